Context: an optimization exercise on an open-source flow, tuned for small area. The choices shown serve that exercise and are no tape-out recipe. In this exercise RTL edits were held to simulation tests only and were not proved equivalent to the original. Order is by start time. A run may have started before the one above it ended, and the first run may already hold edits. Some runs may be left out. An edit can pass the tests and still lose a function that they never use. No driver is modelled on the clock port, so clocking that relies on it looks cheaper here than on a real chip.

==> design.v <==
`timescale 1ns/1ps
`default_nettype none
module ll_mngr (
  input  logic        clk,
  input  logic        reset_n,
  input  logic        cmd_valid,
  input  logic [2:0]  cmd_op,
  input  logic [2:0]  cmd_list,
  input  logic [5:0]  cmd_pos,
  input  logic [15:0] cmd_data,
  output logic        idle,
  output logic        resp_valid,
  output logic [1:0]  resp_status,
  output logic [15:0] resp_data
);
  localparam logic [1:0] S_IDLE = 2'd0;
  localparam logic [1:0] S_WAIT = 2'd1;
  localparam logic [1:0] S_ENDS = 2'd2;
  localparam logic [1:0] S_LAP  = 2'd3;
  logic [511:0] ring_q;
  logic [47:0]  ends_q;
  logic [15:0]  c_q;
  logic [2:0]   k_q;
  logic [4:0]   pos_q;
  logic [1:0]   state_q;
  logic [2:0]   op_q;
  logic [2:0]   lst_q;
  logic [6:0]   x_q;
  logic [5:0]   y_q;
  logic [1:0]   st_q;
  logic         full_q;
  logic         clr_q;
  logic         win_q;
  wire [15:0] d_out = ring_q[511:496];
  wire [5:0]  e_out = ends_q[47:42];
  wire is_ah  = (op_q == 3'd0);
  wire is_at  = (op_q == 3'd1);
  wire is_dh  = (op_q == 3'd2);
  wire is_rp  = (op_q == 3'd3);
  wire is_rc  = (op_q == 3'd4);
  wire is_rt  = (op_q == 3'd5);
  wire is_add = is_ah | is_at;
  wire in_idle = (state_q == S_IDLE);
  wire in_ends = (state_q == S_ENDS);
  wire in_lap  = (state_q == S_LAP);
  wire strobe  = in_idle & cmd_valid;
  wire k_l   = (k_q == lst_q);
  wire k_lm1 = ({1'b0, k_q} + 4'd1) == {1'b0, lst_q};
  wire k_7   = (k_q == 3'd7);
  wire k_gel = (k_q >= lst_q);
  wire e_eq_y = (e_out == y_q);
  wire       sub  = (is_rc & k_lm1) | (is_rp & k_l);
  wire [6:0] opnd = {1'b0, e_out} ^ {7{sub}};
  wire [7:0] sum  = {1'b0, x_q} + {1'b0, opnd} + {7'd0, sub};
  wire       x_ge = sum[7];
  wire acc_en = in_ends & ((is_ah & k_lm1) | (is_at & k_l) | ((is_dh | is_rt) & k_7) |
                           (is_rp & k_lm1) | (is_rc & (k_lm1 | k_l)));
  wire [6:0] x_nx = acc_en ? sum[6:0] : x_q;
  wire y_en   = in_ends & (((is_dh | is_rp) & k_lm1) | (is_add & k_7));
  logic [1:0] st_nx;
  always_comb begin
    st_nx = st_q;
    if (in_ends & k_l & (is_dh | is_rp) & e_eq_y) st_nx = 2'd1;
    else if (in_ends & k_l & is_rp & x_ge)        st_nx = 2'd3;
  end
  wire inc = in_ends & is_add & k_gel & (st_q == 2'd0);
  wire dec = in_ends & is_dh & k_gel & (k_l ? ~e_eq_y : (st_q == 2'd0));
  wire [5:0] e_in = (clr_q | ~reset_n) ? 6'd0 :
                    e_out + (inc ? 6'd1 : dec ? 6'h3f : 6'd0);
  wire ends_done = in_ends & k_7;
  wire go_lap    = (is_add | is_dh | is_rp) & (st_nx == 2'd0);
  wire start_hit = (pos_q == x_q[4:0]);
  wire end_hit   = (pos_q == y_q[4:0]);
  wire win_op    = is_add | is_dh;
  wire inpath    = in_lap & win_op & (win_q | start_hit);
  wire cap       = in_lap & is_rp & start_hit;
  wire lap_end   = (inpath & end_hit) | cap;
  wire [15:0] ring_in = inpath ? c_q : d_out;
  always_ff @(posedge clk) begin
    ring_q <= {ring_q[495:0], ring_in};
    ends_q <= {ends_q[41:0], e_in};
    win_q  <= inpath & ~end_hit;
  end
  always_ff @(posedge clk) begin
    if (!reset_n) begin
      state_q    <= S_IDLE;
      resp_valid <= 1'b0;
      k_q        <= 3'd0;
      pos_q      <= 5'd0;
      clr_q      <= 1'b1;
      full_q     <= 1'b0;
    end else begin
      k_q        <= k_q + 3'd1;
      pos_q      <= pos_q + ((lap_end & is_dh) ? 5'd0 : 5'd1);
      resp_valid <= 1'b0;
      if (k_7) clr_q <= 1'b0;
      if (ends_done) full_q <= e_in[5];
      case (state_q)
        S_IDLE: if (cmd_valid) state_q <= S_WAIT;
        S_WAIT: if (k_7) state_q <= S_ENDS;
        S_ENDS: if (k_7) begin
          if (go_lap) state_q <= S_LAP;
          else begin
            state_q    <= S_IDLE;
            resp_valid <= 1'b1;
          end
        end
        S_LAP: if (lap_end) begin
          state_q    <= S_IDLE;
          resp_valid <= 1'b1;
        end
      endcase
    end
  end
  always_ff @(posedge clk) begin
    if (strobe) begin
      op_q  <= cmd_op;
      lst_q <= cmd_list;
      x_q   <= (cmd_op == 3'd3) ? {1'b0, cmd_pos} : 7'd0;
      y_q   <= 6'd0;
      st_q  <= (cmd_op[2:1] == 2'd0 && full_q) ? 2'd2 : 2'd0;
    end else begin
      x_q <= x_nx;
      if (y_en)   y_q <= e_out;
      st_q <= st_nx;
    end
  end
  always_ff @(posedge clk) begin
    if (strobe)                    c_q <= cmd_data;
    else if (inpath)               c_q <= (is_add & end_hit) ? 16'd0 : d_out;
    else if (cap)                  c_q <= d_out;
    else if (ends_done & ~go_lap)  c_q <= (is_rc | is_rt) ? {10'd0, x_nx[5:0]} : 16'd0;
  end
  assign idle        = in_idle;
  assign resp_status = st_q;
  assign resp_data   = c_q;
endmodule
`default_nettype wire
==> run.sh <==
#!/bin/bash
# synth_recipe.tcl (not shown) runs the flow's synth.tcl, then flattens the netlist and writes it again
# the make line also repeats each setting of config.mk as NAME=value (left out here)
make -C /OpenROAD-flow-scripts/flow DESIGN_CONFIG=/design/flow/config.mk WORK_HOME=/design/flow/orfs CLKGATE_MAP_FILE= SYNTH_SCRIPT=/design/flow/synth_recipe.tcl finish
==> config.mk <==
export PLATFORM = sky130hd
export DESIGN_NAME = ll_mngr
export DESIGN_NICKNAME = ll_mngr
export VERILOG_FILES = /design/flow/design.v
export SDC_FILE = /design/flow/constraint.sdc
export NUM_CORES = 4
export LEC_CHECK = 0
export CAP_MARGIN = 20
export CORE_MARGIN = 2
export CORE_UTILIZATION = 45
export PLACE_DENSITY = 0.6
export SLEW_MARGIN = 20
==> constraint.sdc <==
create_clock -name core_clock -period 5.0 [get_ports {clk}]
set_input_delay 1.0000 -clock core_clock [delete_from_list [all_inputs] [get_ports {clk}]]
set_output_delay 1.0000 -clock core_clock [all_outputs]
set_load 0.01 [all_outputs]
==> notes.md, run 1 <==
- Critical path, cell by cell: inv_1, ha_1, or4b_4, nor4_4, or2_2, xor2_1, ha_1, a21o_1, a31o_2, a31oi_1, o211ai_1, nand3_1, nand4_1, buf_4
- PortBufs: 50
- CP Capture Type: flip-flop
- Dpl hpwl: between 10000 and 15000 um
- Max-cap violations: 0
- GPL Wtd Cong: around 0.83
- Final Hold Vio Count: 0
- Worst min-delay path class: flip-flop to flip-flop
- Drt first pass iters: 4
- Worst Path Required: 5.29 ns
- Slew HR: 43.3%
- Worst slew pin tran: between 0.8 and 0.9 ns
- R2r setup slk: just under 1 ns
- Routed WL per cell: approximately 14 um
- Largest cells by area after synthesis: dfxtp_1 80%, edfxtp_1 4.7%, ha_1 1.5%
- Setup TNS: 0 ns
- Synth warn: 1
- Min-Delay Startpoint: ring_q[153]
- Total wire length: around 21000 um
- Core footprint: 32300 um^2
- CTS tree: built
- Main flop type after synthesis: dfxtp_1
- F_max: approximately 0.25 GHz
- Post-CTS Setup Bufs: 0
- Nets: between 1000 and 1500
- Final non-filler cell total: around 1500
- Clock-pin slew on the worst setup and hold paths: roughly 0.060 ns
- Fin crit period: roughly 4 ns
- Htree depth: 2
- Final period util: 80.3%
- RSZ-0062 raised after global routing: no
- Initial Util: a little under half
- Placed Instance Area: 15700 um^2
- Die Width: 184 um
- Total global-route track usage: around 13%
- DR vias: between 6000 and 7000
- Post-route DRC: 0
- Status: finished clean
- Fin. max-slew vios: 0
- DR iter-0 viols: around 270
- Antenna Nets Post-Route: 0
- Mean post-synth cell area: between 15 and 20 um^2
- Largest net degree at the start of global routing: 22
- Hold-critical path depth: 0
- Post-synthesis cell type count: 54
- GRT overflow: 0
- Most used cell, CP: ha_1
- CP Max Fanout: 16
- Post-synth EDFFs: 23
- Share of post-route cells with drive strength above 1: 11.1%
- Post-CTS Resized: 0
- Fillers: between 2000 and 3000
- Ports: 51
- Commonest cells after routing, fill and taps aside: 588 x dfxtp_1, 58 x clkbuf_16, 50 x clkdlybuf4s50_1
- Post-synthesis cell area: approximately 15000 um^2
- Clk_skew: 0.0160 ns
- Most common cell after layout, fill and taps aside: dfxtp_1
- Area added between synthesis and finish: 19.4%
- Post-synthesis sequential area ratio: 85.0%
- Critical path's slowest cell: or4b_4
- Clock Path Buffers: 3
- Post-synth top area share: between 80% and 90%
- Core Rows: between 60 and 70
- Crit path largest cell delay: just over 0.5 ns
- Critical path class: flip-flop to flip-flop
- Via density: roughly 4.2
- Die area: ~34000 um^2
- Die Y: 184 um
- Post-Synthesis Cells: 927
- Hold worst-path end: ring_q[169]
- Cts bufs inserted: between 50 and 60
- Final Cell Area: 17500 um^2
- Final setup vio count: 0
- Synth Net Count: between 900 and 1000
- #FFs+latches synth: slightly above 600
- Reg2reg path depth: 14
- Number of diodes: 0
- Cell taking the most area after synthesis: dfxtp_1
- Clock latency on the worst-skew pair: 0.56 ns
- CTS Hold Bufs: 0
- Critical path data arrival time: between 4 and 5 ns
- Clk sink count: 611
- Vias in the first global route: around 6300
- Initial antenna violation count: 0
- FF-to-FF End: c_q[15]
- Placed cells: 1407
- Ys async rst share: 0%
- First-pass GRT wire length: approximately 33000 um
- Reg2Reg Launch Point: k_q[0]
- Root Buffer: clkbuf_16
- Critical path startpoint category: flip-flop
## critical path, delay by kind of cell, from the launching register on
kind / cells / cell delay, ns
AO/OA/AOI/OAI: 4 / 0.98
XOR/XNOR: 1 / 0.17
adder cells (fa/ha/maj): 2 / 0.64
buffers and inverters: 2 / 0.30
flip-flops: 1 / 0.37
AND/OR/NAND/NOR: 5 / 1.27
## layer usage
metal	GRT usage [%]	wire length, um	vias up	part of all wire (%)
met4	4.54	451	0	2.2
met2	18.1	8710	104	42
met5	0	0	-	0
met1	18.3	10900	2984	52
li1	-	-	3256	-
met3	3.08	773	36	3.7
## registers in the layout, summed over array words and instances (netlist names), 5 cells and up
signal and cells:
x_q 7, c_q 16, pos_q 5, ring_q 512, ends_q 48, y_q 6
## worst max-delay path by stage
stage | start | end | slack, ns | cells after the start
2_1_floorplan | k_q[0] | c_q[0] | 1.04 | 14
6_report | k_q[0] | c_q[15] | 0.99 | 14
3_3_place_gp | k_q[0] | c_q[10] | 1.06 | 14
4_1_cts | k_q[0] | c_q[0] | 0.96 | 14
3_5_place_dp | k_q[0] | c_q[10] | 0.99 | 14
5_1_grt | k_q[0] | c_q[0] | 0.72 | 14
## layout make-up
cell class,count,area (um^2),share of cell area [%]
clock buffer,82,1640,9.38
clock inverter,20,208,1.19
inverter,15,56.3,0.322
multi-input combinational,285,2050,11.7
sequential,611,12500,71.2
tap,442,553,3.16
timing repair buffer,54,531,3.03
## kinds of logic (layout without fill, tap and decap cells)
kind of cell / count (synthesis) / count (layout) / synth area share, %
buf+inv: 31 / 171 / 0.973
xor+xnor: 31 / 31 / 1.85
simple gates: 132 / 132 / 4.81
mux: 25 / 25 / 1.84
fa+ha+maj: 20 / 20 / 1.81
compound gates: 77 / 77 / 3.70
flops: 611 / 611 / 85.0
## synth_stat cells (all sizes together) (2+ instances only)
cell,number
o21bai,2
o31ai,2
a21boi,2
nor3,10
nand3,12
mux2i,9
xnor2,11
nand2b,5
nor2,34
a22o,10
mux2,16
a31oi,5
nand2,30
inv,15
ha,18
clkbuf,7
a211oi,4
nor2b,5
o21ai,17
fa,2
nor4,7
edfxtp,23
nor3b,5
and3,4
xor2,20
dfxtp,588
a21oi,13
nand3b,3
o211ai,8
buf,9
o211a,2
o21a,5
and2,9
a21o,3
## through the flow
stage          setup slack [ns]  hold WS, ns  util [%]
2_1_floorplan              1.04        0.310         -
3_3_place_gp               1.06        0.310      48.5
3_5_place_dp              0.989        0.312      48.5
4_1_cts                   0.961        0.319      54.2
5_1_grt                   0.721        0.319      54.2
6_report                  0.986        0.310      54.2
Power of run 1 is not shown: the default activity estimate is doubtful for this run.
==> run 2: changes to the inputs <==
--- a/config.mk
+++ b/config.mk
@@ -9,4 +9,7 @@
 export CORE_MARGIN = 2
-export CORE_UTILIZATION = 45
-export PLACE_DENSITY = 0.6
+export CORE_UTILIZATION = 60
+export CTS_BUF_LIST = sky130_fd_sc_hd__clkbuf_16
+export CTS_CLUSTER_DIAMETER = 100
+export CTS_CLUSTER_SIZE = 25
+export PLACE_DENSITY = 0.7
 export SLEW_MARGIN = 20
==> notes.md, run 2 <==
- GRT overflow: 0
- Nets: 1045
- Antenna Nets Post-Route: 0
- Die Width: between 150 and 200 um
- Crit path largest cell delay: ~0.51 ns
- Post-synthesis cell area: around 15000 um^2
- Htree depth: 1
- Worst slack, placed: approximately 1.1 ns
- First-pass GRT wire length: 32900 um
- Max reg flops: about 510
- Via density: 4.66
- Critical path class: flip-flop to flip-flop
- DR top layer: met4
- Final hold slack: about 0.32 ns
- Dpl hpwl: 12500 um
- Number of diodes: 0
- #FFs+latches synth: 611
- DR vias: 6163
- Routed wire length on met3: about 620 um
- Clock latency on the worst-skew pair: ~0.57 ns
- Final setup vio count: 0
- Core footprint: approximately 24000 um^2
- Most common cell after layout, fill and taps aside: dfxtp_1
- Total global-route track usage: 16.1%
- Mean post-synth cell area: around 16 um^2
- Clock-pin slew on the worst setup and hold paths: between 0.1 and 0.15 ns
- Die area: roughly 26000 um^2
- Met2 WL: 8280 um
- Clk_skew: 0.0313 ns
- Worst slew pin tran: between 0.9 and 1 ns
- Biggest regs: ring_q: 512 flops, ends_q: 48 flops, c_q: 16 flops
- Max-cap violations: 0
- Synth cell count leaders: 588 x dfxtp_1, 34 x nor2_1, 30 x nand2_1, 23 x edfxtp_1, 20 x xor2_1
- Total wire length: roughly 20000 um
- Area added between synthesis and finish: 10.9%
- Post-CTS Resized: 0
- CP Max Fanout: 16
- PortBufs: 50
- Drt first pass iters: 4
- CTS tree: built
- Initial Util: 60.6%
- Clk sink count: around 610
- Fin crit period: around 4 ns
- GPL Wtd Cong: 0.877
- Final Hold Vio Count: 0
- F_max: roughly 0.25 GHz
- Ports: 51
- Cts bufs inserted: 28
- Fin. max-slew vios: 0
- Share of post-route cells with drive strength above 1: roughly 5.9%
- Slew HR: ~40%
- Post-synthesis sequential area ratio: 85.0%
- Vias in the first global route: approximately 6300
- Post-CTS Setup Bufs: 0
- Cell taking the most area after synthesis: dfxtp_1
- Worst Path Required: about 5.3 ns
- Worst min-delay path class: flip-flop to flip-flop
- Most frequent cell after synthesis: dfxtp_1
- Main flop type after synthesis: dfxtp_1
- DR iter-0 viols: around 360
- Post-synthesis cell type count: 54
- Reg with most FFs: ring_q
- Clock Path Buffers: 3
- Largest net degree at the start of global routing: 27
- Critical path startpoint category: flip-flop
- CTS Hold Bufs: 0
- Post-synth top area share: around four fifths
- Met1 WL: between 10000 and 15000 um
- Synth warn: 1
- Initial antenna violation count: 0
- Critical path data arrival time: approximately 4.3 ns
- Setup TNS: 0 ns
- Core Rows: 57
- Commonest cells after routing, fill and taps aside: 588 x dfxtp_1, 50 x clkdlybuf4s50_1, 34 x nor2_1
- Critical path's slowest cell: or4b_4
- Fillers: approximately 1700
- Most used cell, CP: ha_1
- Post-synth EDFFs: 23
- Synth Net Count: a little under 1000
- RSZ-0062 raised after global routing: no
- Status: finished clean
- Critical path, cell by cell: inv_1, ha_1, or4b_4, nor4_4, or2_2, xor2_1, ha_1, a21o_1, a31o_2, a31oi_1, o211ai_1, nand3_1, nand4_1, buf_4
- Final period util: about 80%
- Root Buffer: clkbuf_16
- Final worst setup slack: between 0.9 and 1 ns
- Post-route DRC: 0
- Die Y: around 160 um
- CP Capture Type: flip-flop
- Ys async rst share: 0%
- Routed WL per cell: 15.2 um
- Post-Synthesis Cells: a little over 900
- Largest cells by area after synthesis: dfxtp_1 80%, edfxtp_1 4.7%, ha_1 1.5%
run 2: worst paths after layout:
| path | slack [ns] | end | depth (start not counted) | from |
|---|---|---|---|---|
| worst min-delay path | 0.32 | ring_q[436] | 0 | ring_q[420] |
| worst max-delay path | 0.99 | c_q[15] | 14 | k_q[0] |
| worst max register to register | 0.99 | c_q[15] | 14 | k_q[0] |
| worst min register to register | 0.32 | ring_q[436] | 0 | ring_q[420] |
run 2: critical path, delay by kind of cell, from the launching register on:
| kind | cells | cell delay, ns |
|---|---|---|
| AND/OR/NAND/NOR | 5 | 1.27 |
| XOR/XNOR | 1 | 0.17 |
| adder cells (fa/ha/maj) | 2 | 0.64 |
| buffers and inverters | 2 | 0.30 |
| AO/OA/AOI/OAI | 4 | 0.96 |
| flip-flops | 1 | 0.38 |
run 2: logic make-up (layout without fill, tap and decap cells):
family	count (synthesis)	count (layout)	share of synthesized area [%]
flip-flops	611	611	85.0
AND/OR/NAND/NOR	132	132	4.81
adder cells (fa/ha/maj)	20	20	1.81
multiplexers	25	25	1.84
AO/OA/AOI/OAI	77	77	3.70
XOR/XNOR	31	31	1.85
buffers and inverters	31	103	0.973
run 2: cell type report:
cell class | count | area [um^2] | share of cell area [%]
multi-input cells | 285 | 2050 | 12.6
flip-flops and latches | 611 | 12500 | 76.6
repair buffers | 53 | 523 | 3.22
inverters | 15 | 56.3 | 0.346
clock inverters | 6 | 35.0 | 0.215
clock buffers | 29 | 726 | 4.46
well taps | 324 | 405 | 2.49
run 2: routing by layer:
layer / track usage, % / vias up
li1: - / 3159
met2: 23.8 / 88
met1: 24.0 / 2872
met5: 0 / -
met4: 6.31 / 0
met3: 2.58 / 44
run 2: metrics by stage:
step                instance area (um^2)  cells  util [%]
floorplan                          14700    927         -
global placement                   15500   1288      64.1
detailed placement                 15500   1288      64.1
CTS                                16300   1323      67.3
global route                       16300   1323      67.3
finish                             16300   1323      67.3
Power of run 2 is not shown: the default activity estimate is doubtful for this run.
==> run 3: changes to the inputs <==
--- a/config.mk
+++ b/config.mk
@@ -10,5 +10,5 @@
 export CORE_UTILIZATION = 60
-export CTS_BUF_LIST = sky130_fd_sc_hd__clkbuf_16
-export CTS_CLUSTER_DIAMETER = 100
-export CTS_CLUSTER_SIZE = 25
+export CTS_BUF_LIST = sky130_fd_sc_hd__clkbuf_8
+export CTS_CLUSTER_DIAMETER = 60
+export CTS_CLUSTER_SIZE = 14
 export PLACE_DENSITY = 0.7
==> notes.md, run 3 <==
- Commonest cells after routing, fill and taps aside: 588 x dfxtp_1, 50 x clkbuf_8, 50 x clkdlybuf4s50_1
- Worst Path Required: between 5 and 6 ns
- Mean post-synth cell area: 15.8 um^2
- Antenna Nets Post-Route: 0
- Final period util: 79.3%
- Routed WL per cell: between 15 and 20 um
- Root Buffer: clkbuf_8
- Dpl hpwl: about 13000 um
- Final Hold Vio Count: 0
- Final hold slack: about 0.31 ns
- Worst min-delay path class: flip-flop to flip-flop
- Most common cell after layout, fill and taps aside: dfxtp_1
- Post-synth EDFFs: 23
- Htree depth: 2
- Clock Path Buffers: 3
- Worst slack, placed: ~1.1 ns
- Post-Synthesis Cells: roughly 930
- Clock-pin slew on the worst setup and hold paths: roughly 0.090 ns
- Worst slew pin tran: between 0.8 and 0.9 ns
- DR iter-0 viols: 400
- F_max: approximately 0.25 GHz
- Post-synthesis cell area: 14700 um^2
- First-pass GRT wire length: 33600 um
- Clock latency on the worst-skew pair: 0.58 ns
- Post-route DRC: 0
- Setup TNS: 0 ns
- Critical path startpoint category: flip-flop
- Post-synth top area share: between 80% and 90%
- Initial antenna violation count: 0
- Synth Net Count: about 980
- CTS Hold Bufs: 0
- Core Rows: 57
- Area added between synthesis and finish: 10.9%
- Via density: about 4.6
- CP Max Fanout: 16
- Reg with most FFs: ring_q
- Drt first pass iters: 4
- Final worst setup slack: between 1 and 1.5 ns
- Cell taking the most area after synthesis: dfxtp_1
- Total global-route track usage: between 10% and 20%
- Clk_skew: roughly 0.021 ns
- Critical path class: flip-flop to flip-flop
- Die Width: about 160 um
- DR vias: roughly 6300
- RSZ-0062 raised after global routing: no
- #FFs+latches synth: 611
- Main flop type after synthesis: dfxtp_1
- Max reg flops: between 500 and 600
- Core footprint: 24200 um^2
- Most frequent cell after synthesis: dfxtp_1
- Post-synthesis cell type count: 54
- GPL Wtd Cong: ~0.88
- Ys async rst share: 0%
- Number of diodes: 0
- Post-CTS Resized: 0
- Biggest regs: ring_q: 512 flops, ends_q: 48 flops, c_q: 16 flops
- Nets: between 1000 and 1500
- Critical path data arrival time: 4.29 ns
- CP Capture Type: flip-flop
- Vias in the first global route: 6551
- Final setup vio count: 0
- Post-CTS Setup Bufs: 0
- Fillers: about 1700
- GRT overflow: 0
- Largest cells by area after synthesis: dfxtp_1 80%, edfxtp_1 4.7%, ha_1 1.5%
- Clk sink count: just over 600
- Total wire length: 20300 um
- Share of post-route cells with drive strength above 1: under 10%
- Ports: around 50
- Cts bufs inserted: 50
- Synth warn: 1
- Synth cell count leaders: 588 x dfxtp_1, 34 x nor2_1, 30 x nand2_1, 23 x edfxtp_1, 20 x xor2_1
- Die area: roughly 26000 um^2
- Initial Util: ~61%
- Max-cap violations: 0
- PortBufs: 50
- Fin. max-slew vios: 0
- Die Y: ~160 um
- Slew HR: 40.3%
- Fin crit period: between 3 and 4 ns
- CTS tree: built
- Status: finished clean
- Post-synthesis sequential area ratio: between 80% and 90%
- Largest net degree at the start of global routing: 22
run 3: cell types whose count changed in the layout (fill, tap and decap cells not counted), moves of 2 or more:
cell	previous run	this run
clkbuf_16	29	0
clkbuf_8	0	50
inv_1	20	22
inv_6	0	2
run 3: path summary, 6_finish.rpt:
| path | end | start | cells after the start | slack, ns |
|---|---|---|---|---|
| max | c_q[5] | k_q[0] | 14 | 1.04 |
| min reg2reg | ring_q[83] | ring_q[67] | 0 | 0.31 |
| min | ring_q[83] | ring_q[67] | 0 | 0.31 |
| max reg2reg | c_q[5] | k_q[0] | 14 | 1.04 |
run 3: worst max-delay path: stages (launching register included):
cell,delay [ns]
dfxtp_1,0.39
inv_1,0.06
ha_1,0.35
or4b_4,0.51
nor4_4,0.25
or2_2,0.30
xor2_1,0.17
ha_1,0.29
a21o_1,0.20
a31o_2,0.24
a31oi_1,0.28
o211ai_1,0.20
nand3_1,0.13
nand4_1,0.10
buf_4,0.24
run 3: metrics by stage:
stage	instance area, um^2	utilization, %	std cells
3_3_place_gp	15500	64.1	1288
5_1_grt	16300	67.3	1349
6_report	16300	67.3	1349
4_1_cts	16300	67.3	1349
3_5_place_dp	15500	64.1	1288
2_1_floorplan	14700	-	927
run 3: kinds of logic after synthesis:
| group | count (synthesis) | share of synthesized area, % |
|---|---|---|
| flip-flops | 611 | 85.0 |
| XOR/XNOR | 31 | 1.85 |
| AND/OR/NAND/NOR | 132 | 4.81 |
| buffers and inverters | 31 | 0.973 |
| AO/OA/AOI/OAI | 77 | 3.70 |
| adder cells (fa/ha/maj) | 20 | 1.81 |
| multiplexers | 25 | 1.84 |
run 3: layout make-up:
cell class	instances	area, um^2	share of cell area (%)
clock buffers	50	688	4.23
clock inverters	11	71.3	0.439
inverters	15	56.3	0.346
multi-input cells	285	2050	12.6
flip-flops and latches	611	12500	76.6
well taps	324	405	2.49
repair buffers	53	523	3.22
run 3: metal layers:
layer | share of wire (%) | vias up | GRT usage (%) | wire length [um]
met3 | 3.4 | 51 | 3.31 | 695
met1 | 52 | 2926 | 24.1 | 10600
met5 | 0 | - | 0 | 0
li1 | - | 3194 | - | -
met4 | 3.7 | 0 | 8.19 | 760
met2 | 41 | 96 | 23.9 | 8310
Power of run 3 is not shown: the default activity estimate is doubtful for this run.
==> run 4: changes to the inputs <==
--- a/design.v
+++ b/design.v
@@ -19,3 +19,3 @@
   localparam logic [1:0] S_LAP  = 2'd3;
-  logic [511:0] ring_q;
+  logic [495:0] r_q;
   logic [47:0]  ends_q;
@@ -27,3 +27,3 @@
   logic [2:0]   lst_q;
-  logic [6:0]   x_q;
+  logic [5:0]   x_q;
   logic [5:0]   y_q;
@@ -33,6 +33,4 @@
   logic         win_q;
-  wire [15:0] d_out = ring_q[511:496];
+  wire [15:0] d_out = r_q[495:480];
   wire [5:0]  e_out = ends_q[47:42];
-  wire is_ah  = (op_q == 3'd0);
-  wire is_at  = (op_q == 3'd1);
   wire is_dh  = (op_q == 3'd2);
@@ -41,3 +39,5 @@
   wire is_rt  = (op_q == 3'd5);
-  wire is_add = is_ah | is_at;
+  wire is_ah  = (op_q == 3'd0);
+  wire is_at  = (op_q == 3'd1);
+  wire is_add = (op_q[2:1] == 2'd0);
   wire in_idle = (state_q == S_IDLE);
@@ -46,14 +46,13 @@
   wire strobe  = in_idle & cmd_valid;
-  wire k_l   = (k_q == lst_q);
-  wire k_lm1 = ({1'b0, k_q} + 4'd1) == {1'b0, lst_q};
-  wire k_7   = (k_q == 3'd7);
-  wire k_gel = (k_q >= lst_q);
+  wire k_l    = (k_q == lst_q);
+  wire k_lm1  = ({1'b0, k_q} + 4'd1) == {1'b0, lst_q};
+  wire k_7    = (k_q == 3'd7);
+  wire k_gel  = (k_q >= lst_q);
   wire e_eq_y = (e_out == y_q);
   wire       sub  = (is_rc & k_lm1) | (is_rp & k_l);
-  wire [6:0] opnd = {1'b0, e_out} ^ {7{sub}};
-  wire [7:0] sum  = {1'b0, x_q} + {1'b0, opnd} + {7'd0, sub};
-  wire       x_ge = sum[7];
+  wire [5:0] opnd = e_out ^ {6{sub}};
+  wire [6:0] sum  = {1'b0, x_q} + {1'b0, opnd} + {6'd0, sub};
+  wire       x_ge = sum[6];
   wire acc_en = in_ends & ((is_ah & k_lm1) | (is_at & k_l) | ((is_dh | is_rt) & k_7) |
                            (is_rp & k_lm1) | (is_rc & (k_lm1 | k_l)));
-  wire [6:0] x_nx = acc_en ? sum[6:0] : x_q;
   wire y_en   = in_ends & (((is_dh | is_rp) & k_lm1) | (is_add & k_7));
@@ -71,13 +70,20 @@
   wire go_lap    = (is_add | is_dh | is_rp) & (st_nx == 2'd0);
-  wire start_hit = (pos_q == x_q[4:0]);
+  wire x_31      = (x_q[4:0] == 5'd31);
+  wire start_hit = (pos_q == x_q[4:0]) | (~full_q & x_31 & (pos_q == 5'd0));
   wire end_hit   = (pos_q == y_q[4:0]);
   wire win_op    = is_add | is_dh;
-  wire inpath    = in_lap & win_op & (win_q | start_hit);
+  wire start_now = in_lap & win_op & start_hit;
+  wire inpath    = win_q | start_now;
+  wire end_now   = in_lap & win_op & inpath & end_hit;
+  wire add_full  = start_now & is_add & (y_q == 6'd31);
   wire cap       = in_lap & is_rp & start_hit;
-  wire lap_end   = (inpath & end_hit) | cap;
+  wire lap_end   = end_now | add_full | cap;
+  wire hold_pos  = end_now & is_dh;
+  wire       full_nx = add_full | (full_q & ~hold_pos);
+  wire [5:0] pos_p1  = {1'b0, pos_q} + (hold_pos ? 6'd0 : (add_full & ~x_31) ? 6'd2 : 6'd1);
+  wire [4:0] pos_nx  = (~full_nx & (pos_p1 == 6'd31)) ? 5'd0 : pos_p1[4:0];
   wire [15:0] ring_in = inpath ? c_q : d_out;
   always_ff @(posedge clk) begin
-    ring_q <= {ring_q[495:0], ring_in};
+    r_q    <= {r_q[479:0], ring_in};
     ends_q <= {ends_q[41:0], e_in};
-    win_q  <= inpath & ~end_hit;
   end
@@ -91,8 +97,10 @@
       full_q     <= 1'b0;
+      win_q      <= 1'b0;
     end else begin
       k_q        <= k_q + 3'd1;
-      pos_q      <= pos_q + ((lap_end & is_dh) ? 5'd0 : 5'd1);
+      pos_q      <= pos_nx;
+      full_q     <= full_nx;
+      win_q      <= inpath & ~end_now;
       resp_valid <= 1'b0;
       if (k_7) clr_q <= 1'b0;
-      if (ends_done) full_q <= e_in[5];
       case (state_q)
@@ -118,7 +126,8 @@
       lst_q <= cmd_list;
-      x_q   <= (cmd_op == 3'd3) ? {1'b0, cmd_pos} : 7'd0;
+      x_q   <= (cmd_op == 3'd3) ? {1'b0, cmd_pos[4:0]} : 6'd0;
       y_q   <= 6'd0;
-      st_q  <= (cmd_op[2:1] == 2'd0 && full_q) ? 2'd2 : 2'd0;
+      st_q  <= (cmd_op[2:1] == 2'd0 && full_q) ? 2'd2 :
+               (cmd_op == 3'd3 && cmd_pos[5]) ? 2'd3 : 2'd0;
     end else begin
-      x_q <= x_nx;
+      if (acc_en) x_q <= sum[5:0];
       if (y_en)   y_q <= e_out;
@@ -128,10 +137,9 @@
   always_ff @(posedge clk) begin
-    if (strobe)                    c_q <= cmd_data;
-    else if (inpath)               c_q <= (is_add & end_hit) ? 16'd0 : d_out;
-    else if (cap)                  c_q <= d_out;
-    else if (ends_done & ~go_lap)  c_q <= (is_rc | is_rt) ? {10'd0, x_nx[5:0]} : 16'd0;
+    if (inpath | cap)           c_q <= d_out;
+    else if (strobe & ~full_q)  c_q <= cmd_data;
   end
+  wire csel = (op_q[2:1] == 2'b01) & (st_q == 2'd0);
   assign idle        = in_idle;
   assign resp_status = st_q;
-  assign resp_data   = c_q;
+  assign resp_data   = csel ? c_q : {10'd0, x_q & {6{op_q[2]}}};
 endmodule
--- a/config.mk
+++ b/config.mk
@@ -9,7 +9,7 @@
 export CORE_MARGIN = 2
-export CORE_UTILIZATION = 60
-export CTS_BUF_LIST = sky130_fd_sc_hd__clkbuf_8
-export CTS_CLUSTER_DIAMETER = 60
-export CTS_CLUSTER_SIZE = 14
-export PLACE_DENSITY = 0.7
+export CORE_UTILIZATION = 70
+export CTS_BUF_LIST = sky130_fd_sc_hd__clkbuf_16
+export CTS_CLUSTER_DIAMETER = 100
+export CTS_CLUSTER_SIZE = 25
+export PLACE_DENSITY = 0.8
 export SLEW_MARGIN = 20
==> notes.md, run 4 <==
- Worst Path Required: approximately 5.5 ns
- Clk_skew: around 0.013 ns
- Critical path data arrival time: between 4 and 5 ns
- Post-route DRC: 0
- Post-synth top area share: about 78%
- Htree depth: 1
- Reg2reg path depth: 13
- CTS tree: built
- Largest family of logic cells by synthesized area: simple AND/OR/NAND/NOR gates
- CTS Hold Bufs: 0
- Final Hold Vio Count: 0
- Nets: about 1000
- DR vias: between 6000 and 7000
- Worst min-delay path class: flip-flop to flip-flop
- Via density: just over 5
- Max-cap violations: 0
- Reg with most FFs: r_q
- Slew HR: around a third
- Most frequent cell after synthesis: dfxtp_1
- Mean post-synth cell area: around 16 um^2
- Routed WL per cell: around 20 um
- Ys async rst share: 0%
- DR iter-0 viols: 326
- Clk sink count: a little under 600
- Simple-gate share of the synthesized area: 4.58%
- Post-CTS Resized: 0
- Post-synthesis sequential area ratio: between 80% and 90%
- Final non-filler cell total: between 1000 and 1500
- Fin crit period: roughly 4.4 ns
- Synth Net Count: approximately 950
- Initial Util: between 70 and 80%
- GPL Wtd Cong: between 0.8 and 0.9
- RSZ-0062 raised after global routing: no
- Post-synthesis cell type count: 57
- Storage element area: between 10000 and 15000 um^2
- Xor/xnor share of the synthesized area: between 2 and 2.5%
- Status: finished clean
- Biggest regs: r_q: 496 flops, ends_q: 48 flops, c_q: 16 flops
- Cell taking the most area after synthesis: dfxtp_1
- Dpl hpwl: about 15000 um
- CP Capture Type: flip-flop
- Final core occ: approximately four fifths
- Final hold slack: between 0.3 and 0.4 ns
- Critical path startpoint category: flip-flop
- Largest cells by area after synthesis: dfxtp_1 78%, edfxtp_1 5.8%, mux2_2 2.4%
- Area share of fa/ha/maj cells after synthesis: 1.97%
- Most common cell after layout, fill and taps aside: dfxtp_1
- Drt first pass iters: 5
- #FFs+latches synth: ~590
- Total global-route track usage: approximately a quarter
- Commonest cells after routing, fill and taps aside: 566 x dfxtp_1, 50 x clkdlybuf4s50_1, 31 x mux2_2
- Die area: 21800 um^2
- Ports: 51
- Area added between synthesis and finish: 11.0%
- Clock Path Buffers: 3
- Largest net degree at the start of global routing: 27
- Fillers: 984
- Die Width: roughly 150 um
- Clock latency on the worst-skew pair: around 0.57 ns
- Vias in the first global route: between 6000 and 7000
- Fin. max-slew vios: 0
- Hold-critical path depth: 0
- Synth warn: 1
- Main flop type after synthesis: dfxtp_1
- Area of the multi-input gates: about 2200 um^2
- PortBufs: 50
- First-pass GRT wire length: around 40000 um
- Die Y: approximately 150 um
- Max reg flops: slightly below 500
- Post-CTS Setup Bufs: 0
- Initial antenna violation count: 1
- Total wire length: roughly 26000 um
- Cts bufs inserted: 27
- Mux cell area share after synthesis: under 10%
- Share of post-route cells with drive strength above 1: ~7.6%
- Core footprint: between 20000 and 25000 um^2
- Core Rows: 52
- CP Max Fanout: 6
- Final period util: 87.7%
- Post-synth EDFFs: 28
- Post-Synthesis Cells: 902
- Worst slew pin tran: a little under 1 ns
- Setup TNS: 0 ns
- Post-synthesis cell area: ~14000 um^2
- Complex-gate fraction of the synthesized area: ~3.4%
- Critical path class: flip-flop to flip-flop
- Clock-pin slew on the worst setup and hold paths: 0.10 ns
- Placed cells: approximately 1200
- Root Buffer: clkbuf_16
- F_max: ~0.23 GHz
- Antenna Nets Post-Route: 0
- GRT overflow: 0
- Final setup vio count: 0
- Synth cell count leaders: 566 x dfxtp_1, 31 x mux2_2, 28 x edfxtp_1, 22 x nor2_1, 21 x nand2_1
## run 4: changes by cell type in the layout (fill, tap and decap cells not counted), moves of 9 or more
cell / previous run / this run
nor2_1: 34 / 22
nand2_1: 30 / 21
clkbuf_8: 50 / 0
clkbuf_16: 0 / 28
dfxtp_1: 588 / 566
mux2_2: 16 / 31
## run 4: layer usage
metal  vias up  GRT usage, %  routed length (um)
li1       3110             -                   -
met1      3115          32.8               11500
met2       140          42.0               12700
met3        37          3.80                1100
met4         0          5.82                 483
met5         -             0                   0
## run 4: layout make-up
| type | count | area share, % |
|---|---|---|
| flip-flops and latches | 594 | 75.9 |
| repair buffers | 55 | 3.35 |
| well taps | 270 | 2.11 |
| inverters | 18 | 0.421 |
| diodes | 1 | 0.0156 |
| clock inverters | 9 | 0.312 |
| multi-input cells | 280 | 13.5 |
| clock buffers | 28 | 4.37 |
## run 4: final timing paths
check            from          to  slack [ns]
max reg2reg    k_q[0]  resp_valid        0.61
min reg2reg  r_q[435]    r_q[451]        0.32
min          r_q[435]    r_q[451]        0.32
max            k_q[0]  resp_valid        0.61
## run 4: logic make-up (layout without fill, tap and decap cells)
logic type      count (synthesis)  count (layout)
simple gates                  120             120
flops                         594             594
xor+xnor                       36              36
mux                            38              38
other cells                     0               1
compound gates                 65              65
fa+ha+maj                      21              21
buf+inv                        28             110
## run 4: through the flow
stage	worst slack [ns]	cell area, um^2
6_report	0.614	16000
5_1_grt	0.430	16000
4_1_cts	0.674	16000
3_5_place_dp	0.806	15300
3_3_place_gp	0.898	15300
2_1_floorplan	1.23	14400
## run 4: critical path: stages (launching register included)
cell and delay, ns:
dfxtp_1 0.40, inv_1 0.06, ha_1 0.35, or4b_1 0.49
or4_1 0.48, nand2_1 0.27, xor2_1 0.24, ha_1 0.32
nor2b_1 0.16, a221oi_1 0.45, a21oi_1 0.20, or2_2 0.35
o311a_1 0.28, o31a_1 0.23
Power of run 4 is not shown: the default activity estimate is doubtful for this run.
==> run 5: changes to the inputs <==
==> flow/run.sh (new file) <==
#!/bin/bash
# Standard layout, with two changes:
#  - the port buffers are the smallest buffer cell;
#  - synthesis maps the logic with an area-oriented ABC script.
set -e
cp -r "$FLOW_HOME/scripts" ./scripts_local
printf 'strash\ndch -f\namap\ntopo\n' > scripts_local/abc_speed.script
export BUFFER_PORTS_ARGS="-buffer_cell sky130_fd_sc_hd__buf_1"
bash standard.sh SCRIPTS_DIR="$PWD/scripts_local" finish > standard.log 2>&1
==> standard.sh (new file) <==
#!/bin/bash
# synth_recipe.tcl (not shown) runs the flow's synth.tcl, then flattens the netlist and writes it again
# the make line also repeats each setting of config.mk as NAME=value (left out here)
make -C /OpenROAD-flow-scripts/flow DESIGN_CONFIG=/design/flow/config.mk WORK_HOME=/design/flow/orfs CLKGATE_MAP_FILE= SYNTH_SCRIPT=/design/flow/synth_recipe.tcl "${@:-finish}"
--- a/config.mk
+++ b/config.mk
@@ -9,7 +9,7 @@
 export CORE_MARGIN = 2
-export CORE_UTILIZATION = 70
+export CORE_UTILIZATION = 60
 export CTS_BUF_LIST = sky130_fd_sc_hd__clkbuf_16
-export CTS_CLUSTER_DIAMETER = 100
-export CTS_CLUSTER_SIZE = 25
-export PLACE_DENSITY = 0.8
+export CTS_CLUSTER_DIAMETER = 150
+export CTS_CLUSTER_SIZE = 30
+export PLACE_DENSITY = 0.7
 export SLEW_MARGIN = 20
removed: run.sh
==> notes.md, run 5 <==
- Post-CTS Setup Bufs: 0
- Ports: 51
- RSZ-0062 raised after global routing: no
- Initial Util: about three fifths
- Final setup vio count: 0
- Root Buffer: clkbuf_16
- Clock-pin slew on the worst setup and hold paths: 0.11 ns
- Setup TNS: 0 ns
- Critical path startpoint category: flip-flop
- Post-synth top area share: 80.6%
- Synth Net Count: 963
- Largest net degree at the start of global routing: 32
- Via density: approximately 4.8
- Critical path class: flip-flop to flip-flop
- DR iter-0 viols: between 300 and 400
- Antenna Nets Post-Route: 0
- Main flop type after synthesis: dfxtp_1
- Reg with most FFs: r_q
- Post-CTS Resized: 0
- CP Max Fanout: 6
- Most frequent cell after synthesis: dfxtp_1
- CP Capture Type: flip-flop
- Core footprint: about 23000 um^2
- Met2 Use GR: 27.0%
- Total wire length: around 21000 um
- Status: finished clean
- Post-synthesis cell area: about 14000 um^2
- CTS Hold Bufs: 0
- Drt first pass iters: 4
- Final non-filler cell total: between 1000 and 1500
- GPL Wtd Cong: approximately 0.89
- Synth warn: 1
- Met1 usage: 26.3%
- Critical path data arrival time: between 4 and 5 ns
- Clk sink count: slightly below 600
- Total global-route track usage: 17.8%
- Share of post-route cells with drive strength above 1: around 3.3%
- Max-cap violations: 0
- Hold-critical path depth: 0
- Worst min-delay path class: flip-flop to flip-flop
- Ys async rst share: 0%
- Core Rows: 55
- Die Width: 157 um
- Reg2reg path depth: 22
- Largest cells by area after synthesis: dfxtp_1 81%, edfxtp_1 6.0%, clkinv_1 1.7%
- Post-Synthesis Cells: between 900 and 1000
- Placed cells: roughly 1300
- Dpl hpwl: 13700 um
- Final worst setup slack: between 0.6 and 0.7 ns
- Fin. max-slew vios: 0
- Cell taking the most area after synthesis: dfxtp_1
- Initial antenna violation count: 1
- Cts bufs inserted: 23
- Vias in the first global route: between 6000 and 7000
- Final Hold Vio Count: 0
- Worst slew pin tran: a little over 1 ns
- Area added between synthesis and finish: 9.06%
- Mean post-synth cell area: 15.4 um^2
- Worst slack, placed: between 0.6 and 0.7 ns
- Commonest cells after routing, fill and taps aside: 566 x dfxtp_1, 63 x clkinv_1, 57 x nor2_1
- Die area: 24700 um^2
- Clock Path Buffers: 3
- Most common cell after layout, fill and taps aside: dfxtp_1
- Clock latency on the worst-skew pair: ~0.57 ns
- Synth cell count leaders: 566 x dfxtp_1, 63 x clkinv_1, 57 x nor2_1, 30 x o22ai_1, 28 x edfxtp_1
- Nets: around 1000
- Post-synthesis sequential area ratio: between 80% and 90%
- DR vias: between 6000 and 7000
- Final period util: 86.8%
- Max reg flops: ~500
- Post-route DRC: 0
- Worst Path Required: roughly 5.4 ns
- Post-synthesis cell type count: 34
- Slew HR: a little under a third
- GRT overflow: 0
- Die Y: about 160 um
- CTS tree: built
- Clk_skew: around 0.014 ns
- First-pass GRT wire length: 33700 um
- F_max: 0.230 GHz
- Htree depth: 1
- PortBufs: 50
- Post-synth EDFFs: 28
- Fin crit period: ~4.3 ns
- Biggest regs: r_q: 496 flops, ends_q: 48 flops, c_q: 16 flops
- Routed WL per cell: about 16 um
- Met3 Track Usage GR: 3.77%
- Most Crowded Layer GR: met2
- #FFs+latches synth: between 500 and 600
-- run 5: changes by cell type after synthesis, moves of 16 or more --
cell and change:
xnor2_1 -16, clkinv_1 +63, o22ai_1 +29, nor2_1 +35
mux2_2 -31, xor2_1 -19, and2_1 -17, o22a_1 +25
inv_1 -18
-- run 5: cell families (layout without fill, tap and decap cells) --
logic type / after synthesis / count (layout) / share of synthesized area [%]
flip-flops: 594 / 594 / 86.6
buffers and inverters: 63 / 154 / 1.68
adder cells (fa/ha/maj): 21 / 21 / 2.03
other: 0 / 1 / 0
AO/OA/AOI/OAI: 116 / 116 / 5.84
AND/OR/NAND/NOR: 116 / 116 / 3.77
XOR/XNOR: 1 / 1 / 0.0623
-- run 5: final cells by class --
cell class / count / area (um^2)
sequential: 594 / 12200
fill: 1663 / 7520
multi-input combinational: 254 / 1650
clock buffer: 23 / 576
tap: 313 / 392
timing repair buffer: 57 / 238
inverter: 63 / 236
clock inverter: 11 / 62.6
antenna: 1 / 2.50
-- run 5: path summary, 6_finish.rpt --
check            from          to  slack, ns
max            k_q[0]  state_q[1]       0.66
min          r_q[389]    r_q[405]       0.32
max reg2reg    k_q[0]  state_q[1]       0.66
min reg2reg  r_q[389]    r_q[405]       0.32
-- run 5: layer usage --
metal,share of wire [%],vias to the layer above
li1,-,3187
met3,4.8,35
met1,50,2961
met5,0,-
met4,2.3,0
met2,43,92
-- run 5: worst max-delay path, stage by stage, from the launching register on --
cell	delay, ns
dfxtp_1	0.36
ha_1	0.22
ha_1	0.30
clkinv_1	0.08
o22ai_1	0.15
nor4_1	0.10
a22oi_1	0.48
clkinv_1	0.31
o22ai_1	0.27
clkinv_1	0.14
fa_1	0.42
nor2_1	0.15
a221oi_1	0.11
nor2_1	0.14
nor2_1	0.06
nor2_1	0.09
nor2_1	0.06
nor3_1	0.19
nor3_1	0.10
nand3_1	0.11
nor2_1	0.08
a211oi_1	0.25
a211oi_1	0.07
-- run 5: metrics by stage --
step	instance area (um^2)	util (%)	hold WS (ns)
3_3_place_gp	14700	64.3	0.310
6_report	15300	67.1	0.325
5_1_grt	15300	67.1	0.334
4_1_cts	15300	67.1	0.326
2_1_floorplan	14100	-	0.310
3_5_place_dp	14700	64.3	0.312
Power of run 5 is not shown: the default activity estimate is doubtful for this run.
==> run 6: changes to the inputs <==
==> flow/run.sh (replaced) <==
#!/bin/bash
# Standard layout, with three changes:
#  - the port buffers are the smallest buffer cell;
#  - synthesis maps the logic with an area-oriented ABC script;
#  - clock tree synthesis inserts no dummy loads.
set -e
cp -r "$FLOW_HOME/scripts" ./scripts_local
printf 'strash\ndch -f\namap\ntopo\n' > scripts_local/abc_speed.script
export BUFFER_PORTS_ARGS="-buffer_cell sky130_fd_sc_hd__buf_1"
export CTS_ARGS="-sink_clustering_enable -repair_clock_nets -sink_clustering_size 30 -sink_clustering_max_diameter 150 -buf_list sky130_fd_sc_hd__clkbuf_16 -dont_use_dummy_load"
bash standard.sh SCRIPTS_DIR="$PWD/scripts_local" finish > standard.log 2>&1
==> notes.md, run 6 <==
- Synth Net Count: 963
- Clock latency on the worst-skew pair: 0.56 ns
- Most frequent cell after synthesis: dfxtp_1
- Final setup vio count: 0
- Nets: approximately 1000
- Post-synthesis sequential area ratio: between 80 and 90%
- Main flop type after synthesis: dfxtp_1
- Cts bufs inserted: 23
- Worst slew pin tran: 1.01 ns
- Final period util: between 80% and 90%
- Synth warn: 1
- Storage element area: around 12000 um^2
- Clk sink count: just under 600
- Worst Path Required: ~5.4 ns
- Final Hold Vio Count: 0
- Initial antenna violation count: 1
- Critical path class: flip-flop to flip-flop
- DR iter-0 viols: around 310
- Final Cell Area: between 15000 and 20000 um^2
- First-pass GRT wire length: 33700 um
- Post-synthesis cell area: 14100 um^2
- Slew HR: 30.6%
- Cell taking the most area after synthesis: dfxtp_1
- Worst min-delay path class: flip-flop to flip-flop
- Core footprint: 22800 um^2
- Die Y: 157 um
- Critical path's slowest cell: a22oi_1
- Area added between synthesis and finish: 8.62%
- GPL Wtd Cong: about 0.9
- Total global-route track usage: about 18%
- Antenna Nets Post-Route: 0
- Most common cell after layout, fill and taps aside: dfxtp_1
- Crit path largest cell delay: ~0.48 ns
- Reg with most FFs: r_q
- Placed Instance Area: ~15000 um^2
- Post-CTS Resized: 0
- Initial Util: roughly three fifths
- Htree depth: 1
- Critical path startpoint category: flip-flop
- RSZ-0062 raised after global routing: no
- Core Rows: 55
- Die area: 24700 um^2
- Largest net degree at the start of global routing: 31
- Post-route DRC: 0
- Ys async rst share: 0%
- Commonest cells after routing, fill and taps aside: 566 x dfxtp_1, 63 x clkinv_1, 57 x nor2_1
- PortBufs: 50
- F_max: about 0.23 GHz
- Setup TNS: 0 ns
- CTS Hold Bufs: 0
- Most Crowded Layer GR: met2
- Largest cells by area after synthesis: dfxtp_1 81%, edfxtp_1 6.0%, clkinv_1 1.7%
- Status: finished clean
- Routed WL per cell: roughly 16 um
- Share of post-route cells with drive strength above 1: 3.13%
- DR vias: around 6300
- Post-Synthesis Cells: about 900
- Post-synth top area share: 80.6%
- Met1 usage: about a quarter
- CP Capture Type: flip-flop
- Fin crit period: approximately 4.3 ns
- Fillers: around 1700
- Mean post-synth cell area: 15.4 um^2
- Max reg flops: 496
- Critical path, cell by cell: ha_1, ha_1, clkinv_1, o22ai_1, nor4_1, a22oi_1, clkinv_1, o22ai_1, clkinv_1, fa_1, nor2_1, a221oi_1, nor2_1, nor2_1, nor2_1, nor2_1, nor3_1, nor3_1, nand3_1, nor2_1, a211oi_1, a211oi_1
- Most used cell, CP: nor2_1
- Area of the multi-input gates: between 1500 and 2000 um^2
- Fin. max-slew vios: 0
- Die Width: 157 um
- Post-synth EDFFs: 28
- Clock Path Buffers: 3
- Critical path data arrival time: 4.74 ns
- Dpl hpwl: 13700 um
- #FFs+latches synth: 594
- Met3 Track Usage GR: under 10%
- Total wire length: about 21000 um
- Post-synthesis cell type count: 34
- Clock-pin slew on the worst setup and hold paths: ~0.11 ns
- Ports: a little over 50
- Root Buffer: clkbuf_16
- Via density: 4.79
- Clk_skew: about 0.054 ns
- Vias in the first global route: between 6000 and 7000
- Synth cell count leaders: 566 x dfxtp_1, 63 x clkinv_1, 57 x nor2_1, 30 x o22ai_1, 28 x edfxtp_1
- Met2 Use GR: 27.2%
- CP Max Fanout: 6
- Biggest regs: r_q: 496 flops, ends_q: 48 flops, c_q: 16 flops
- Drt first pass iters: 4
- Post-CTS Setup Bufs: 0
- Max-cap violations: 0
- GRT overflow: 0
- CTS tree: built
[run 6: stage by stage]
stage / hold slack [ns] / cells / setup slack [ns] / utilization, %
4_1_cts: 0.296 / 1304 / 0.690 / 66.8
6_report: 0.291 / 1305 / 0.659 / 66.8
3_3_place_gp: 0.310 / 1280 / 0.863 / 64.3
3_5_place_dp: 0.312 / 1281 / 0.697 / 64.3
2_1_floorplan: 0.310 / 911 / 0.784 / -
5_1_grt: 0.296 / 1304 / 0.125 / 66.8
[run 6: cell families (layout without fill, tap and decap cells)]
group	count (synthesis)	count (layout)	synth area share, %
XOR/XNOR	1	1	0.0623
AND/OR/NAND/NOR	116	116	3.77
other	0	1	0
buffers and inverters	63	143	1.68
AO/OA/AOI/OAI	116	116	5.84
flip-flops	594	594	86.6
adder cells (fa/ha/maj)	21	21	2.03
[run 6: cell type report]
type / instances / area share (%)
Inverter: 63 / 1.55
Tap cell: 313 / 2.57
Clock buffer: 23 / 3.77
Timing Repair Buffer: 57 / 1.56
Sequential cell: 594 / 79.7
Antenna cell: 1 / 0.0164
Multi-Input combinational cell: 254 / 10.8
[run 6: critical path: cells and delay by family, from the launching register on]
kind | cells | cell delay (ns)
adder cells (fa/ha/maj) | 3 | 0.94
buffers and inverters | 3 | 0.53
AO/OA/AOI/OAI | 6 | 1.33
AND/OR/NAND/NOR | 10 | 1.09
flip-flops | 1 | 0.36
[run 6: path summary, 6_finish.rpt]
check                           slack [ns]  depth (start not counted)       start    endpoint
worst max-delay path                  0.66                         22      k_q[0]  state_q[1]
worst min-delay path                  0.29                          0  ends_q[25]  ends_q[31]
worst max register to register        0.66                         22      k_q[0]  state_q[1]
worst min register to register        0.29                          0  ends_q[25]  ends_q[31]
[run 6: routing by layer]
metal	up-vias	part of all wire (%)
li1	3178	-
met1	2942	50
met2	96	43
met3	36	5.2
met4	0	2.3
met5	-	0
Power of run 6 is not shown: the default activity estimate is doubtful for this run.
==> run 7: changes to the inputs <==
--- a/design.v
+++ b/design.v
@@ -53,3 +53,12 @@
   wire [5:0] opnd = e_out ^ {6{sub}};
-  wire [6:0] sum  = {1'b0, x_q} + {1'b0, opnd} + {6'd0, sub};
+  logic [6:0] sum;
+  logic [6:0] cy;
+  always_comb begin
+    cy[0] = sub;
+    for (int i = 0; i < 6; i++) begin
+      sum[i]  = x_q[i] ^ opnd[i] ^ cy[i];
+      cy[i+1] = (x_q[i] & opnd[i]) | (cy[i] & (x_q[i] ^ opnd[i]));
+    end
+    sum[6] = cy[6];
+  end
   wire       x_ge = sum[6];
@@ -66,4 +75,14 @@
   wire dec = in_ends & is_dh & k_gel & (k_l ? ~e_eq_y : (st_q == 2'd0));
-  wire [5:0] e_in = (clr_q | ~reset_n) ? 6'd0 :
-                    e_out + (inc ? 6'd1 : dec ? 6'h3f : 6'd0);
+  logic [5:0] e_tog;
+  logic       e_ones, e_zeros;
+  always_comb begin
+    e_ones  = 1'b1;
+    e_zeros = 1'b1;
+    for (int i = 0; i < 6; i++) begin
+      e_tog[i] = (inc & e_ones) | (dec & e_zeros);
+      e_ones   = e_ones & e_out[i];
+      e_zeros  = e_zeros & ~e_out[i];
+    end
+  end
+  wire [5:0] e_in = clr_q ? 6'd0 : (e_out ^ e_tog);
   wire ends_done = in_ends & k_7;
@@ -82,4 +101,15 @@
   wire       full_nx = add_full | (full_q & ~hold_pos);
-  wire [5:0] pos_p1  = {1'b0, pos_q} + (hold_pos ? 6'd0 : (add_full & ~x_31) ? 6'd2 : 6'd1);
-  wire [4:0] pos_nx  = (~full_nx & (pos_p1 == 6'd31)) ? 5'd0 : pos_p1[4:0];
+  wire       two     = add_full & ~x_31;
+  logic [4:0] pos_tog;
+  logic       pos_run;
+  always_comb begin
+    pos_tog[0] = ~hold_pos & ~two;
+    pos_run    = ~hold_pos & (two | pos_q[0]);
+    for (int i = 1; i < 5; i++) begin
+      pos_tog[i] = pos_run;
+      pos_run    = pos_run & pos_q[i];
+    end
+  end
+  wire [4:0] pos_p1  = pos_q ^ pos_tog;
+  wire [4:0] pos_nx  = (~full_nx & (pos_p1 == 5'd31)) ? 5'd0 : pos_p1;
   wire [15:0] ring_in = inpath ? c_q : d_out;
==> notes.md, run 7 <==
- Slew HR: 33.2%
- Worst min-delay path class: flip-flop to flip-flop
- Post-synthesis cell area: between 10000 and 15000 um^2
- First-pass GRT wire length: ~31000 um
- Max-cap violations: 0
- Post-synthesis cell type count: 35
- Mean post-synth cell area: about 16 um^2
- CP Capture Type: flip-flop
- Clk sink count: 594
- Core footprint: 22700 um^2
- Final Hold Vio Count: 0
- Post-route DRC: 0
- Ys async rst share: 0%
- Commonest cells after routing, fill and taps aside: 566 x dfxtp_1, 57 x clkinv_1, 50 x buf_1
- Final setup vio count: 0
- Antenna Nets Post-Route: 0
- Placed Instance Area: roughly 14000 um^2
- Clock latency on the worst-skew pair: ~0.55 ns
- Cell family with most CP delay: adder cells
- Setup TNS: 0 ns
- Number of diodes: 0
- #FFs+latches synth: ~600
- Htree depth: 1
- Synth cell count leaders: 566 x dfxtp_1, 57 x clkinv_1, 49 x nor2_1, 30 x o22ai_1, 28 x edfxtp_1
- Initial Util: approximately 60%
- Most frequent cell after synthesis: dfxtp_1
- Final hold slack: approximately 0.3 ns
- Routed WL per cell: around 16 um
- Clock Path Buffers: 3
- GPL Wtd Cong: 0.861
- Via density: between 4 and 5
- Root Buffer: clkbuf_16
- Critical path, cell by cell: ha_1, ha_1, clkinv_1, o22ai_1, nor4_2, nand2_1, o21ai_2, o22ai_1, fa_1, fa_1, fa_1, fa_1, clkinv_1, fa_1, nor4b_2, nor2_1, nor2_1, nor2_1, nand2_1, o22ai_1, a22oi_1, nor2_1
- Most used cell, CP: fa_1
- Worst path bufs/invs: 2
- Final Cell Area: approximately 15000 um^2
- Area added between synthesis and finish: 8.47%
- F_max: about 0.22 GHz
- Drt first pass iters: 4
- Ports: just over 50
- Biggest regs: r_q: 496 flops, ends_q: 48 flops, c_q: 16 flops
- Post-synth EDFFs: 28
- Post-synth top area share: about four fifths
- Total wire length: 19400 um
- Main flop type after synthesis: dfxtp_1
- Fin crit period: approximately 4.6 ns
- Dpl hpwl: around 12000 um
- Critical path startpoint category: flip-flop
- RSZ-0062 raised after global routing: no
- Worst slew pin tran: a little under 1 ns
- Fillers: 1617
- CP Max Fanout: 7
- Most common cell after layout, fill and taps aside: dfxtp_1
- Share of post-route cells with drive strength above 1: under 10%
- Cts bufs inserted: 23
- Worst Path Required: between 5 and 6 ns
- Fin. max-slew vios: 0
- Max reg flops: 496
- Crit path largest cell delay: between 0.4 and 0.5 ns
- PortBufs: 50
- R2r setup slk: about 0.4 ns
- Largest net degree at the start of global routing: 31
- Initial antenna violation count: 0
- Clock-pin slew on the worst setup and hold paths: 0.11 ns
- Nets: approximately 1000
- Critical path class: flip-flop to flip-flop
- Reg with most FFs: r_q
- Vias in the first global route: a little under 6000
- Clk_skew: 0.0422 ns
- Critical path's slowest cell: fa_1
- Post-Synthesis Cells: 885
- DR iter-0 viols: about 280
- Die area: around 24000 um^2
- Post-synthesis sequential area ratio: between 80 and 90%
- Final period util: 91.8%
- Synth warn: 1
- Critical path data arrival time: roughly 5.0 ns
- CTS tree: built
- Die Y: 156 um
- Largest cells by area after synthesis: dfxtp_1 82%, edfxtp_1 6.1%, o22a_1 1.6%
- GRT overflow: 0
- Die Width: roughly 160 um
- DR vias: between 6000 and 7000
- Cell taking the most area after synthesis: dfxtp_1
- Core Rows: between 50 and 60
- Status: finished clean
- Synth Net Count: 929
- Total global-route track usage: 16.4%
==> run 7: cell types whose count changed in the layout (fill, tap and decap cells not counted), sizes merged, moves of 2 or more <==
cell	change
a21o	-2
a221o	+2
or2	-2
nand4	+3
nor2	-8
nor4b	+2
fa	+2
nor3	-3
ha	-10
o21ai	-4
nor2b	+2
clkinv	-6
or4	-2
buf	-2
==> run 7: path summary, 6_finish.rpt <==
path            start  cells after the start         end
min reg2reg  r_q[407]                      0    r_q[423]
max            k_q[0]                     22  state_q[1]
min          r_q[407]                      0    r_q[423]
max reg2reg    k_q[0]                     22  state_q[1]
==> run 7: cell families after synthesis <==
| logic type | share of synthesized area [%] |
|---|---|
| AO/OA/AOI/OAI | 5.54 |
| adder cells (fa/ha/maj) | 1.44 |
| buffers and inverters | 1.54 |
| flip-flops | 87.6 |
| AND/OR/NAND/NOR | 3.87 |
==> run 7: cell type report <==
| class | instances | area (um^2) | share of cell area, % |
|---|---|---|---|
| Tap cell | 285 | 357 | 2.37 |
| Multi-Input combinational cell | 234 | 1530 | 10.1 |
| Clock buffer | 23 | 576 | 3.82 |
| Inverter | 57 | 214 | 1.42 |
| Timing Repair Buffer | 55 | 225 | 1.49 |
| Sequential cell | 594 | 12200 | 80.8 |
==> run 7: stage by stage <==
stage / utilization [%] / instances / setup WS [ns]
floorplan: - / 885 / 0.645
global placement: 63.8 / 1225 / 0.106
detailed placement: 63.8 / 1225 / -0.0527
CTS: 66.3 / 1248 / 0.00163
global route: 66.4 / 1248 / 0.0224
finish: 66.4 / 1248 / 0.412
==> run 7: per-layer routing <==
layer	share of wire, %	track usage (%)	up-vias
met2	42	24.7	98
met1	51	24.7	2842
met4	2.1	4.06	0
li1	-	-	3089
met5	0	0	-
met3	4.4	3.19	29
==> run 7: repair_timing <==
action	4_1_cts	5_1_grt
hold buffers	0	0
setup buffers	0	0
gates resized for setup	1	3
setup endpoints to repair	2	3
Power of run 7 is not shown: the default activity estimate is doubtful for this run.
==> run 8: changes to the inputs <==
--- a/flow/run.sh
+++ b/flow/run.sh
@@ -9,3 +9,3 @@
 export BUFFER_PORTS_ARGS="-buffer_cell sky130_fd_sc_hd__buf_1"
-export CTS_ARGS="-sink_clustering_enable -repair_clock_nets -sink_clustering_size 30 -sink_clustering_max_diameter 150 -buf_list sky130_fd_sc_hd__clkbuf_16 -dont_use_dummy_load"
+export CTS_ARGS="-sink_clustering_enable -repair_clock_nets -sink_clustering_size 33 -sink_clustering_max_diameter 100 -buf_list sky130_fd_sc_hd__clkbuf_16 -dont_use_dummy_load"
 bash standard.sh SCRIPTS_DIR="$PWD/scripts_local" finish > standard.log 2>&1
==> notes.md, run 8 <==
- Clk_skew: roughly 0.026 ns
- Synth Net Count: 929
- Final setup vio count: 0
- DR iter-0 viols: 276
- F_max: 0.219 GHz
- Die Y: 156 um
- Post-CTS Setup Bufs: 0
- Drt first pass iters: 4
- Initial antenna violation count: 0
- Clock-pin slew on the worst setup and hold paths: 0.12 ns
- CP Capture Type: flip-flop
- Core footprint: 22700 um^2
- Final worst setup slack: 0.444 ns
- Final Cell Area: roughly 15000 um^2
- Antenna Nets Post-Route: 0
- Max reg flops: 496
- Synth warn: 1
- Critical path class: flip-flop to flip-flop
- Nets: approximately 1000
- #FFs+latches synth: between 500 and 600
- Ys async rst share: 0%
- Cell taking the most area after synthesis: dfxtp_1
- Fin crit period: 4.56 ns
- Root Buffer: clkbuf_16
- Reg with most FFs: r_q
- Worst slew pin tran: approximately 1.1 ns
- DR vias: 6028
- Slew HR: approximately 28%
- Commonest cells after routing, fill and taps aside: 566 x dfxtp_1, 57 x clkinv_1, 50 x buf_1
- Post-synthesis cell area: between 10000 and 15000 um^2
- Final Hold Vio Count: 0
- Vias in the first global route: around 5900
- Max-cap violations: 0
- Final period util: between 90% and 100%
- Largest net degree at the start of global routing: 34
- First-pass GRT wire length: around 31000 um
- Status: finished clean
- Die Width: between 150 and 200 um
- Worst Path Required: about 5.5 ns
- Critical path data arrival time: about 5.0 ns
- Post-synth EDFFs: 28
- GPL Wtd Cong: about 0.86
- Routed WL per cell: 15.5 um
- Mean post-synth cell area: ~16 um^2
- Most common cell after layout, fill and taps aside: dfxtp_1
- Most frequent cell after synthesis: dfxtp_1
- Number of diodes: 0
- Via density: 4.84
- PortBufs: 50
- Post-synthesis cell type count: 35
- Clock Path Buffers: 3
- Initial Util: between 60% and 70%
- Clock latency on the worst-skew pair: 0.54 ns
- Post-Synthesis Cells: 885
- Htree depth: 1
- Biggest regs: r_q: 496 flops, ends_q: 48 flops, c_q: 16 flops
- Total wire length: ~19000 um
- Clk sink count: between 500 and 600
- Core Rows: 55
- Post-synth top area share: 81.6%
- Area added between synthesis and finish: 8.11%
- Worst slack, placed: -0.0527 ns
- Die area: approximately 24000 um^2
- Placed Instance Area: about 14000 um^2
- Post-route DRC: 0
- Synth cell count leaders: 566 x dfxtp_1, 57 x clkinv_1, 49 x nor2_1, 30 x o22ai_1, 28 x edfxtp_1
- GRT overflow: 0
- Critical path startpoint category: flip-flop
- Ports: 51
- Dpl hpwl: roughly 12000 um
- Post-synthesis sequential area ratio: between 80% and 90%
- Cts bufs inserted: 21
- Worst min-delay path class: flip-flop to flip-flop
- RSZ-0062 raised after global routing: no
- Main flop type after synthesis: dfxtp_1
- Share of post-route cells with drive strength above 1: under 10%
- Largest cells by area after synthesis: dfxtp_1 82%, edfxtp_1 6.1%, o22a_1 1.6%
- Total global-route track usage: roughly 16%
- CTS tree: built
- CP Max Fanout: 7
- Fin. max-slew vios: 0
run 8: what timing repair did:
| item | in CTS | in global routing |
|---|---|---|
| pin swaps | 0 | 0 |
| gates resized for setup | 1 | 3 |
| hold buffers | 0 | 0 |
| setup endpoints to repair | 2 | 4 |
run 8: cells by family (layout without fill, tap and decap cells):
logic type / after synthesis / after routing / synth area share [%]
flops: 594 / 594 / 87.6
compound gates: 108 / 108 / 5.54
simple gates: 113 / 113 / 3.87
fa+ha+maj: 13 / 13 / 1.44
buf+inv: 57 / 133 / 1.54
run 8: path summary, 6_finish.rpt:
| check | startpoint | endpoint | slack [ns] | cells past startpoint |
|---|---|---|---|---|
| worst max-delay path | k_q[0] | state_q[1] | 0.44 | 22 |
| worst min-delay path | ends_q[14] | ends_q[20] | 0.32 | 0 |
| worst min register to register | ends_q[14] | ends_q[20] | 0.32 | 0 |
| worst max register to register | k_q[0] | state_q[1] | 0.44 | 22 |
run 8: worst max-delay path, cell delays in order, from the launching register on:
cell	delay, ns
dfxtp_1	0.36
ha_1	0.21
ha_1	0.29
clkinv_1	0.07
o22ai_1	0.08
nor4_2	0.23
nand2_1	0.12
o21ai_2	0.16
o22ai_1	0.15
fa_1	0.41
fa_1	0.39
fa_1	0.38
fa_1	0.40
clkinv_1	0.08
fa_1	0.17
nor4b_2	0.26
nor2_1	0.07
nor2_1	0.12
nor2_1	0.05
nand2_1	0.12
o22ai_1	0.08
a22oi_1	0.20
nor2_1	0.05
run 8: area by class of cell:
type                    instances  area [um^2]
repair buffers                 55          225
multi-input cells             234         1530
flip-flops and latches        594        12200
fillers                      1614         7690
inverters                      57          214
well taps                     285          357
clock buffers                  21          526
run 8: metal layers:
layer  up-vias  share of wire [%]  track usage (%)
li1       3084                  -                -
met1      2824                 52             24.6
met2        86                 42             24.6
met3        34                3.8             2.89
met4         0                2.5             4.76
met5         -                  0                0
run 8: stage by stage:
stage | hold WS [ns] | util, % | cells | setup TNS, ns
3_3_place_gp | 0.311 | 63.8 | 1225 | 0
6_report | 0.319 | 66.1 | 1246 | 0
2_1_floorplan | 0.310 | - | 885 | 0
4_1_cts | 0.320 | 66.1 | 1246 | 0
3_5_place_dp | 0.312 | 63.8 | 1225 | -0.0927
5_1_grt | 0.326 | 66.1 | 1246 | 0
Power of run 8 is not shown: the default activity estimate is doubtful for this run.
==> run 9: changes to the inputs <==
--- a/flow/run.sh
+++ b/flow/run.sh
@@ -9,3 +9,3 @@
 export BUFFER_PORTS_ARGS="-buffer_cell sky130_fd_sc_hd__buf_1"
-export CTS_ARGS="-sink_clustering_enable -repair_clock_nets -sink_clustering_size 33 -sink_clustering_max_diameter 100 -buf_list sky130_fd_sc_hd__clkbuf_16 -dont_use_dummy_load"
+export CTS_ARGS="-sink_clustering_enable -repair_clock_nets -sink_clustering_size 36 -sink_clustering_max_diameter 90 -buf_list sky130_fd_sc_hd__clkbuf_16 -dont_use_dummy_load"
 bash standard.sh SCRIPTS_DIR="$PWD/scripts_local" finish > standard.log 2>&1
==> notes.md, run 9 <==
- Hold worst-path end: r_q[153]
- Nets: between 1000 and 1500
- Placed Instance Area: 14500 um^2
- CTS Hold Bufs: 0
- Total wire length: 19200 um
- Cell taking the most area after synthesis: dfxtp_1
- Critical path startpoint category: flip-flop
- Max-cap violations: 0
- Antenna Nets Post-Route: 0
- Synth warn: 1
- Share of post-route cells with drive strength above 1: between 3 and 4%
- Routed WL per cell: ~15 um
- FF-to-FF End: state_q[1]
- Worst slack, placed: -0.0527 ns
- Cts bufs inserted: 20
- Drt first pass iters: 6
- Die Y: about 160 um
- Hold-critical path depth: 0
- Ports: approximately 50
- Initial antenna violation count: 0
- DR vias: ~6000
- Fillers: roughly 1600
- Core Rows: 55
- Mean post-synth cell area: between 15 and 20 um^2
- Clk_skew: roughly 0.041 ns
- Clock latency on the worst-skew pair: 0.55 ns
- Number of diodes: 0
- Post-route DRC: 0
- Die Width: about 160 um
- Largest net degree at the start of global routing: 37
- GRT overflow: 0
- Critical path class: flip-flop to flip-flop
- Worst min-delay path class: flip-flop to flip-flop
- Area added between synthesis and finish: 7.93%
- Total global-route track usage: between 10% and 20%
- DR iter-0 viols: around 290
- Critical path data arrival time: 4.99 ns
- Post-synthesis cell area: approximately 14000 um^2
- Status: finished clean
- Most frequent cell after synthesis: dfxtp_1
- Via density: ~4.8
- Commonest cells after routing, fill and taps aside: 566 x dfxtp_1, 57 x clkinv_1, 50 x buf_1
- Final Cell Area: ~15000 um^2
- Vias in the first global route: 5844
- R2r setup slk: between 0.4 and 0.5 ns
- Ys async rst share: 0%
- Slew HR: 30.0%
- Post-synth top area share: roughly four fifths
- Core footprint: 22700 um^2
- Min-Delay Startpoint: r_q[137]
- Clk sink count: ~600
- Most common cell after layout, fill and taps aside: dfxtp_1
- Post-CTS Setup Bufs: 0
- Final setup vio count: 0
- Reg with most FFs: r_q
- Die area: 24400 um^2
- Main flop type after synthesis: dfxtp_1
- Largest cells by area after synthesis: dfxtp_1 82%, edfxtp_1 6.1%, o22a_1 1.6%
- Max reg flops: 496
- Htree depth: 1
- Post-synthesis sequential area ratio: approximately 90%
- Clock Path Buffers: 3
- CP Capture Type: flip-flop
- Reg2Reg Launch Point: k_q[0]
- Post-synth EDFFs: 28
- Synth cell count leaders: 566 x dfxtp_1, 57 x clkinv_1, 49 x nor2_1, 30 x o22ai_1, 28 x edfxtp_1
- Fin. max-slew vios: 0
- Worst Path Required: 5.42 ns
- Dpl hpwl: 12200 um
- Final worst setup slack: about 0.42 ns
- #FFs+latches synth: about 600
- Fin crit period: ~4.6 ns
- Clock-pin slew on the worst setup and hold paths: between 0.1 and 0.15 ns
- First-pass GRT wire length: 30700 um
- Synth Net Count: approximately 930
- Root Buffer: clkbuf_16
- F_max: 0.218 GHz
- PortBufs: 50
- RSZ-0062 raised after global routing: no
- Final period util: 91.5%
- Post-synthesis cell type count: 35
- Final Hold Vio Count: 0
- CTS tree: built
- Worst slew pin tran: 1.04 ns
- Biggest regs: r_q: 496 flops, ends_q: 48 flops, c_q: 16 flops
- CP Max Fanout: 7
- Initial Util: roughly three fifths
- Reg2reg path depth: 22
- GPL Wtd Cong: ~0.86
- Post-Synthesis Cells: between 800 and 900
-- run 9: changes by cell type in the layout (fill, tap and decap cells not counted) --
| cell | before | now |
|---|---|---|
| clkbuf_16 | 21 | 20 |
-- run 9: how the worst max path moves through the flow --
stage                             to    from  depth (start not counted)  slack [ns]
after global placement    state_q[1]  k_q[0]                         22        0.11
after global routing      state_q[1]  k_q[0]                         22        0.02
after detailed placement  state_q[1]  k_q[0]                         22       -0.05
final                     state_q[1]  k_q[0]                         22        0.42
after floorplan           state_q[1]  k_q[0]                         22        0.65
after CTS                 state_q[1]  k_q[0]                         22       0.001
-- run 9: worst max-delay path, stage by stage (launching register included) --
cell and delay, ns:
dfxtp_1 0.36, ha_1 0.21, ha_1 0.29, clkinv_1 0.07
o22ai_1 0.08, nor4_2 0.26, nand2_1 0.12, o21ai_2 0.16
o22ai_1 0.15, fa_1 0.42, fa_1 0.39, fa_1 0.38
fa_1 0.40, clkinv_1 0.08, fa_1 0.17, nor4b_2 0.26
nor2_1 0.07, nor2_1 0.12, nor2_1 0.05, nand2_1 0.11
o22ai_1 0.08, a22oi_1 0.20, nor2_1 0.05
-- run 9: cell type report --
class                           count  area [um^2]  share of cell area, %
Timing Repair Buffer               55          225                   1.50
Multi-Input combinational cell    234         1530                   10.2
Sequential cell                   594        12200                   81.2
Tap cell                          285          357                   2.38
Clock buffer                       20          500                   3.34
Inverter                           57          214                   1.43
-- run 9: logic make-up after synthesis --
family	after synthesis	synth area share [%]
flops	594	87.6
buf+inv	57	1.54
compound gates	108	5.54
simple gates	113	3.87
fa+ha+maj	13	1.44
-- run 9: layer usage --
layer	global-route usage (%)	vias up	routed length, um
li1	-	3079	-
met5	0	-	0
met3	2.97	32	773
met4	4.19	0	470
met1	24.6	2809	10000
met2	23.8	94	7940
-- run 9: repair_timing --
action                                  CTS  global route
endpoints found under the setup margin    2             4
resized for setup                         1             3
pin swaps                                 0             0
-- run 9: metrics by stage --
step	hold WS, ns	util [%]	setup TNS [ns]	std cells
final	0.294	66.0	0	1245
after CTS	0.300	66.0	0	1245
after floorplan	0.310	-	0	885
after global routing	0.297	66.0	0	1245
after detailed placement	0.312	63.8	-0.0927	1225
after global placement	0.311	63.8	0	1225
Power of run 9 is not shown: the default activity estimate is doubtful for this run.
==> run 10: changes to the inputs <==
--- a/flow/run.sh
+++ b/flow/run.sh
@@ -9,3 +9,3 @@
 export BUFFER_PORTS_ARGS="-buffer_cell sky130_fd_sc_hd__buf_1"
-export CTS_ARGS="-sink_clustering_enable -repair_clock_nets -sink_clustering_size 36 -sink_clustering_max_diameter 90 -buf_list sky130_fd_sc_hd__clkbuf_16 -dont_use_dummy_load"
+export CTS_ARGS="-sink_clustering_enable -repair_clock_nets -sink_clustering_size 36 -sink_clustering_max_diameter 90 -buf_list sky130_fd_sc_hd__clkbuf_16 -sink_clustering_buffer sky130_fd_sc_hd__clkbuf_16 -root_buf sky130_fd_sc_hd__clkbuf_8 -tree_buf sky130_fd_sc_hd__clkbuf_8 -dont_use_dummy_load"
 bash standard.sh SCRIPTS_DIR="$PWD/scripts_local" finish > standard.log 2>&1
==> notes.md, run 10 <==
- Post-synth EDFFs: 28
- First-pass GRT wire length: just over 30000 um
- Fin. max-slew vios: 0
- Main flop type after synthesis: dfxtp_1
- Clock Path Buffers: 3
- GPL Wtd Cong: ~0.86
- Max reg flops: about 500
- Final setup vio count: 0
- Worst slew pin tran: 1.04 ns
- Largest net degree at the start of global routing: 37
- RSZ-0062 raised after global routing: no
- Commonest cells after routing, fill and taps aside: 566 x dfxtp_1, 57 x clkinv_1, 50 x buf_1
- FF-to-FF End: state_q[1]
- PortBufs: 50
- Status: finished clean
- Max-cap violations: 0
- CTS tree: built
- Drt first pass iters: 4
- Clock latency on the worst-skew pair: 0.62 ns
- Area added between synthesis and finish: 7.69%
- Antenna Nets Post-Route: 0
- Via density: 4.83
- Ys async rst share: 0%
- Reg2Reg Launch Point: k_q[0]
- Core footprint: ~23000 um^2
- Reg with most FFs: r_q
- Reg2reg path depth: 22
- Most common cell after layout, fill and taps aside: dfxtp_1
- Most frequent cell after synthesis: dfxtp_1
- Worst slack, placed: -0.0527 ns
- CP endpoint: state_q[1]
- Core Rows: between 50 and 60
- Critical path startpoint category: flip-flop
- Synth cell count leaders: 566 x dfxtp_1, 57 x clkinv_1, 49 x nor2_1, 30 x o22ai_1, 28 x edfxtp_1
- R2r setup slk: just over 0.4 ns
- Post-synthesis cell type count: 35
- Critical path data arrival time: between 5 and 6 ns
- Routed WL per cell: 15.5 um
- Final hold slack: roughly 0.29 ns
- Worst Path Required: about 5.5 ns
- Number of diodes: 0
- Critical path's slowest cell: fa_1
- Mean post-synth cell area: around 16 um^2
- Die area: 24400 um^2
- Fin crit period: about 4.6 ns
- Total global-route track usage: between 10% and 20%
- Largest cells by area after synthesis: dfxtp_1 82%, edfxtp_1 6.1%, o22a_1 1.6%
- Post-route DRC: 0
- GRT overflow: 0
- CTS Hold Bufs: 0
- Dpl hpwl: approximately 12000 um
- Die Width: around 160 um
- Total wire length: about 19000 um
- CP Capture Type: flip-flop
- Post-synthesis cell area: 13900 um^2
- Critical path class: flip-flop to flip-flop
- Final period util: about nine tenths
- Synth warn: 1
- Cell family with most CP delay: adder cells
- Post-Synthesis Cells: just under 900
- Cts bufs inserted: 20
- Hold-critical path depth: 0
- Htree depth: 1
- Root Buffer: clkbuf_8
- Final Hold Vio Count: 0
- DR vias: 6012
- Critical path origin: k_q[0]
- Crit path largest cell delay: around 0.41 ns
- Post-synthesis sequential area ratio: slightly below 90%
- Clk sink count: between 500 and 600
- Worst min-delay path class: flip-flop to flip-flop
- Die Y: 156 um
- Nets: ~1000
- Cell count along the critical path: 22
- Post-synth top area share: 81.6%
- Clock-pin slew on the worst setup and hold paths: roughly 0.12 ns
- Vias in the first global route: 5842
- Clk_skew: between 0.05 and 0.06 ns
- Share of post-route cells with drive strength above 1: 3.02%
- Initial antenna violation count: 0
- Slew HR: 30.0%
- Critical path, cell by cell: ha_1, ha_1, clkinv_1, o22ai_1, nor4_2, nand2_1, o21ai_2, o22ai_1, fa_1, fa_1, fa_1, fa_1, clkinv_1, fa_1, nor4b_2, nor2_1, nor2_1, nor2_1, nand2_1, o22ai_1, a22oi_1, nor2_1
- Initial Util: between 60 and 70%
- Ports: 51
- F_max: around 0.22 GHz
- Biggest regs: r_q: 496 flops, ends_q: 48 flops, c_q: 16 flops
- Cell taking the most area after synthesis: dfxtp_1
- DR iter-0 viols: 305
- Most used cell, CP: fa_1
- Final worst setup slack: 0.416 ns
- Synth Net Count: ~930
- Worst path bufs/invs: 2
- #FFs+latches synth: a little under 600
- CP Max Fanout: 7
[run 10: cell counts after synthesis]
Identical to the previous run, type by type.
[run 10: cells by family (layout without fill, tap and decap cells)]
group | after synthesis | in the layout | synth area share, %
simple gates | 113 | 113 | 3.87
compound gates | 108 | 108 | 5.54
fa+ha+maj | 13 | 13 | 1.44
buf+inv | 57 | 132 | 1.54
flops | 594 | 594 | 87.6
[run 10: layer usage]
metal	part of all wire, %	global-route usage [%]	up-vias
met5	0	0	-
met4	2.4	4.19	0
met3	4.0	3.06	31
met2	41	23.8	87
met1	53	24.6	2811
li1	-	-	3083
[run 10: how the worst min path moves through the flow]
| stage | startpoint | end | slack (ns) |
|---|---|---|---|
| after CTS | ends_q[35] | ends_q[41] | 0.29 |
| after floorplan | ends_q[4] | ends_q[10] | 0.31 |
| after global placement | ends_q[41] | ends_q[47] | 0.31 |
| after detailed placement | r_q[153] | r_q[169] | 0.31 |
| final | r_q[137] | r_q[153] | 0.29 |
| after global routing | r_q[284] | r_q[300] | 0.30 |
[run 10: stage by stage]
step | util (%) | instance area [um^2] | setup TNS, ns | std cells
after floorplan | - | 13900 | 0 | 885
after global placement | 63.8 | 14500 | 0 | 1225
final | 65.9 | 15000 | 0 | 1245
after detailed placement | 63.8 | 14500 | -0.0927 | 1225
after CTS | 65.8 | 14900 | 0 | 1245
after global routing | 65.9 | 15000 | 0 | 1245
[run 10: what timing repair did]
action,CTS,global route
gates resized for setup,1,3
pin swaps,0,0
setup buffers,0,0
setup endpoints to repair,2,4
hold endpoints to repair,0,0
[run 10: final cells by class]
class | count | area [um^2]
tap | 285 | 357
multi-input combinational | 234 | 1530
fill | 1635 | 7750
timing repair buffer | 55 | 225
sequential | 594 | 12200
clock buffer | 20 | 467
inverter | 57 | 214
[run 10: worst reg2reg max path: stages, from the launching register on]
cell and delay (ns):
dfxtp_1 0.36, ha_1 0.21, ha_1 0.29, clkinv_1 0.07, o22ai_1 0.08, nor4_2 0.25, nand2_1 0.13, o21ai_2 0.17
o22ai_1 0.16, fa_1 0.41, fa_1 0.39, fa_1 0.39, fa_1 0.40, clkinv_1 0.08, fa_1 0.17, nor4b_2 0.26
nor2_1 0.07, nor2_1 0.12, nor2_1 0.05, nand2_1 0.11, o22ai_1 0.08, a22oi_1 0.20, nor2_1 0.05
Power of run 10 is not shown: the default activity estimate is doubtful for this run.
==> run 11: changes to the inputs <==
--- a/design.v
+++ b/design.v
@@ -115,2 +115,5 @@
   wire [15:0] ring_in = inpath ? c_q : d_out;
+  wire c_ld_ring = inpath | cap;
+  wire c_ld_cmd  = ~c_ld_ring & strobe & ~full_q;
+  wire c_hold    = ~c_ld_ring & ~(strobe & ~full_q);
   always_ff @(posedge clk) begin
@@ -153,2 +156,5 @@
   always_ff @(posedge clk) begin
+    x_q <= ({6{strobe & (cmd_op == 3'd3)}} & {1'b0, cmd_pos[4:0]}) |
+           ({6{acc_en}} & sum[5:0]) | ({6{~strobe & ~acc_en}} & x_q);
+    y_q <= ({6{y_en}} & e_out) | ({6{~strobe & ~y_en}} & y_q);
     if (strobe) begin
@@ -156,4 +162,2 @@
       lst_q <= cmd_list;
-      x_q   <= (cmd_op == 3'd3) ? {1'b0, cmd_pos[4:0]} : 6'd0;
-      y_q   <= 6'd0;
       st_q  <= (cmd_op[2:1] == 2'd0 && full_q) ? 2'd2 :
@@ -161,4 +165,2 @@
     end else begin
-      if (acc_en) x_q <= sum[5:0];
-      if (y_en)   y_q <= e_out;
       st_q <= st_nx;
@@ -167,4 +169,3 @@
   always_ff @(posedge clk) begin
-    if (inpath | cap)           c_q <= d_out;
-    else if (strobe & ~full_q)  c_q <= cmd_data;
+    c_q <= (d_out & {16{c_ld_ring}}) | (cmd_data & {16{c_ld_cmd}}) | (c_q & {16{c_hold}});
   end
==> flow/run.sh (replaced) <==
#!/bin/bash
# Standard layout, with three changes:
#  - the port buffers are the smallest buffer cell;
#  - synthesis maps the logic with an area-oriented ABC script;
#  - clock tree synthesis inserts no dummy loads.
set -e
cp -r "$FLOW_HOME/scripts" ./scripts_local
printf 'strash\ndch -f\namap\ntopo\n' > scripts_local/abc_speed.script
export BUFFER_PORTS_ARGS="-buffer_cell sky130_fd_sc_hd__buf_1"
export CTS_ARGS="-sink_clustering_enable -repair_clock_nets -sink_clustering_size 35 -sink_clustering_max_diameter 70 -buf_list sky130_fd_sc_hd__clkbuf_16 -sink_clustering_buffer sky130_fd_sc_hd__clkbuf_16 -root_buf sky130_fd_sc_hd__clkbuf_8 -tree_buf sky130_fd_sc_hd__clkbuf_8 -dont_use_dummy_load"
bash standard.sh SCRIPTS_DIR="$PWD/scripts_local" finish > standard.log 2>&1
--- a/config.mk
+++ b/config.mk
@@ -10,5 +10,2 @@
 export CORE_UTILIZATION = 60
-export CTS_BUF_LIST = sky130_fd_sc_hd__clkbuf_16
-export CTS_CLUSTER_DIAMETER = 150
-export CTS_CLUSTER_SIZE = 30
 export PLACE_DENSITY = 0.7
==> notes.md, run 11 <==
- DR iter-0 viols: about 460
- Post-route DRC: 0
- Clk_skew: 0.0888 ns
- Max reg flops: between 400 and 500
- Area of the multi-input gates: 1550 um^2
- Biggest regs: r_q: 496 flops, ends_q: 48 flops, c_q: 16 flops
- CP Max Fanout: 6
- Storage element area: about 12000 um^2
- RSZ-0062 raised after global routing: no
- Antenna Nets Post-Route: 0
- Final period util: a little over nine tenths
- Clock latency on the worst-skew pair: around 0.63 ns
- Ports: just over 50
- PortBufs: 50
- Routed WL per cell: roughly 15 um
- Post-CTS Resized: 0
- Status: finished clean
- Via density: between 4 and 5
- CTS tree: built
- Critical path class: flip-flop to flip-flop
- Main flop type after synthesis: dfxtp_1
- Initial Util: between 60 and 70%
- Final non-filler cell total: 1261
- Area added between synthesis and finish: 7.99%
- Critical path's slowest cell: fa_1
- Die Width: about 160 um
- Clock-pin slew on the worst setup and hold paths: 0.11 ns
- First-pass GRT wire length: around 30000 um
- Commonest cells after routing, fill and taps aside: 588 x dfxtp_1, 71 x clkinv_1, 50 x buf_1
- Fin crit period: 4.71 ns
- Max-cap violations: 0
- Fin. max-slew vios: 0
- Placed cells: 1240
- Htree depth: 1
- Final setup vio count: 0
- GPL Wtd Cong: 0.843
- Critical path data arrival time: 5.21 ns
- Clock Path Buffers: 3
- Cts bufs inserted: 21
- Share of post-route cells with drive strength above 1: around 3.1%
- Critical path, cell by cell: ha_1, ha_1, clkinv_1, o22ai_1, nor4_2, clkinv_1, o22ai_1, buf_4, o22ai_1, fa_1, fa_1, fa_1, fa_1, clkinv_1, fa_1, nor4_2, nor2_1, nor2_1, nor2_1, nand2_1, nor2_1, a211oi_1, a211oi_1
- Synth cell count leaders: 588 x dfxtp_1, 71 x clkinv_1, 43 x nor2_1, 32 x o22ai_1, 17 x a21oi_1
- Most frequent cell after synthesis: dfxtp_1
- Cell taking the most area after synthesis: dfxtp_1
- Post-synthesis cell area: between 10000 and 15000 um^2
- Total global-route track usage: 15.8%
- Post-synth top area share: between 80% and 90%
- Largest cells by area after synthesis: dfxtp_1 86%, clkinv_1 1.9%, o22ai_1 1.5%
- Critical path startpoint category: flip-flop
- Die area: around 24000 um^2
- Most used cell, CP: fa_1
- Drt first pass iters: 6
- Crit path largest cell delay: roughly 0.43 ns
- Nets: just over 1000
- Most common cell after layout, fill and taps aside: dfxtp_1
- F_max: 0.212 GHz
- Ys async rst share: 0%
- Slew HR: about a third
- Mean post-synth cell area: approximately 15 um^2
- Vias in the first global route: around 5900
- Number of diodes: 0
- DR vias: between 6000 and 7000
- Worst Path Required: ~5.5 ns
- CTS Hold Bufs: 0
- Dpl hpwl: around 12000 um
- Core Rows: 55
- Post-synthesis sequential area ratio: 86.9%
- Worst min-delay path class: flip-flop to flip-flop
- Root Buffer: clkbuf_8
- Fillers: roughly 1600
- Post-synth EDFFs: 6
- GRT overflow: 0
- Largest net degree at the start of global routing: 36
- Synth warn: 1
- Post-synthesis cell type count: 36
- Core footprint: approximately 23000 um^2
- Worst slew pin tran: 0.978 ns
- Post-CTS Setup Bufs: 0
- Reg with most FFs: r_q
- Die Y: 155 um
- Setup TNS: 0 ns
- #FFs+latches synth: between 500 and 600
- Total wire length: roughly 19000 um
- Clk sink count: between 500 and 600
- CP Capture Type: flip-flop
- Synth Net Count: approximately 940
- Post-Synthesis Cells: between 800 and 900
- Final Hold Vio Count: 0
- Initial antenna violation count: 1
## run 11: changes by cell type after synthesis, moves of 3 or more
cell	delta
dfxtp_1	+22
edfxtp_1	-22
nand2_1	-4
nor3_1	+6
a222oi_1	+16
o21ai_0	+6
nor2_1	-6
a221oi_1	-4
or2_0	+3
clkinv_1	+14
o22a_1	-16
## run 11: final timing paths
path           endpoint      from  slack (ns)  depth (start not counted)
max          state_q[1]    k_q[0]        0.29                         23
min            r_q[266]  r_q[250]        0.28                          0
max reg2reg  state_q[1]    k_q[0]        0.29                         23
min reg2reg    r_q[266]  r_q[250]        0.28                          0
## run 11: final cells by class
cell class	count	area share (%)
Sequential cell	594	80.5
Multi-Input combinational cell	234	10.4
Clock buffer	21	3.31
Tap cell	285	2.40
Inverter	71	1.80
Timing Repair Buffer	56	1.57
## run 11: critical path, delay by kind of cell (launching register included)
family	cells	cell delay (ns)
compound gates	5	0.61
fa+ha+maj	7	2.39
buf+inv	4	0.48
flops	1	0.34
simple gates	7	0.85
## run 11: logic make-up (layout without fill, tap and decap cells)
kind of cell / after synthesis / count (layout) / synth area share [%]
fa+ha+maj: 13 / 13 / 1.46
buf+inv: 71 / 148 / 1.94
flops: 594 / 594 / 86.9
simple gates: 104 / 104 / 3.60
compound gates: 117 / 117 / 6.06
## run 11: layer usage
metal	wire length (um)	GRT usage, %	up-vias
met5	8	0	-
met4	588	5.50	2
met3	756	2.90	38
met2	8010	23.5	120
met1	9520	23.4	2868
li1	-	-	3120
## run 11: per-stage QoR
step	cell area [um^2]	util, %	setup slack [ns]	hold WS (ns)
2_1_floorplan	13700	-	0.544	0.310
3_3_place_gp	14300	63.5	0.271	0.310
6_report	14800	65.8	0.292	0.284
4_1_cts	14800	65.7	0.114	0.284
3_5_place_dp	14300	63.5	0.0559	0.312
5_1_grt	14800	65.8	0.00503	0.276
Power of run 11 is not shown: the default activity estimate is doubtful for this run.
==> run 12: changes to the inputs <==
==> flow/run.sh (replaced) <==
#!/bin/bash
# Standard layout, with three changes:
#  - the port buffers are the smallest buffer cell;
#  - synthesis maps the logic with an area-oriented ABC script;
#  - clock tree synthesis inserts no dummy loads.
set -e
cp -r "$FLOW_HOME/scripts" ./scripts_local
printf 'strash\ndch -f\namap\ntopo\n' > scripts_local/abc_speed.script
export BUFFER_PORTS_ARGS="-buffer_cell sky130_fd_sc_hd__buf_1"
export CTS_ARGS="-sink_clustering_enable -repair_clock_nets -sink_clustering_size 32 -sink_clustering_max_diameter 80 -buf_list sky130_fd_sc_hd__clkbuf_16 -sink_clustering_buffer sky130_fd_sc_hd__clkbuf_16 -root_buf sky130_fd_sc_hd__clkbuf_8 -tree_buf sky130_fd_sc_hd__clkbuf_8 -dont_use_dummy_load"
bash standard.sh SCRIPTS_DIR="$PWD/scripts_local" finish > standard.log 2>&1
==> notes.md, run 12 <==
- Post-Synthesis Cells: ~900
- Most frequent cell after synthesis: dfxtp_1
- Routed WL per cell: about 15 um
- Post-synth EDFFs: 6
- Ports: about 50
- Die area: 24100 um^2
- Root Buffer: clkbuf_8
- Clock Path Buffers: 3
- Synth Net Count: between 900 and 1000
- Cts bufs inserted: 22
- Core footprint: around 23000 um^2
- Setup TNS: 0 ns
- Reg with most FFs: r_q
- CP Max Fanout: 6
- Fillers: 1622
- Max-cap violations: 0
- CTS tree: built
- Final core occ: between 60% and 70%
- Worst Path Required: ~5.5 ns
- R2r setup slk: around 0.34 ns
- CP Capture Type: flip-flop
- Max reg flops: ~500
- CP endpoint: state_q[1]
- Critical path's slowest cell: fa_1
- Final Hold Vio Count: 0
- Total wire length: ~19000 um
- Critical path, cell by cell: ha_1, ha_1, clkinv_1, o22ai_1, nor4_2, inv_2, o22ai_1, buf_4, o22ai_1, fa_1, fa_1, fa_1, fa_1, clkinv_1, fa_1, nor4_2, nor3_1, nand2_1, nor2_1, a211oi_1, a211oi_1
- Most common cell after layout, fill and taps aside: dfxtp_1
- Synth cell count leaders: 588 x dfxtp_1, 71 x clkinv_1, 43 x nor2_1, 32 x o22ai_1, 17 x a21oi_1
- Total global-route track usage: 15.8%
- Main flop type after synthesis: dfxtp_1
- Met3 Track Usage GR: 2.76%
- #FFs+latches synth: around 590
- Min-Delay Startpoint: r_q[295]
- Commonest cells after routing, fill and taps aside: 588 x dfxtp_1, 70 x clkinv_1, 50 x buf_1
- Post-synthesis cell area: between 10000 and 15000 um^2
- Met2 Use GR: a little under a quarter
- Critical path data arrival time: 5.18 ns
- Initial antenna violation count: 0
- Core Rows: 55
- Post-synthesis sequential area ratio: a little under 90%
- Status: finished clean
- Via density: between 4 and 5
- Largest net degree at the start of global routing: 33
- Final setup vio count: 0
- Antenna Nets Post-Route: 0
- First-pass GRT wire length: 30300 um
- RSZ-0062 raised after global routing: no
- Clock-pin slew on the worst setup and hold paths: approximately 0.11 ns
- Share of post-route cells with drive strength above 1: between 3 and 4%
- Post-synthesis cell type count: 36
- Final hold slack: 0.314 ns
- DR iter-0 viols: about 460
- Reg2Reg Launch Point: k_q[0]
- PortBufs: 50
- Cell taking the most area after synthesis: dfxtp_1
- Critical path class: flip-flop to flip-flop
- Fin. max-slew vios: 0
- Drt first pass iters: 5
- Initial Util: 60.9%
- Area added between synthesis and finish: 8.17%
- GRT overflow: 0
- Critical path startpoint category: flip-flop
- Slew HR: between 30% and 40%
- F_max: approximately 0.21 GHz
- Biggest regs: r_q: 496 flops, ends_q: 48 flops, c_q: 16 flops
- Most Crowded Layer GR: met2
- Dpl hpwl: around 12000 um
- GPL Wtd Cong: 0.843
- Cell family with most CP delay: adder cells
- Hold-critical path depth: 0
- CTS Hold Bufs: 0
- Nets: 1023
- Clk_skew: a little under 0.02 ns
- DR vias: between 6000 and 7000
- Cell count along the critical path: 21
- Die Y: between 150 and 200 um
- Most used cell, CP: fa_1
- FF-to-FF End: state_q[1]
- Critical path origin: k_q[0]
- Worst slew pin tran: about 0.95 ns
- Largest cells by area after synthesis: dfxtp_1 86%, clkinv_1 1.9%, o22ai_1 1.5%
- Final period util: 93.1%
- Worst min-delay path class: flip-flop to flip-flop
- Reg2reg path depth: 21
- Die Width: about 160 um
- Htree depth: 1
- Worst path bufs/invs: 4
- Synth warn: 1
- Crit path largest cell delay: 0.43 ns
- Vias in the first global route: between 5000 and 6000
- Clk sink count: between 500 and 600
- Post-synth top area share: between 80% and 90%
- Ys async rst share: 0%
- Clock latency on the worst-skew pair: slightly above 0.6 ns
- Met1 usage: about a quarter
- Number of diodes: 0
- Mean post-synth cell area: approximately 15 um^2
- Post-route DRC: 0
- Fin crit period: between 4 and 5 ns
run 12: worst min-delay path by stage:
stage | end | slack (ns)
floorplan | ends_q[10] | 0.31
global placement | r_q[223] | 0.31
detailed placement | r_q[221] | 0.31
CTS | r_q[311] | 0.32
global route | r_q[343] | 0.32
finish | r_q[311] | 0.31
run 12: metrics by stage:
stage / setup slack (ns) / area (um^2) / cells
floorplan: 0.544 / 13700 / 899
CTS: 0.0737 / 14900 / 1262
global route: 0.0466 / 14900 / 1262
finish: 0.344 / 14900 / 1262
global placement: 0.271 / 14300 / 1240
detailed placement: 0.0559 / 14300 / 1240
run 12: cells by family after synthesis:
| group | Yosys count | share of synthesized area [%] |
|---|---|---|
| flip-flops | 594 | 86.9 |
| AO/OA/AOI/OAI | 117 | 6.06 |
| AND/OR/NAND/NOR | 104 | 3.60 |
| buffers and inverters | 71 | 1.94 |
| adder cells (fa/ha/maj) | 13 | 1.46 |
run 12: cell type report:
| class | instances | area [um^2] | share of cell area, % |
|---|---|---|---|
| multi-input combinational | 234 | 1550 | 10.4 |
| inverter | 71 | 267 | 1.79 |
| tap | 285 | 357 | 2.40 |
| timing repair buffer | 56 | 233 | 1.57 |
| sequential | 594 | 12000 | 80.4 |
| clock buffer | 22 | 517 | 3.48 |
run 12: per-layer routing:
layer | wire, um | up-vias
met5 | 0 | -
met3 | 669 | 30
met2 | 8250 | 90
met1 | 9600 | 2919
li1 | - | 3125
met4 | 400 | 0
run 12: timing repair:
action                                  in CTS  in global routing
setup buffers                                0                  0
resized for setup                            0                  3
endpoints found under the setup margin       0                  3
Power of run 12 is not shown: the default activity estimate is doubtful for this run.
==> run 13: changes to the inputs <==
==> flow/run.sh (replaced) <==
#!/bin/bash
# Standard layout, with three changes:
#  - the port buffers are the smallest buffer cell;
#  - synthesis maps the logic with an area-oriented ABC script;
#  - clock tree synthesis inserts no dummy loads.
set -e
cp -r "$FLOW_HOME/scripts" ./scripts_local
printf 'strash\ndch -f\namap\ntopo\n' > scripts_local/abc_speed.script
export BUFFER_PORTS_ARGS="-buffer_cell sky130_fd_sc_hd__buf_1"
export CTS_ARGS="-sink_clustering_enable -repair_clock_nets -sink_clustering_size 38 -sink_clustering_max_diameter 60 -buf_list sky130_fd_sc_hd__clkbuf_16 -sink_clustering_buffer sky130_fd_sc_hd__clkbuf_16 -root_buf sky130_fd_sc_hd__clkbuf_8 -tree_buf sky130_fd_sc_hd__clkbuf_8 -dont_use_dummy_load"
bash standard.sh SCRIPTS_DIR="$PWD/scripts_local" finish > standard.log 2>&1
==> notes.md, run 13 <==
- Status: finished clean
- Drt first pass iters: 8
- Ports: 51
- CP Capture Type: flip-flop
- DR vias: ~6200
- Worst min-delay path class: flip-flop to flip-flop
- Mean post-synth cell area: approximately 15 um^2
- Post-synth top area share: 85.6%
- CTS Hold Bufs: 0
- Cell taking the most area after synthesis: dfxtp_1
- Synth cell count leaders: 588 x dfxtp_1, 71 x clkinv_1, 43 x nor2_1, 32 x o22ai_1, 17 x a21oi_1
- Biggest regs: r_q: 496 flops, ends_q: 48 flops, c_q: 16 flops
- Hold-critical path depth: 0
- Clock-pin slew on the worst setup and hold paths: about 0.12 ns
- Slew HR: about a third
- Clock Path Buffers: 3
- Final period util: a little over nine tenths
- Root Buffer: clkbuf_8
- Area added between synthesis and finish: 8.74%
- Final Hold Vio Count: 0
- Critical path startpoint category: flip-flop
- Post-synthesis cell area: around 14000 um^2
- Synth Net Count: about 940
- First-pass GRT wire length: 30600 um
- Htree depth: 1
- Reg2reg path depth: 23
- Ys async rst share: 0%
- Final hold slack: between 0.2 and 0.25 ns
- Share of post-route cells with drive strength above 1: 3.98%
- Post-synthesis sequential area ratio: between 80% and 90%
- Critical path class: flip-flop to flip-flop
- F_max: 0.210 GHz
- PortBufs: 50
- Commonest cells after routing, fill and taps aside: 588 x dfxtp_1, 70 x clkinv_1, 50 x buf_1
- Core Rows: 55
- Post-synthesis cell type count: 36
- Core footprint: 22600 um^2
- Final setup vio count: 0
- Post-route DRC: 0
- Fin crit period: approximately 4.8 ns
- Initial Util: slightly above 60%
- Post-CTS Setup Bufs: 0
- Reg with most FFs: r_q
- CP Max Fanout: 6
- Most frequent cell after synthesis: dfxtp_1
- GPL Wtd Cong: between 0.8 and 0.9
- Critical path data arrival time: between 5 and 6 ns
- Max reg flops: 496
- Routed WL per cell: ~15 um
- Cts bufs inserted: 24
- Clock latency on the worst-skew pair: between 0.6 and 0.7 ns
- Largest cells by area after synthesis: dfxtp_1 86%, clkinv_1 1.9%, o22ai_1 1.5%
- Number of diodes: 0
- Reg2Reg Launch Point: k_q[0]
- Fin. max-slew vios: 0
- Clk_skew: ~0.11 ns
- Critical path origin: k_q[0]
- Synth warn: 1
- Fillers: 1606
- Worst Path Required: between 5 and 6 ns
- Die Width: around 160 um
- Vias in the first global route: between 5000 and 6000
- Post-synth EDFFs: 6
- Main flop type after synthesis: dfxtp_1
- Nets: around 1000
- Total wire length: around 19000 um
- CTS tree: built
- Post-Synthesis Cells: between 800 and 900
- Die Y: about 160 um
- DR iter-0 viols: between 400 and 500
- GRT overflow: 0
- #FFs+latches synth: between 500 and 600
- Dpl hpwl: ~12000 um
- Via density: roughly 4.9
- Initial antenna violation count: 1
- Most common cell after layout, fill and taps aside: dfxtp_1
- Min-Delay Startpoint: r_q[348]
- Antenna Nets Post-Route: 0
- Max-cap violations: 0
- Worst slew pin tran: between 0.9 and 1 ns
- Die area: ~24000 um^2
- Clk sink count: between 500 and 600
- Largest net degree at the start of global routing: 39
- Total global-route track usage: roughly 16%
-- run 13: cell count changes in the layout (fill, tap and decap cells not counted), sizes merged --
cell,previous run,this run
clkbuf,22,24
-- run 13: timing repair --
item,in CTS,in global routing
pin swaps,0,2
resized for setup,1,8
endpoints found under the setup margin,1,3
gates cloned,0,0
-- run 13: metrics by stage --
step | setup WS (ns) | instance area [um^2] | utilization [%] | TNS [ns] | instances
2_1_floorplan | 0.544 | 13700 | - | 0 | 899
3_3_place_gp | 0.271 | 14300 | 63.5 | 0 | 1240
3_5_place_dp | 0.0559 | 14300 | 63.5 | 0 | 1240
4_1_cts | 0.0963 | 14900 | 66.1 | 0 | 1264
5_1_grt | -0.00403 | 14900 | 66.2 | -0.00403 | 1264
6_report | 0.231 | 14900 | 66.2 | 0 | 1264
-- run 13: per-layer routing --
metal  wire length [um]  vias up  global-route usage (%)
met5                  8        -                       0
met4                588        2                    5.29
met3                690       45                    3.12
met2               8240       96                    24.3
met1               9620     2913                    23.4
li1                   -     3136                       -
-- run 13: cells by family (layout without fill, tap and decap cells) --
kind of cell	Yosys count	count (layout)	share of synthesized area, %
compound gates	117	117	6.06
fa+ha+maj	13	13	1.46
buf+inv	71	151	1.94
flops	594	594	86.9
simple gates	104	104	3.60
-- run 13: area by class of cell --
| type | instances | area [um^2] | area share (%) |
|---|---|---|---|
| Timing Repair Buffer | 56 | 233 | 1.56 |
| Tap cell | 285 | 357 | 2.39 |
| Inverter | 71 | 267 | 1.78 |
| Multi-Input combinational cell | 234 | 1570 | 10.5 |
| Clock buffer | 24 | 567 | 3.79 |
| Sequential cell | 594 | 12000 | 80.0 |
-- run 13: path summary, 6_finish.rpt --
kind / to / slack, ns
hold reg to reg: r_q[364] / 0.22
setup reg to reg: state_q[1] / 0.23
setup / recovery: state_q[1] / 0.23
hold / removal: r_q[364] / 0.22
-- run 13: worst max-delay path, stage by stage (launching register included) --
cell      delay (ns)
dfxtp_1         0.35
ha_1            0.21
ha_1            0.29
clkinv_1        0.06
o22ai_1         0.09
nor4_2          0.37
inv_2           0.09
o22ai_2         0.12
buf_4           0.17
o22ai_1         0.09
fa_2            0.37
fa_1            0.42
fa_1            0.42
fa_1            0.40
clkinv_1        0.08
fa_2            0.24
nor4_4          0.06
nor2_1          0.09
nor2_1          0.06
nor2_1          0.10
nand2_1         0.09
nor2_2          0.12
a211oi_1        0.07
a211oi_1        0.27
Power of run 13 is not shown: the default activity estimate is doubtful for this run.
==> run 14: changes to the inputs <==
==> flow/run.sh (replaced) <==
#!/bin/bash
# Standard layout, with three changes:
#  - the port buffers are the smallest buffer cell;
#  - synthesis maps the logic with an area-oriented ABC script;
#  - clock tree synthesis inserts no dummy loads.
set -e
cp -r "$FLOW_HOME/scripts" ./scripts_local
printf 'strash\ndch -f\namap\ntopo\n' > scripts_local/abc_speed.script
export BUFFER_PORTS_ARGS="-buffer_cell sky130_fd_sc_hd__buf_1"
export CTS_ARGS="-sink_clustering_enable -repair_clock_nets -sink_clustering_size 40 -sink_clustering_max_diameter 50 -buf_list sky130_fd_sc_hd__clkbuf_16 -sink_clustering_buffer sky130_fd_sc_hd__clkbuf_16 -root_buf sky130_fd_sc_hd__clkbuf_8 -tree_buf sky130_fd_sc_hd__clkbuf_8 -dont_use_dummy_load"
bash standard.sh SCRIPTS_DIR="$PWD/scripts_local" finish > standard.log 2>&1
==> notes.md, run 14 <==
- Nets: 1036
- Drt first pass iters: 5
- Clk sink count: approximately 590
- Initial antenna violation count: 0
- Dpl hpwl: between 10000 and 15000 um
- Ports: 51
- Worst min-delay path class: flip-flop to flip-flop
- Fillers: 1592
- Root Buffer: clkbuf_8
- Main flop type after synthesis: dfxtp_1
- Number of diodes: 0
- Status: finished clean
- Post-synth EDFFs: 6
- Initial Util: 60.9%
- Final Hold Vio Count: 0
- Biggest regs: r_q: 496 flops, ends_q: 48 flops, c_q: 16 flops
- Max reg flops: just under 500
- DR iter-0 viols: approximately 450
- Cell taking the most area after synthesis: dfxtp_1
- CTS tree: built
- Final period util: between 90% and 100%
- Area added between synthesis and finish: 10.4%
- Fin crit period: ~4.7 ns
- Via density: 4.91
- GRT overflow: 0
- Synth cell count leaders: 588 x dfxtp_1, 71 x clkinv_1, 43 x nor2_1, 32 x o22ai_1, 17 x a21oi_1
- Reg with most FFs: r_q
- Worst slew pin tran: slightly below 1 ns
- Total wire length: between 15000 and 20000 um
- Post-synthesis sequential area ratio: just under 90%
- Post-route DRC: 0
- Clock Path Buffers: 3
- First-pass GRT wire length: slightly above 30000 um
- Final setup vio count: 0
- Total global-route track usage: between 10% and 20%
- Synth warn: 1
- PortBufs: 50
- Post-synth top area share: 85.6%
- Core footprint: around 23000 um^2
- Ys async rst share: 0%
- Max-cap violations: 0
- Largest net degree at the start of global routing: 35
- Core Rows: 55
- Critical path class: flip-flop to flip-flop
- #FFs+latches synth: about 600
- Post-synthesis cell type count: 36
- Critical path data arrival time: between 5 and 6 ns
- Post-Synthesis Cells: between 800 and 900
- Setup TNS: 0 ns
- Clock latency on the worst-skew pair: 0.58 ns
- Die area: between 20000 and 25000 um^2
- Final core occ: 67.2%
- DR vias: roughly 6300
- Critical path startpoint category: flip-flop
- Clock-pin slew on the worst setup and hold paths: approximately 0.09 ns
- Largest cells by area after synthesis: dfxtp_1 86%, clkinv_1 1.9%, o22ai_1 1.5%
- Worst Path Required: between 5 and 6 ns
- Routed WL per cell: ~15 um
- Vias in the first global route: between 6000 and 7000
- Most common cell after layout, fill and taps aside: dfxtp_1
- Post-CTS Setup Bufs: 0
- Placed Instance Area: 14300 um^2
- Cts bufs inserted: 35
- CP Max Fanout: 6
- Mean post-synth cell area: around 15 um^2
- Share of post-route cells with drive strength above 1: ~4.4%
- GPL Wtd Cong: around 0.84
- F_max: about 0.21 GHz
- Synth Net Count: ~940
- Most frequent cell after synthesis: dfxtp_1
- Final Cell Area: between 15000 and 20000 um^2
- Slew HR: approximately 36%
- Fin. max-slew vios: 0
- Post-synthesis cell area: around 14000 um^2
- CP Capture Type: flip-flop
- Htree depth: 2
- Die Width: ~160 um
- Clk_skew: 0.0643 ns
- Die Y: 155 um
- Commonest cells after routing, fill and taps aside: 588 x dfxtp_1, 71 x clkinv_1, 50 x buf_1
- Antenna Nets Post-Route: 0
-- run 14: cell counts after synthesis --
No cell type changed its count.
-- run 14: area by class of cell --
cell class / count / area (um^2) / share of cell area (%)
clock buffers: 35 / 820 / 5.40
inverters: 71 / 267 / 1.76
multi-input cells: 234 / 1550 / 10.2
flip-flops and latches: 594 / 12000 / 78.8
well taps: 285 / 357 / 2.35
repair buffers: 56 / 233 / 1.53
-- run 14: critical path, cell delays in order, from the launching register on --
cell      delay, ns
dfxtp_1        0.33
ha_1           0.21
ha_1           0.29
clkinv_1       0.06
o22ai_1        0.09
nor4_2         0.32
clkinv_1       0.19
o22ai_1        0.16
buf_4          0.17
o22ai_1        0.08
fa_1           0.41
fa_1           0.43
fa_1           0.42
fa_1           0.40
clkinv_1       0.07
fa_1           0.20
nor4_2         0.07
nor2_1         0.10
nor2_1         0.06
nor2_1         0.09
nand2_1        0.08
nor2_1         0.14
a211oi_1       0.08
a211oi_1       0.21
-- run 14: worst paths after layout --
path | slack [ns] | to | startpoint | cells past startpoint
worst min-delay path | 0.28 | r_q[313] | r_q[297] | 0
worst min register to register | 0.28 | r_q[313] | r_q[297] | 0
worst max-delay path | 0.28 | state_q[1] | k_q[0] | 23
worst max register to register | 0.28 | state_q[1] | k_q[0] | 23
-- run 14: logic make-up (layout without fill, tap and decap cells) --
logic type | after synthesis | after routing | share of synthesized area (%)
buffers and inverters | 71 | 162 | 1.94
AOI/OAI and AO/OA | 117 | 117 | 6.06
and+or+nand+nor | 104 | 104 | 3.60
adders and majority gates | 13 | 13 | 1.46
DFF | 594 | 594 | 86.9
-- run 14: through the flow --
step	std cells	hold WS [ns]	worst slack, ns
global route	1275	0.288	-0.00498
global placement	1240	0.310	0.271
finish	1275	0.279	0.277
CTS	1275	0.284	0.117
detailed placement	1240	0.312	0.0559
floorplan	899	0.310	0.544
-- run 14: timing repair --
| item | CTS | global route |
|---|---|---|
| hold buffers | 0 | 0 |
| endpoints found under the setup margin | 0 | 2 |
| hold endpoints to repair | 0 | 0 |
| resized for setup | 0 | 2 |
-- run 14: metal layers --
layer / vias to the layer above / global-route usage (%) / share of wire (%)
met5: - / 0 / 0
met4: 0 / 6.16 / 2.7
met3: 39 / 3.40 / 4.0
met2: 118 / 24.9 / 44
met1: 2940 / 23.7 / 50
li1: 3157 / - / -
Power of run 14 is not shown: the default activity estimate is doubtful for this run.
==> run 15: changes to the inputs <==
--- a/design.v
+++ b/design.v
@@ -114,3 +114,3 @@
   wire [4:0] pos_nx  = (~full_nx & (pos_p1 == 5'd31)) ? 5'd0 : pos_p1;
-  wire [15:0] ring_in = inpath ? c_q : d_out;
+  wire [15:0] ring_in = inpath ? ~c_q : d_out;
   wire c_ld_ring = inpath | cap;
@@ -169,3 +169,3 @@
   always_ff @(posedge clk) begin
-    c_q <= (d_out & {16{c_ld_ring}}) | (cmd_data & {16{c_ld_cmd}}) | (c_q & {16{c_hold}});
+    c_q <= ~((d_out & {16{c_ld_ring}}) | (cmd_data & {16{c_ld_cmd}}) | (~c_q & {16{c_hold}}));
   end
@@ -174,3 +174,3 @@
   assign resp_status = st_q;
-  assign resp_data   = csel ? c_q : {10'd0, x_q & {6{op_q[2]}}};
+  assign resp_data   = csel ? ~c_q : {10'd0, x_q & {6{op_q[2]}}};
 endmodule
==> flow/run.sh (replaced) <==
#!/bin/bash
# Standard layout, with three changes:
#  - the port buffers are the smallest buffer cell;
#  - synthesis maps the logic with an area-oriented ABC script;
#  - clock tree synthesis inserts no dummy loads.
set -e
cp -r "$FLOW_HOME/scripts" ./scripts_local
printf 'strash\ndch -f\namap\ntopo\n' > scripts_local/abc_speed.script
export BUFFER_PORTS_ARGS="-buffer_cell sky130_fd_sc_hd__buf_1"
export CTS_ARGS="-sink_clustering_enable -repair_clock_nets -sink_clustering_size 35 -sink_clustering_max_diameter 70 -buf_list sky130_fd_sc_hd__clkbuf_16 -sink_clustering_buffer sky130_fd_sc_hd__clkbuf_16 -root_buf sky130_fd_sc_hd__clkbuf_8 -tree_buf sky130_fd_sc_hd__clkbuf_8 -dont_use_dummy_load"
bash standard.sh SCRIPTS_DIR="$PWD/scripts_local" finish > standard.log 2>&1
==> notes.md, run 15 <==
- Crit path largest cell delay: 0.42 ns
- GPL Wtd Cong: roughly 0.87
- Vias in the first global route: between 6000 and 7000
- Hold-critical path depth: 0
- Post-synthesis cell type count: 35
- Worst slew pin tran: 0.909 ns
- Critical path startpoint category: flip-flop
- Antenna Nets Post-Route: 0
- Worst slack, placed: ~0.19 ns
- Core footprint: between 20000 and 25000 um^2
- CP Capture Type: flip-flop
- Reg with most FFs: r_q
- Synth Net Count: 949
- Most frequent cell after synthesis: dfxtp_1
- Post-CTS Setup Bufs: 0
- Cell taking the most area after synthesis: dfxtp_1
- Clk sink count: between 500 and 600
- Biggest regs: r_q: 496 flops, ends_q: 48 flops, c_q: 16 flops
- Total global-route track usage: 16.5%
- Share of post-route cells with drive strength above 1: ~3.5%
- Area of the multi-input gates: 1550 um^2
- Root Buffer: clkbuf_8
- Post-synth EDFFs: 6
- Final core occ: between 60% and 70%
- Synth warn: 1
- DR vias: slightly above 6000
- Final period util: 93.2%
- Nets: roughly 1000
- Reg2Reg Launch Point: k_q[0]
- Htree depth: 1
- Routed WL per cell: ~15 um
- Post-Synthesis Cells: ~910
- Critical path's slowest cell: fa_1
- Post-synthesis cell area: about 14000 um^2
- Synth cell count leaders: 588 x dfxtp_1, 66 x clkinv_1, 60 x nor2_1, 32 x o22ai_1, 25 x a21oi_1
- Worst min-delay path class: flip-flop to flip-flop
- Critical path class: flip-flop to flip-flop
- Main flop type after synthesis: dfxtp_1
- Post-route DRC: 0
- Min-Delay Startpoint: r_q[441]
- Cts bufs inserted: 21
- CP Max Fanout: 6
- Ys async rst share: 0%
- Reg2reg path depth: 24
- PortBufs: 50
- Fin crit period: 4.66 ns
- Slew HR: 38.6%
- Clock-pin slew on the worst setup and hold paths: 0.12 ns
- Total wire length: around 20000 um
- RSZ-0062 raised after global routing: no
- Max reg flops: roughly 500
- Core Rows: 55
- Largest cells by area after synthesis: dfxtp_1 86%, clkinv_1 1.8%, nor2_1 1.6%
- Post-synth top area share: between 80% and 90%
- Final setup vio count: 0
- GRT overflow: 0
- Mean post-synth cell area: between 15 and 20 um^2
- FF-to-FF End: state_q[1]
- Worst path bufs/invs: 5
- Die Width: 155 um
- Initial antenna violation count: 0
- Clk_skew: roughly 0.066 ns
- Fillers: about 1700
- Fin. max-slew vios: 0
- Final Hold Vio Count: 0
- Worst Path Required: 5.43 ns
- Setup TNS: 0 ns
- First-pass GRT wire length: 31300 um
- CTS tree: built
- Post-synthesis sequential area ratio: between 80 and 90%
- Clock Path Buffers: 3
- Post-CTS Resized: 0
- Die area: ~24000 um^2
- Storage element area: roughly 12000 um^2
- Hold worst-path end: r_q[457]
- R2r setup slk: ~0.34 ns
- Cell family with most CP delay: adder cells
- Initial Util: 60.8%
- CTS Hold Bufs: 0
- Most common cell after layout, fill and taps aside: dfxtp_1
- Final worst setup slack: about 0.34 ns
- Max-cap violations: 0
- Ports: 51
- Number of diodes: 0
- Via density: 4.86
- Drt first pass iters: 5
- Dpl hpwl: between 10000 and 15000 um
- DR iter-0 viols: about 370
- Area added between synthesis and finish: 8.06%
- Critical path, cell by cell: ha_1, ha_1, clkinv_1, o22ai_1, nor4_2, inv_2, o22ai_1, buf_4, clkinv_1, o22ai_1, fa_2, fa_1, fa_2, fa_1, clkinv_1, fa_1, nor4_2, nor2_1, nor2_1, nor2_1, nand2_1, nor2_2, a211oi_1, a211oi_1
- F_max: approximately 0.21 GHz
- #FFs+latches synth: 594
- Die Y: 155 um
- Critical path data arrival time: 5.08 ns
- Final hold slack: approximately 0.32 ns
- Largest net degree at the start of global routing: 36
- Status: finished clean
- Clock latency on the worst-skew pair: slightly above 0.6 ns
- Commonest cells after routing, fill and taps aside: 588 x dfxtp_1, 65 x clkinv_1, 59 x nor2_1
[run 15: how the worst max path moves through the flow]
stage	start	end	slack, ns	cells past startpoint
finish	k_q[0]	state_q[1]	0.34	24
detailed placement	k_q[0]	state_q[1]	0.19	23
global route	k_q[0]	state_q[1]	0.01	24
floorplan	k_q[0]	state_q[1]	0.54	22
global placement	k_q[0]	state_q[1]	0.31	23
CTS	k_q[0]	state_q[0]	0.08	23
[run 15: kinds of logic (layout without fill, tap and decap cells)]
group | after synthesis | in the layout | synth area share (%)
flops | 594 | 594 | 87.1
simple gates | 116 | 116 | 3.79
fa+ha+maj | 13 | 13 | 1.46
compound gates | 116 | 116 | 5.81
buf+inv | 66 | 142 | 1.81
[run 15: area by class of cell]
| class | count | share of cell area (%) |
|---|---|---|
| Multi-Input combinational cell | 245 | 10.4 |
| Sequential cell | 594 | 80.6 |
| Inverter | 66 | 1.67 |
| Timing Repair Buffer | 55 | 1.52 |
| Clock buffer | 21 | 3.32 |
| Tap cell | 285 | 2.41 |
[run 15: through the flow]
step | area [um^2] | instances
2_1_floorplan | 13700 | 905
3_3_place_gp | 14300 | 1245
3_5_place_dp | 14300 | 1245
4_1_cts | 14800 | 1266
5_1_grt | 14800 | 1266
6_report | 14800 | 1266
[run 15: layer usage]
layer  share of wire, %  wire, um  track usage, %
met3                3.5       676            2.42
met4                2.9       571            5.29
met2                 43      8290            25.2
met5                  0         0               0
met1                 51      9950            24.6
Power of run 15 is not shown: the default activity estimate is doubtful for this run.
==> run 16: changes to the inputs <==
--- a/config.mk
+++ b/config.mk
@@ -10,2 +10,4 @@
 export CORE_UTILIZATION = 60
+export GPL_ROUTABILITY_DRIVEN = 0
+export GPL_TIMING_DRIVEN = 0
 export PLACE_DENSITY = 0.7
==> notes.md, run 16 <==
- Fin crit period: ~4.7 ns
- Dpl hpwl: approximately 12000 um
- Via density: 4.91
- Max-cap violations: 0
- Final period util: 94.5%
- Most frequent cell after synthesis: dfxtp_1
- Synth warn: 1
- Drt first pass iters: 5
- Worst slack, placed: -0.252 ns
- Nets: slightly above 1000
- Slew HR: 36.0%
- Post-route DRC: 0
- Fillers: 1602
- Critical path, cell by cell: ha_1, ha_1, clkinv_1, o22ai_1, nor4_2, inv_2, o22ai_4, o22ai_1, fa_1, fa_1, fa_1, fa_1, clkinv_1, fa_1, nor4_4, nor2_1, nor2_1, nor2_1, nand2_1, nor2_1, a211oi_1, a211oi_1
- Root Buffer: clkbuf_8
- PortBufs: 50
- Crit path largest cell delay: roughly 0.43 ns
- CTS tree: built
- Final Hold Vio Count: 0
- Largest net degree at the start of global routing: 36
- #FFs+latches synth: ~590
- Die Y: 155 um
- Core Rows: between 50 and 60
- Die area: approximately 24000 um^2
- Post-synthesis cell type count: 35
- Cell taking the most area after synthesis: dfxtp_1
- RSZ-0062 raised after global routing: no
- DR iter-0 viols: between 500 and 600
- Critical path data arrival time: roughly 5.2 ns
- Post-Synthesis Cells: between 900 and 1000
- GRT overflow: 0
- Mean post-synth cell area: ~15 um^2
- CTS Hold Bufs: 0
- Total global-route track usage: between 10% and 20%
- Worst slew pin tran: roughly 0.96 ns
- Synth cell count leaders: 588 x dfxtp_1, 66 x clkinv_1, 60 x nor2_1, 32 x o22ai_1, 25 x a21oi_1
- Clk_skew: approximately 0.10 ns
- Critical path startpoint category: flip-flop
- Clock-pin slew on the worst setup and hold paths: about 0.1 ns
- Main flop type after synthesis: dfxtp_1
- DR vias: a little over 6000
- Status: finished clean
- Largest cells by area after synthesis: dfxtp_1 86%, clkinv_1 1.8%, nor2_1 1.6%
- Post-synth top area share: 85.8%
- Final setup vio count: 0
- Ys async rst share: 0%
- First-pass GRT wire length: 29900 um
- Synth Net Count: ~950
- Ports: a little over 50
- Commonest cells after routing, fill and taps aside: 588 x dfxtp_1, 65 x clkinv_1, 60 x nor2_1
- Area added between synthesis and finish: 8.56%
- Final worst setup slack: about 0.28 ns
- Routed WL per cell: ~15 um
- Total wire length: 19000 um
- CP Max Fanout: 5
- Worst Path Required: 5.47 ns
- Critical path class: flip-flop to flip-flop
- Critical path's slowest cell: fa_1
- Most common cell after layout, fill and taps aside: dfxtp_1
- Post-synth EDFFs: 6
- Htree depth: 1
- Worst min-delay path class: flip-flop to flip-flop
- Biggest regs: r_q: 496 flops, ends_q: 48 flops, c_q: 16 flops
- Post-synthesis cell area: 13700 um^2
- Core footprint: between 20000 and 25000 um^2
- Antenna Nets Post-Route: 0
- Most used cell, CP: fa_1
- F_max: 0.212 GHz
- Share of post-route cells with drive strength above 1: 3.47%
- Fin. max-slew vios: 0
- Number of diodes: 0
- CP Capture Type: flip-flop
- Initial antenna violation count: 0
- Post-synthesis sequential area ratio: between 80% and 90%
- Die Width: between 150 and 200 um
- Cts bufs inserted: 22
- Max reg flops: just under 500
- Clock latency on the worst-skew pair: roughly 0.64 ns
- Reg with most FFs: r_q
- Vias in the first global route: roughly 5800
- Clk sink count: ~600
- Clock Path Buffers: 3
- Initial Util: about three fifths
-- run 16: path summary, 6_finish.rpt --
path | from | cells after the start | slack (ns) | to
setup / recovery | k_q[0] | 22 | 0.28 | state_q[1]
hold / removal | r_q[100] | 0 | 0.25 | r_q[116]
setup reg to reg | k_q[0] | 22 | 0.28 | state_q[1]
hold reg to reg | r_q[100] | 0 | 0.25 | r_q[116]
-- run 16: layout make-up --
cell class                 instances  area, um^2  share of cell area [%]
multi-input combinational        245        1570                    10.6
tap                              285         357                    2.39
sequential                       594       12000                    80.3
timing repair buffer              54         245                    1.65
clock buffer                      22         517                    3.47
inverter                          66         248                    1.66
-- run 16: critical path: cells and delay by family (launching register included) --
kind                     cells  cell delay [ns]
AO/OA/AOI/OAI                5             0.68
AND/OR/NAND/NOR              7             0.92
flip-flops                   1             0.34
buffers and inverters        3             0.26
adder cells (fa/ha/maj)      7             2.45
-- run 16: cells by family after synthesis --
family | count (synthesis) | share of synthesized area, %
AO/OA/AOI/OAI | 116 | 5.81
buffers and inverters | 66 | 1.81
adder cells (fa/ha/maj) | 13 | 1.46
AND/OR/NAND/NOR | 116 | 3.79
flip-flops | 594 | 87.1
-- run 16: through the flow --
step                      setup TNS (ns)  hold slack, ns  utilization, %  instance area (um^2)  instances
after floorplan                        0           0.310               -                 13700        905
after global routing                   0           0.258            66.0                 14900       1266
final                                  0           0.251            66.0                 14900       1266
after CTS                              0           0.252            65.7                 14800       1264
after global placement            -18.08           0.310            63.2                 14300       1240
after detailed placement          -0.505           0.312            63.3                 14300       1242
-- run 16: what timing repair did --
| action | 4_1_cts | 5_1_grt |
|---|---|---|
| pin swaps | 0 | 2 |
| resized for setup | 2 | 6 |
| setup buffers | 0 | 1 |
| setup endpoints to repair | 3 | 3 |
-- run 16: layer usage --
| metal | vias to the layer above | global-route usage, % | share of wire (%) |
|---|---|---|---|
| li1 | 3134 | - | - |
| met1 | 2897 | 24.2 | 51 |
| met2 | 143 | 22.5 | 41 |
| met3 | 40 | 2.67 | 4.6 |
| met4 | 0 | 5.33 | 3.0 |
| met5 | - | 0 | 0 |
Power of run 16 is not shown: the default activity estimate is doubtful for this run.
==> run 17: changes to the inputs <==
--- a/flow/run.sh
+++ b/flow/run.sh
@@ -3,3 +3,4 @@
 #  - the port buffers are the smallest buffer cell;
-#  - synthesis maps the logic with an area-oriented ABC script;
+#  - synthesis maps the logic with an area-oriented ABC script, and leaves
+#    adders to it rather than mapping them to adder cells first;
 #  - clock tree synthesis inserts no dummy loads.
@@ -10,2 +11,2 @@
 export CTS_ARGS="-sink_clustering_enable -repair_clock_nets -sink_clustering_size 35 -sink_clustering_max_diameter 70 -buf_list sky130_fd_sc_hd__clkbuf_16 -sink_clustering_buffer sky130_fd_sc_hd__clkbuf_16 -root_buf sky130_fd_sc_hd__clkbuf_8 -tree_buf sky130_fd_sc_hd__clkbuf_8 -dont_use_dummy_load"
-bash standard.sh SCRIPTS_DIR="$PWD/scripts_local" finish > standard.log 2>&1
+bash standard.sh SCRIPTS_DIR="$PWD/scripts_local" ADDER_MAP_FILE= finish > standard.log 2>&1
--- a/config.mk
+++ b/config.mk
@@ -10,4 +10,2 @@
 export CORE_UTILIZATION = 60
-export GPL_ROUTABILITY_DRIVEN = 0
-export GPL_TIMING_DRIVEN = 0
 export PLACE_DENSITY = 0.7
==> notes.md, run 17 <==
- Synth cell count leaders: 588 x dfxtp_1, 72 x nor2_1, 63 x clkinv_1, 33 x o22ai_1, 29 x nand2_1
- Status: finished clean
- R2r setup slk: 0.73 ns
- Min-Delay Startpoint: r_q[295]
- Final period util: between 80% and 90%
- Worst Path Required: 5.53 ns
- Final Hold Vio Count: 0
- Initial antenna violation count: 1
- Crit path largest cell delay: roughly 0.39 ns
- Reg2Reg Launch Point: k_q[0]
- Setup TNS: 0 ns
- Via density: 4.87
- Ports: slightly above 50
- Area of the multi-input gates: around 1500 um^2
- Die Width: 155 um
- Ys async rst share: 0%
- Root Buffer: clkbuf_8
- Most common cell after layout, fill and taps aside: dfxtp_1
- Post-route DRC: 0
- FF-to-FF End: resp_valid
- DR vias: 6277
- Critical path data arrival time: roughly 4.8 ns
- Post-synthesis sequential area ratio: ~88%
- Max-cap violations: 0
- Biggest regs: r_q: 496 flops, ends_q: 48 flops, c_q: 16 flops
- Main flop type after synthesis: dfxtp_1
- Total wire length: 19100 um
- Synth warn: 1
- Reg with most FFs: r_q
- Antenna Nets Post-Route: 0
- Total global-route track usage: about 16%
- Vias in the first global route: slightly above 6000
- Commonest cells after routing, fill and taps aside: 588 x dfxtp_1, 71 x nor2_1, 62 x clkinv_1
- Max reg flops: about 500
- Routed WL per cell: about 15 um
- Share of post-route cells with drive strength above 1: roughly 3.1%
- Core footprint: ~23000 um^2
- CTS tree: built
- Clk sink count: approximately 590
- Worst min-delay path class: flip-flop to flip-flop
- Clock-pin slew on the worst setup and hold paths: 0.11 ns
- Hold-critical path depth: 0
- Most frequent cell after synthesis: dfxtp_1
- Slew HR: 45.3%
- Core Rows: 55
- Cell taking the most area after synthesis: dfxtp_1
- Post-synth EDFFs: 6
- #FFs+latches synth: 594
- Post-synth top area share: a little under nine tenths
- DR iter-0 viols: roughly 440
- Area added between synthesis and finish: 8.15%
- Clk_skew: ~0.062 ns
- Initial Util: about three fifths
- RSZ-0062 raised after global routing: no
- Critical path class: flip-flop to flip-flop
- CP Max Fanout: 6
- GRT overflow: 0
- Largest net degree at the start of global routing: 36
- Hold worst-path end: r_q[311]
- GPL Wtd Cong: around 0.87
- Cts bufs inserted: 22
- Most used cell, CP: nor2_1
- Mean post-synth cell area: 14.8 um^2
- Dpl hpwl: roughly 12000 um
- Largest cells by area after synthesis: dfxtp_1 86%, nor2_1 2.0%, clkinv_1 1.7%
- Clock latency on the worst-skew pair: 0.62 ns
- First-pass GRT wire length: just over 30000 um
- Die area: 24000 um^2
- Post-Synthesis Cells: roughly 930
- Die Y: around 150 um
- Clock Path Buffers: 3
- Worst slew pin tran: 0.810 ns
- Critical path startpoint category: flip-flop
- Htree depth: 1
- Post-synthesis cell type count: 34
- CTS Hold Bufs: 0
- PortBufs: 50
- F_max: around 0.23 GHz
- CP Capture Type: flip-flop
- Fillers: roughly 1600
- Drt first pass iters: 5
- Fin crit period: about 4.3 ns
- Fin. max-slew vios: 0
- Final setup vio count: 0
- Synth Net Count: between 900 and 1000
- Storage element area: approximately 12000 um^2
- Post-synthesis cell area: about 14000 um^2
- Reg2reg path depth: 30
- Nets: 1035
- Critical path's slowest cell: dfxtp_1
[run 17: cell types whose count changed in the layout (fill, tap and decap cells not counted), sizes merged, moves of 5 or more]
cell,delta
nand2,+15
nor2,+12
fa,-5
ha,-8
o21ai,+15
[run 17: cell type report]
class,count,area share (%)
diodes,1,0.0169
clock buffers,22,3.50
repair buffers,55,1.52
multi-input cells,268,10.0
well taps,285,2.41
flip-flops and latches,594,80.9
inverters,63,1.60
[run 17: worst max-delay path: cells and delay by family, from the launching register on]
| kind | cells | cell delay, ns |
|---|---|---|
| flops | 1 | 0.39 |
| buf+inv | 5 | 0.55 |
| compound gates | 11 | 1.75 |
| simple gates | 14 | 1.48 |
[run 17: how the worst max path moves through the flow]
stage,startpoint,endpoint,cells after the start
floorplan,k_q[0],resp_valid,30
global placement,k_q[0],resp_valid,30
detailed placement,k_q[0],resp_valid,30
CTS,k_q[0],resp_valid,30
global route,k_q[0],resp_valid,30
finish,k_q[0],resp_valid,30
[run 17: per-layer routing]
layer	vias to the layer above	GRT usage [%]	part of all wire, %
met2	119	24.3	42
met1	2907	23.6	50
met5	-	0	0
met4	0	6.53	3.5
li1	3215	-	-
met3	36	2.98	4.2
[run 17: metrics by stage]
stage	cells	setup WS (ns)	cell area (um^2)	utilization [%]	hold slack, ns
after floorplan	925	1.10	13700	-	0.310
after global placement	1265	0.600	14200	63.3	0.311
after detailed placement	1265	0.416	14200	63.3	0.312
after CTS	1287	0.374	14800	65.6	0.296
after global routing	1288	0.125	14800	65.6	0.297
final	1288	0.735	14800	65.6	0.299
[run 17: logic make-up after synthesis]
| kind of cell | synth area share, % |
|---|---|
| AO/OA/AOI/OAI | 6.64 |
| AND/OR/NAND/NOR | 4.11 |
| flip-flops | 87.5 |
| buffers and inverters | 1.73 |
[run 17: timing repair]
action,in CTS,in global routing
gates resized for setup,0,4
endpoints found under the setup margin,0,4
setup buffers,0,0
Power of run 17 is not shown: the default activity estimate is doubtful for this run.

## afterwards: timing with drivers on the ports
Ports are ideal in the flow. The routed layouts listed here were re-timed in OpenROAD. Step 1 sets driving cells, clkbuf_16 on the clock port and buf_2 on the other inputs (assumed; they add their load-dependent delay and slew). Step 2 also shifts input and output timing later by t, the mid clock arrival at the registers, as if the neighbouring blocks saw the same clock. Slacks: no drivers / after step 1 / after step 2; pairs: no drivers / after step 1.
run | shift t [ns] | setup WS [ns] | hold slack, ns | worst slew at a driven data input, ns
run 1 | 0.599 | 0.986 / 0.986 / 0.986 | 0.310 / 0.310 / 0.310 | 0.07
run 2 | 0.602 | 0.994 / 0.994 / 0.994 | 0.316 / 0.316 / 0.316 | 0.06
run 3 | 0.613 | 1.035 / 1.035 / 1.035 | 0.315 / 0.315 / 0.315 | 0.06
run 4 | 0.615 | 0.614 / 0.614 / 0.614 | 0.321 / 0.321 / 0.321 | 0.08
run 5 | 0.605 | 0.659 / 0.659 / 0.659 | 0.325 / 0.325 / 0.325 | 0.07
run 6 | 0.582 | 0.659 / 0.659 / 0.659 | 0.291 / 0.291 / 0.291 | 0.07
run 7 | 0.574 | 0.412 / 0.412 / 0.412 | 0.304 / 0.304 / 0.304 | 0.06
run 8 | 0.578 | 0.444 / 0.444 / 0.444 | 0.319 / 0.319 / 0.319 | 0.06
run 9 | 0.574 | 0.423 / 0.423 / 0.423 | 0.294 / 0.294 / 0.294 | 0.07
run 10 | 0.635 | 0.416 / 0.416 / 0.416 | 0.294 / 0.294 / 0.294 | 0.07
run 11 | 0.627 | 0.292 / 0.292 / 0.292 | 0.284 / 0.284 / 0.284 | 0.04
run 12 | 0.645 | 0.344 / 0.344 / 0.344 | 0.314 / 0.314 / 0.314 | 0.05
run 13 | 0.654 | 0.231 / 0.231 / 0.231 | 0.224 / 0.224 / 0.224 | 0.05
run 14 | 0.598 | 0.277 / 0.277 / 0.277 | 0.279 / 0.279 / 0.279 | 0.05
run 15 | 0.630 | 0.341 / 0.341 / 0.341 | 0.316 / 0.316 / 0.316 | 0.05
run 16 | 0.629 | 0.277 / 0.277 / 0.277 | 0.251 / 0.251 / 0.251 | 0.05
run 17 | 0.633 | 0.735 / 0.735 / 0.735 | 0.299 / 0.299 / 0.299 | 0.07
After both steps every run listed still meets setup and hold.
